Context: an optimization exercise on an open-source flow, tuned for small area and a short achievable clock period. The choices shown serve that exercise and are no tape-out recipe.
In this exercise RTL edits were held to simulation tests only and were not proved equivalent to the original.
Order is by start time. A run may have started before the one above it ended, and the first run may already hold edits.
The series may have gaps, and a smaller design here may also do less where the tests do not look.
Power and IR drop assume default switching activity.

===== flow/run.sh =====
#!/bin/bash
# synth_recipe.tcl (not shown) runs the flow's synth.tcl, then flattens the netlist and writes it again
# the make line also repeats each setting of config.mk as NAME=value (left out here)
make -C /OpenROAD-flow-scripts/flow DESIGN_CONFIG=/design/flow/config.mk WORK_HOME=/design/flow/orfs CLKGATE_MAP_FILE= SYNTH_SCRIPT=/design/flow/synth_recipe.tcl finish

===== flow/design.v =====
module tpu_host_buffer #(
   parameter int ELEMS = 64
) (
   input  logic        clk,
   input  logic        rst_n,
   input  logic [7:0]  host_addr,
   input  logic [7:0]  host_wdata,
   input  logic        host_we,
   input  logic        host_start,
   output logic [7:0]  host_rdata,
   output logic        host_busy,
   output logic        host_done,
   output logic [7:0]  core_a_data,
   output logic [7:0]  core_b_data,
   output logic        core_valid,
   output logic        core_last,
   input  logic        core_ready,
   input  logic [15:0] res_data,
   input  logic        res_valid
);
   localparam int KW = $clog2(ELEMS);
   localparam logic [KW-1:0] K_LAST = KW'(ELEMS - 1);
   localparam logic [KW:0]   R_FULL = (KW + 1)'(ELEMS);
   typedef enum logic [1:0] {IDLE, STREAM, WAIT_RES, DONE} state_t;
   state_t        state_reg, state_next;
   logic [KW-1:0] k_reg, k_next;
   logic [KW:0]   r_reg, r_next;
   logic [7:0]    rdata_reg, rdata_next;
   logic [7:0]    a_mem   [ELEMS];
   logic [7:0]    b_mem   [ELEMS];
   logic [15:0]   res_mem [ELEMS];
   logic [KW-1:0] idx;
   logic          host_open;
   logic          buf_we;
   logic          res_we;
   logic          streaming;
   assign idx       = host_addr[KW-1:0];
   assign host_open = (state_reg == IDLE) || (state_reg == DONE);
   assign buf_we    = host_we && !host_addr[7] && host_open;
   assign streaming = (state_reg == STREAM);
   assign res_we    = res_valid && (streaming || state_reg == WAIT_RES) && (r_reg != R_FULL);
   always_ff @(posedge clk) begin
      if (buf_we && !host_addr[6])
         a_mem[idx] <= host_wdata;
      if (buf_we && host_addr[6])
         b_mem[idx] <= host_wdata;
      if (res_we)
         res_mem[r_reg[KW-1:0]] <= res_data;
   end
   always_comb begin
      rdata_next = '0;
      unique case (host_addr[7:6])
         2'b00:   rdata_next = a_mem[idx];
         2'b01:   rdata_next = b_mem[idx];
         2'b10:   rdata_next = res_mem[idx][7:0];
         default: rdata_next = res_mem[idx][15:8];
      endcase
   end
   always_ff @(posedge clk or negedge rst_n) begin
      if (!rst_n) begin
         state_reg <= IDLE;
         k_reg     <= '0;
         r_reg     <= '0;
         rdata_reg <= '0;
      end else begin
         state_reg <= state_next;
         k_reg     <= k_next;
         r_reg     <= r_next;
         rdata_reg <= rdata_next;
      end
   end
   always_comb begin
      state_next = state_reg;
      k_next     = k_reg;
      r_next     = r_reg;
      if (res_we)
         r_next = r_reg + 1'b1;
      unique case (state_reg)
         IDLE, DONE: begin
            if (host_start) begin
               state_next = STREAM;
               k_next     = '0;
               r_next     = '0;
            end else if (state_reg == DONE && buf_we) begin
               state_next = IDLE;
            end
         end
         STREAM: begin
            if (core_ready) begin
               if (k_reg == K_LAST)
                  state_next = WAIT_RES;
               else
                  k_next = k_reg + 1'b1;
            end
         end
         default: begin
            if (r_reg == R_FULL)
               state_next = DONE;
         end
      endcase
   end
   assign core_valid  = streaming;
   assign core_last   = streaming && (k_reg == K_LAST);
   assign core_a_data = streaming ? a_mem[k_reg] : 8'h00;
   assign core_b_data = streaming ? b_mem[k_reg] : 8'h00;
   assign host_rdata  = rdata_reg;
   assign host_busy   = streaming || (state_reg == WAIT_RES);
   assign host_done   = (state_reg == DONE);
endmodule

===== flow/config.mk =====
export PLATFORM = sky130hd
export DESIGN_NAME = tpu_host_buffer
export DESIGN_NICKNAME = tpu_host_buffer
export VERILOG_FILES = /design/flow/design.v
export SDC_FILE = /design/flow/constraint.sdc
export NUM_CORES = 4
export LEC_CHECK = 0
export CAP_MARGIN = 20
export CORE_MARGIN = 2
export CORE_UTILIZATION = 40
export SLEW_MARGIN = 20

===== flow/constraint.sdc =====
create_clock -name core_clock -period 6.0 [get_ports {clk}]
set_input_delay 1.2000 -clock core_clock [delete_from_list [all_inputs] [get_ports {clk}]]
set_output_delay 1.2000 -clock core_clock [all_outputs]
set_load 0.01 [all_outputs]

==> key figures, run 1 <==
Power
  – Clock power share: 37.8%
  – Peak VDD IR: 0.358 mV
  – Gate power share: 15.1%
  – Sequential Power Share: 47.1%
  – Tot Pwr: 34,500 µW
  – Switching share of power: 25.7%
  – Internal power: 25,700 µW
  – Cell Pwr Density: 345 nW/µm²
  – P_sw: 8880 µW
  – Lkg Pwr: 0.0312 µW

Clock tree
  – Maximum buffer depth of the clock tree: 3
  – Worst-Skew Late Latency: 0.88 ns
  – Hold-fix buffers at CTS: 0
  – Setup Buffers After CTS: 0
  – CTS resizes: 0
  – CTS HTree Levels: 4
  – CTS tree: built
  – Clock Sinks: 2,071
  – Clock-pin slew of the registers on the worst-case setup and hold paths: 0.06 ns
  – Root Driver: clkbuf_16
  – Total CTS buffers: 209

Timing
  – Final Hold Fails: 0
  – Setup violations, final: 0
  – Period utilisation layout: 95.8%
  – Highest clock rate: 174 MHz
  – Post-route setup TNS: 0 ns
  – Setup Skew: 0.0424 ns
  – Worst slew pin tran: 1.15 ns
  – Final worst path period need: 5.75 ns
  – RSZ-0062 raised after global routing: no
  – Relative slew slack: 23.1%
  – Slew Viols, Final: 0

Placement
  – Number of port buffers: 65
  – Placed Cells: 7,879
  – GPL Wtd Cong: 0.929
  – Dpl hpwl: 193,000 µm

Critical path
  – FF-to-FF End: res_mem[56][7]$_DFFE_PP_
  – Crit path top cell by count: mux4_2
  – R2R cell count: 7
  – CP Capture Type: output port
  – Arrival @ worst endpoint: 4.55 ns
  – Worst r2r src: r_reg[3]$_DFF_PN0_
  – CP Class: register to output port
  – CP max stage delay: 0.99 ns
  – Crit path required time: 4.80 ns
  – Critical-path cell list: buf_12 -> mux4_2 -> mux4_2 -> mux4_2 -> and2_1 -> clkdlybuf4s50_1
  – Worst Path Max Fanout: 51
  – Startpoint type of the worst setup path: register
  – R2R Setup Slk: 1.86 ns
  – Critical Path Start: k_reg[1]$_DFFE_PN0P_
  – CP max-delay cell: dfrtp_4
  – Setup crit end: core_a_data[5]

Routing
  – DR vias/cell: 6.65
  – DRT antenna net count: 0
  – DR vias: 54,900
  – Total Wirelength: 311,000 µm
  – Pre-antenna DRT Iters: 7
  – DRT iter0 DRCs: 9,107
  – Post-route DRC: 0
  – Drt wl/cell: 37.7 µm

GRT
  – Number of global-route vias before repair: 53,200
  – Antenna violations before repair: 20
  – Largest net degree at the start of global routing: 98
  – Total grt overflow: 0
  – First-pass GRT wire length: 430,000 µm
  – Tot GR Track Use: 27.5%
  – Gr busiest metal: met2
  – Met1 usage: 37.1%
  – Met3 Use GR: 7.35%
  – Met2 Use GR: 41.3%

Logic synthesis
  – Cells after Synth: 4,951
  – Post-synth EDFFs: 2,048
  – Syn_nets: 4,994
  – Synth cell types: 78
  – Flops & latches, synth: 2,071
  – Synth async-reset ratio: 1.11%
  – Mean post-synth cell area: 17.6 µm²
  – Post-Syn Area: 87,200 µm²
  – Synth Warn #: 1
  – Ys flop type: edfxtp_1
  – Sequential element share of the synthesized area: 71.2%

Finish
  – Area delta synth->final: 14.6%
  – Final core utilization: 46.1%
  – Commonest non-fill, non-tap cells in the layout: edfxtp_1, a22oi_1, mux4_2
  – Commonest non-fill, non-tap cell in the layout: edfxtp_1
  – Final net count: 5,281
  – Fraction of layout cells with a size suffix above 1: 24.5%
  – Number of flip-flops in the largest register: 1,024
  – Finished Layout Cells: 8,262

Floorplanning
  – Core Region: 217,000 µm²
  – Rows: 171
  – I/O pin cnt: 66
  – Die W: 471 µm
  – Initial Utilization: 40.2%
  – Die area: 222,000 µm²
  – Chip height: 471 µm

Min path
  – Worst hold path class: input pin to asynchronous set/reset pin

Outcome
  – Status: finished clean

Job
  – Max-cap violations: 0
## cell usage after synthesis (8+ instances only)
master / count / area [µm²]
o21ai_0: 108 / 541
a221oi_1: 144 / 1260
nand4_1: 28 / 175
nor2_1: 319 / 1200
mux4_2: 373 / 8400
and4b_1: 9 / 90.1
edfxtp_1: 2048 / 61500
a222oi_1: 16 / 160
a31oi_1: 51 / 319
nor4_1: 12 / 75.1
and2_1: 22 / 138
nor2b_1: 10 / 62.6
nor3_1: 15 / 75.1
a211oi_1: 28 / 210
buf_4: 33 / 248
clkbuf_1: 145 / 544
buf_6: 8 / 90.1
and3_1: 15 / 93.8
o211ai_1: 19 / 143
o221ai_1: 10 / 87.6
buf_2: 143 / 716
and4_1: 8 / 70.1
a2111oi_0: 18 / 158
a221o_1: 27 / 270
nand2_1: 103 / 387
o2bb2ai_1: 15 / 131
o22ai_1: 58 / 363
a21oi_1: 141 / 706
o2111ai_1: 11 / 96.3
inv_1: 9 / 33.8
a41oi_1: 13 / 114
dfrtp_1: 23 / 576
mux2_2: 146 / 1640
buf_1: 56 / 210
mux2i_1: 186 / 1860
a22oi_1: 374 / 2810
nand3_1: 31 / 155
a22o_1: 65 / 569
## critical path: cells and delay by family (launching register included)
family	cells	cell delay, ns
buffers and inverters	2	0.84
DFF	1	0.99
muxes	3	1.54
and+or+nand+nor	1	0.19
## layout make-up
type	count	area [µm²]
Timing Repair Buffer	461	4020
Fill cell	18400	117000
Inverter	12	47.5
Tap cell	2854	3570
Multi-Input combinational cell	2483	23500
Antenna cell	6	15.0
Clock inverter	119	1180
Sequential cell	2071	62100
Clock buffer	256	5550
## layer usage
metal  vias up  part of all wire, %  wire length, µm
li1      21400                    -                -
met1     28800                   38           117000
met2      3883                   45           140000
met3       794                   12            36800
met4        22                  5.5            17200
met5         -                0.047              146
## logic make-up (layout without fill, tap and decap cells)
kind of cell	Yosys count	count (layout)	share of synthesized area, %
adders and majority gates	5	5	0.0717
buffers and inverters	397	848	2.12
DFF	2071	2071	71.2
and+or+nand+nor	618	618	3.30
other	0	6	0
AOI/OAI and AO/OA	1150	1150	9.65
xor gates and xnor gates	5	5	0.0502
muxes	705	705	13.6
## per-stage QoR
step	hold slack, ns	area (µm²)	setup WS (ns)
2_1_floorplan	0.517	87200	2.13
3_3_place_gp	0.534	93200	0.0932
3_5_place_dp	0.550	93200	0.385
4_1_cts	0.442	99900	0.214
6_report	0.493	100000	0.251
5_1_grt	0.488	100000	0.205
## how the worst min path moves through the flow
stage | end | depth (start not counted)
6_report | r_reg[2]$_DFF_PN0_ | 1
5_1_grt | k_reg[1]$_DFFE_PN0P_ | 1
4_1_cts | k_reg[1]$_DFFE_PN0P_ | 1
3_5_place_dp | state_reg[0]$_DFFE_PN0P_ | 1
3_3_place_gp | state_reg[0]$_DFFE_PN0P_ | 1
2_1_floorplan | state_reg[0]$_DFFE_PN0P_ | 1
## power groups by stage
| stage | Sequential [µW] | Clock [µW] | Combinational (µW) |
|---|---|---|---|
| after floorplan | 16400 | 0 | 3120 |
| after global placement | 16600 | 0 | 5110 |
| after detailed placement | 16600 | 0 | 5150 |
| after CTS | 16300 | 13100 | 5160 |
| after global routing | 16300 | 13700 | 5360 |
| final | 16300 | 13100 | 5220 |
==> run 2, diff against run 1 <==
==> flow/design.v (replaced) <==
module tpu_host_buffer #(
   parameter int ELEMS = 64
) (
   input  logic        clk,
   input  logic        rst_n,
   input  logic [7:0]  host_addr,
   input  logic [7:0]  host_wdata,
   input  logic        host_we,
   input  logic        host_start,
   output logic [7:0]  host_rdata,
   output logic        host_busy,
   output logic        host_done,
   output logic [7:0]  core_a_data,
   output logic [7:0]  core_b_data,
   output logic        core_valid,
   output logic        core_last,
   input  logic        core_ready,
   input  logic [15:0] res_data,
   input  logic        res_valid
);
   localparam int KW = $clog2(ELEMS);
   logic          stream_q, wait_q, done_q, busy_q, last_q;
   logic [KW-1:0] kp_q;           
   logic [KW:0]   r_q;            
   logic [7:0]    a_q, b_q;       
   logic [1:0]    rsel_q;         
   logic [7:0]    ca_q, cb_q, cl_q, ch_q;   
   logic [7:0]    a_mem   [ELEMS];
   logic [7:0]    b_mem   [ELEMS];
   logic [15:0]   res_mem [ELEMS];
   logic [KW-1:0] idx;
   logic          host_open, buf_we, res_we, start, r_full, adv, at_end;
   assign idx       = host_addr[KW-1:0];
   assign host_open = !stream_q && !wait_q;
   assign buf_we    = host_we && !host_addr[7] && host_open;
   assign start     = host_start && host_open;
   assign r_full    = r_q[KW];
   assign res_we    = res_valid && busy_q && !r_full;
   assign adv       = stream_q && core_ready;
   assign at_end    = (kp_q == '0);   
   always_ff @(posedge clk) begin
      if (buf_we && !host_addr[6])
         a_mem[idx] <= host_wdata;
      if (buf_we && host_addr[6])
         b_mem[idx] <= host_wdata;
      if (res_we)
         res_mem[r_q[KW-1:0]] <= res_data;
   end
   always_ff @(posedge clk) begin
      cb_q <= b_mem[idx];
      cl_q <= res_mem[idx][7:0];
      ch_q <= res_mem[idx][15:8];
   end
   always_ff @(posedge clk or negedge rst_n) begin
      if (!rst_n) begin
         stream_q <= 1'b0;
         wait_q   <= 1'b0;
         done_q   <= 1'b0;
         busy_q   <= 1'b0;
         last_q   <= 1'b0;
         kp_q     <= '0;
         r_q      <= '0;
         a_q      <= '0;
         b_q      <= '0;
         rsel_q   <= '0;
         ca_q     <= '0;
      end else begin
         ca_q   <= a_mem[idx];
         rsel_q <= host_addr[7:6];
         if (start)
            r_q <= '0;
         else if (res_we)
            r_q <= r_q + 1'b1;
         if (start) begin
            stream_q <= 1'b1;
            busy_q   <= 1'b1;
            done_q   <= 1'b0;
            kp_q     <= KW'(1);
            last_q   <= 1'b0;
            a_q      <= (buf_we && host_addr[6:0] == 7'h00) ? host_wdata : a_mem[0];
            b_q      <= (buf_we && host_addr[6:0] == 7'h40) ? host_wdata : b_mem[0];
         end else if (stream_q) begin
            if (core_ready) begin
               if (at_end) begin
                  stream_q <= 1'b0;
                  wait_q   <= 1'b1;
                  a_q      <= '0;
                  b_q      <= '0;
               end else begin
                  a_q      <= a_mem[kp_q];
                  b_q      <= b_mem[kp_q];
               end
               kp_q   <= kp_q + 1'b1;
               last_q <= (kp_q == KW'(ELEMS - 1));
            end
         end else if (wait_q) begin
            if (r_full) begin
               wait_q <= 1'b0;
               busy_q <= 1'b0;
               done_q <= 1'b1;
            end
         end else if (done_q && buf_we) begin
            done_q <= 1'b0;
         end
      end
   end
   assign host_rdata  = rsel_q[1] ? (rsel_q[0] ? ch_q : cl_q) : (rsel_q[0] ? cb_q : ca_q);
   assign host_busy   = busy_q;
   assign host_done   = done_q;
   assign core_valid  = stream_q;
   assign core_last   = last_q;
   assign core_a_data = a_q;
   assign core_b_data = b_q;
endmodule
==> run 2 against run 1 <==
  * Still clean
  * Largest power group unchanged
  * First-iteration DRC count fell by 3.2%
  * Cell count rose by 1.1%
  * Clock skew rose by 0.0055 ns
==> key figures, run 2 <==
Timing
  – Slew Viols, Final: 0
  – Setup violations, final: 0
  – Final Hold Fails: 0
  – Highest clock rate: 234 MHz
  – Post-route setup TNS: 0 ns
  – Setup Skew: 0.0479 ns
  – Period utilisation layout: 71.1%
  – Relative slew slack: 20.6%
  – Worst slew pin tran: 1.19 ns
  – RSZ-0062 raised after global routing: no
  – Final worst slack: 1.73 ns
  – Final worst path period need: 4.27 ns

Critical path
  – Critical-path cell list: clkdlybuf4s50_1 -> or4b_2 -> nor2_1 -> nand2_1 -> nor2_1
  – CP Class: input pin to register
  – Worst Path Max Fanout: 8
  – R2R Setup Slk: 2.17 ns
  – CP max stage delay: 0.84 ns
  – Arrival @ worst endpoint: 4.74 ns
  – Crit path required time: 6.48 ns
  – CP Capture Type: register
  – CP max-delay cell: nor2_1
  – Crit path top cell by count: nor2_1
  – Startpoint type of the worst setup path: input pin

Placement
  – Placed Cells: 7,961
  – Dpl hpwl: 191,000 µm
  – Number of port buffers: 65
  – Pre-CTS setup slack: 0.901 ns
  – Placement Cell Area: 94,600 µm²
  – GPL Wtd Cong: 0.945

Logic synthesis
  – Dominant cells by area after synthesis: edfxtp_1, mux4_2, mux2i_1
  – Post-synth EDFFs: 2,048
  – Synth async-reset ratio: 2.08%
  – Compound-Gate Fraction of Synth Area: 8.02%
  – Syn_nets: 5,120
  – Most frequent cells after synthesis: edfxtp_1, mux4_2, nor2_1
  – Cells after Synth: 5,079
  – Sequential element share of the synthesized area: 70.2%
  – Synth cell types: 70
  – Synth Warn #: 1
  – Post-synth top area share: 68.5%
  – Ys flop type: edfxtp_1
  – Post-Syn Area: 89,800 µm²
  – Simple-gate share of the synthesized area: 3.23%
  – Flops & latches, synth: 2,116
  – XOR/XNOR share of the synthesized area: 0.0780%
  – Mean post-synth cell area: 17.7 µm²
  – Top-count cell post-synth: edfxtp_1
  – Adder-Cell Fraction of Synth Area: 0.0418%
  – Mux contribution to synthesized area: 16.3%
  – Largest family of logic cells by synthesized area: multiplexers
  – Synth area leader: edfxtp_1

Routing
  – DRT antenna net count: 0
  – DR vias: 54,300
  – Drt wl/cell: 36.6 µm
  – DRT iter0 DRCs: 8,816
  – Post-route DRC: 0
  – Total Wirelength: 305,000 µm
  – DR vias/cell: 6.50
  – Pre-antenna DRT Iters: 8

Floorplanning
  – Die W: 478 µm
  – Rows: 173
  – Chip height: 478 µm
  – I/O pin cnt: 66
  – Initial Utilization: 40.3%
  – Die area: 228,000 µm²
  – Core Region: 223,000 µm²

Power
  – Switching share of power: 27.4%
  – Cell Pwr Density: 362 nW/µm²
  – P_sw: 10,100 µW
  – Clock power share: 36.1%
  – Peak VDD IR: 0.382 mV
  – Internal power: 26,700 µW
  – Gate power share: 17.9%
  – Sequential Power Share: 46.1%
  – Lkg Pwr: 0.0320 µW

Clock tree
  – Clock Sinks: 2,116
  – Worst-Skew Late Latency: 0.85 ns
  – CTS resizes: 0
  – CTS tree: built
  – Root Driver: clkbuf_16
  – Total CTS buffers: 210
  – Clock-pin slew of the registers on the worst-case setup and hold paths: 0.06 ns
  – Hold-fix buffers at CTS: 0
  – Setup Buffers After CTS: 0
  – CTS HTree Levels: 4
  – Maximum buffer depth of the clock tree: 3

Finish
  – Number of flip-flops in the largest register: 1,024
  – Fin area: 102,000 µm²
  – Fraction of layout cells with a size suffix above 1: 22.6%
  – Finished Layout Cells: 8,352
  – Commonest non-fill, non-tap cells in the layout: edfxtp_1, mux4_2, mux2i_1
  – Area delta synth->final: 13.0%
  – Commonest non-fill, non-tap cell in the layout: edfxtp_1
  – Final net count: 5,241

GRT
  – Largest net degree at the start of global routing: 83
  – Total grt overflow: 0
  – Antenna violations before repair: 16
  – Number of global-route vias before repair: 52,400
  – First-pass GRT wire length: 424,000 µm
  – Tot GR Track Use: 26.2%

Job
  – Max-cap violations: 0

Outcome
  – Status: finished clean

Min path
  – Worst hold path class: input pin to asynchronous set/reset pin
==> run 2: kinds of logic (layout without fill, tap and decap cells) <==
logic type | Yosys count | count (layout)
flip-flops | 2116 | 2116
adder cells (fa/ha/maj) | 3 | 3
multiplexers | 905 | 905
AO/OA/AOI/OAI | 974 | 974
AND/OR/NAND/NOR | 672 | 672
buffers and inverters | 401 | 697
XOR/XNOR | 8 | 8
other | 0 | 2
==> run 2: layout make-up <==
| cell class | count | area (µm²) |
|---|---|---|
| Antenna cell | 2 | 5.00 |
| Clock buffer | 265 | 5600 |
| Clock inverter | 122 | 1260 |
| Fill cell | 18800 | 121000 |
| Inverter | 9 | 47.5 |
| Multi-Input combinational cell | 2562 | 25100 |
| Sequential cell | 2116 | 63100 |
| Tap cell | 2975 | 3720 |
| Timing Repair Buffer | 301 | 2730 |
==> run 2: path summary, 6_finish.rpt <==
check / start / to / cells after the start
worst max-delay path: host_addr[7] / b_mem[52][1]$_DFFE_PP_ / 5
worst min-delay path: rst_n / last_q$_DFFE_PN0P_ / 2
worst max register to register: wait_q$_DFFE_PN0P_ / b_mem[52][1]$_DFFE_PP_ / 4
worst min register to register: last_q$_DFFE_PN0P_ / last_q$_DFFE_PN0P_ / 2
max in group asynchronous: rst_n / kp_q[3]$_DFFE_PN0P_ / 2
min in group core_clock: last_q$_DFFE_PN0P_ / last_q$_DFFE_PN0P_ / 2
==> run 2: power groups by stage <==
| stage | clock [µW] | combinational, µW | sequential [µW] |
|---|---|---|---|
| 6_report | 13300 | 6570 | 16900 |
| 4_1_cts | 13300 | 6470 | 16900 |
| 5_1_grt | 13900 | 6780 | 16900 |
| 3_3_place_gp | 0 | 6420 | 17200 |
| 2_1_floorplan | 0 | 4070 | 17000 |
| 3_5_place_dp | 0 | 6460 | 17200 |
==> run 2: stage by stage <==
stage	hold WS [ns]	power (µW)	util (%)
2_1_floorplan	0.480	21000	-
3_3_place_gp	0.529	23600	42.5
3_5_place_dp	0.543	23700	42.5
4_1_cts	0.540	36700	45.6
5_1_grt	0.566	37700	45.6
6_report	0.563	36800	45.6
==> run 2: per-layer routing <==
| layer | share of wire, % | GRT usage [%] |
|---|---|---|
| met3 | 11 | 6.17 |
| met5 | 0.041 | 0 |
| met4 | 5.1 | 11.7 |
| met1 | 38 | 35.5 |
| met2 | 46 | 40.3 |
==> run 2: worst max-delay path: cells and delay by family <==
kind / cells / cell delay, ns
buffers and inverters: 1 / 0.61
AND/OR/NAND/NOR: 4 / 2.92
==> run 3, diff against run 2 <==
--- a/flow/config.mk
+++ b/flow/config.mk
@@ -6,6 +6,8 @@
 export NUM_CORES = 4
 export LEC_CHECK = 0
+export ABC_CLOCK_PERIOD_IN_PS = 2800
 export CAP_MARGIN = 20
 export CORE_MARGIN = 2
-export CORE_UTILIZATION = 40
+export CORE_UTILIZATION = 55
+export SETUP_SLACK_MARGIN = 3.2
 export SLEW_MARGIN = 20
==> run 3 against run 2 <==
  * Still clean on timing, DRC and antenna
  * Die area shrank 27%
  * Maximum frequency grew 20%
  * Global-route usage grew 12 points
==> key figures, run 3 <==
Logic synthesis
  – Dominant cells by area after synthesis: edfxtp_1, mux4_2, mux2i_1
  – Post-synth EDFFs: 2,048
  – Top-count cell post-synth: edfxtp_1
  – Cells after Synth: 5,079
  – Syn_nets: 5,120
  – Most frequent cells after synthesis: edfxtp_1, mux4_2, nor2_1
  – Ys flop type: edfxtp_1
  – Sequential element share of the synthesized area: 70.2%
  – Synth area leader: edfxtp_1
  – Flops & latches, synth: 2,116
  – Post-synth top area share: 68.5%
  – Post-Syn Area: 89,800 µm²
  – Mean post-synth cell area: 17.7 µm²
  – Synth cell types: 70
  – Synth Warn #: 1
  – Synth async-reset ratio: 2.08%

Clock tree
  – Clock Sinks: 2,116
  – Maximum buffer depth of the clock tree: 3
  – Root Driver: clkbuf_16
  – Total CTS buffers: 215
  – Worst-Skew Late Latency: 0.89 ns
  – Clock-pin slew of the registers on the worst-case setup and hold paths: 0.06 ns
  – CTS HTree Levels: 4
  – CTS tree: built

Min path
  – Worst hold path class: input pin to register

Placement
  – Pre-CTS setup slack: 1.19 ns
  – GPL Wtd Cong: 0.910
  – Placed Cells: 7,157
  – Number of port buffers: 65
  – Dpl hpwl: 190,000 µm

Critical path
  – CP Class: register to output port
  – CP max stage delay: 0.64 ns
  – Arrival @ worst endpoint: 2.35 ns
  – Startpoint type of the worst setup path: register
  – Worst Path Max Fanout: 7
  – Crit path required time: 4.80 ns
  – CP max-delay cell: mux4_2
  – CP Capture Type: output port
  – Critical-path cell list: buf_4 -> mux4_2 -> buf_6

GRT
  – Antenna violations before repair: 13
  – Number of global-route vias before repair: 53,900
  – Tot GR Track Use: 38.7%
  – First-pass GRT wire length: 443,000 µm
  – Gr busiest metal: met2
  – Met2 Use GR: 58.1%
  – Largest net degree at the start of global routing: 89
  – Met1 usage: 52.5%
  – Total grt overflow: 0
  – Met3 Use GR: 9.05%

Routing
  – DRT antenna net count: 0
  – Total Wirelength: 328,000 µm
  – Pre-antenna DRT Iters: 6
  – DR vias: 57,100
  – DR vias/cell: 7.23
  – Drt wl/cell: 41.5 µm
  – Post-route DRC: 0
  – DRT iter0 DRCs: 9,343

Floorplanning
  – Initial Utilization: 55.3%
  – Chip height: 408 µm
  – Die W: 408 µm
  – Core Region: 162,000 µm²
  – Die area: 167,000 µm²
  – I/O pin cnt: 66
  – Rows: 148

Timing
  – Setup violations, final: 0
  – Final worst slack: 2.45 ns
  – Worst slew pin tran: 1.10 ns
  – Worst Hold Margin: 0.519 ns
  – Slew Viols, Final: 0
  – RSZ-0062 raised after global routing: yes
  – Highest clock rate: 282 MHz
  – Post-route setup TNS: 0 ns
  – Final Hold Fails: 0
  – Final worst path period need: 3.55 ns
  – Setup Skew: 0.0308 ns
  – Period utilisation layout: 59.2%
  – Relative slew slack: 26.7%

Finish
  – Area delta synth->final: 20.8%
  – Number of flip-flops in the largest register: 1,024
  – Filler instances: 11,000
  – Commonest non-fill, non-tap cells in the layout: edfxtp_1, mux4_2, mux2i_1
  – Commonest non-fill, non-tap cell in the layout: edfxtp_1
  – Finished Layout Cells: 7,889
  – Final net count: 5,561
  – Fraction of layout cells with a size suffix above 1: 32.8%

Outcome
  – Status: finished clean

Power
  – Peak VDD IR: 0.349 mV
  – Cell Pwr Density: 350 nW/µm²
  – Lkg Pwr: 0.0352 µW

Job
  – Max-cap violations: 0
[run 3: cell types whose count changed in the layout (fill, tap and decap cells not counted), sizes merged, moves of 7 or more]
cell | before | now
clkdlybuf4s15 | 0 | 13
clkbuf | 265 | 302
clkdlybuf4s50 | 37 | 5
bufbuf | 0 | 14
diode | 2 | 9
buf | 264 | 560
clkinvlp | 14 | 6
[run 3: final timing paths]
path,from,to,slack [ns],cells past startpoint
hold reg to reg,done_q$_DFFE_PN0P_,done_q$_DFFE_PN0P_,0.53,2
min in group asynchronous,rst_n,a_q[2]$_DFFE_PN0P_,0.58,2
hold / removal,host_addr[7],rsel_q[1]$_DFF_PN0_,0.52,1
setup reg to reg,kp_q[0]$_DFFE_PN0P_,a_q[3]$_DFFE_PN0P_,3.15,6
setup / recovery,rsel_q[0]$_DFF_PN0_,host_rdata[6],2.45,3
max in group asynchronous,rst_n,kp_q[3]$_DFFE_PN0P_,4.69,2
[run 3: metrics by stage]
stage                     cell area, µm²  total power (µW)  util [%]
after global placement             94900             23800      58.4
after detailed placement           94900             23800      58.4
after global routing              108000             38800      66.8
after CTS                         106000             37600      65.3
after floorplan                    92000             21200         -
final                             109000             38000      66.8
[run 3: final cells by class]
| cell class | instances | area, µm² | area share (%) |
|---|---|---|---|
| clock inverter | 114 | 1170 | 1.08 |
| timing repair buffer | 612 | 8170 | 7.53 |
| multi-input combinational | 2565 | 27500 | 25.3 |
| sequential | 2116 | 63100 | 58.2 |
| timing repair inverter | 1 | 8.76 | 0.00807 |
| tap | 2175 | 2720 | 2.51 |
| inverter | 9 | 63.8 | 0.0588 |
| clock buffer | 288 | 5770 | 5.31 |
| antenna | 9 | 22.5 | 0.0208 |
[run 3: repair_timing]
| action | CTS | global route |
|---|---|---|
| pin swaps | 89 | 95 |
| setup buffers | 180 | 102 |
| endpoints found under the setup margin | 1946 | 1113 |
| hold buffers | 0 | 0 |
| resized for setup | 351 | 112 |
| cloned | 27 | 12 |
[run 3: power breakdown]
group          leakage (µW)  internal [µW]  switching, µW
combinational        0.0127           3130           4580
clock               0.00338           7580           5820
sequential           0.0191          16500            322
[run 3: metal layers]
| layer | vias to the layer above | share of wire (%) |
|---|---|---|
| li1 | 22200 | - |
| met2 | 4280 | 45 |
| met4 | 12 | 6.9 |
| met5 | - | 0.025 |
| met3 | 961 | 12 |
| met1 | 29600 | 36 |
[run 3: critical path, delay by kind of cell, from the launching register on]
kind                   cells  cell delay [ns]
buffers and inverters      2             0.32
multiplexers               1             0.64
flip-flops                 1             0.50
[run 3: cells by family (layout without fill, tap and decap cells)]
group	count (synthesis)	count (layout)	share of synthesized area, %
adders and majority gates	3	3	0.0418
muxes	905	905	16.3
AOI/OAI and AO/OA	974	974	8.02
xor gates and xnor gates	8	8	0.0780
and+or+nand+nor	672	675	3.23
buffers and inverters	401	1024	2.15
other	0	9	0
DFF	2116	2116	70.2
==> run 4, diff against run 3 <==
--- a/flow/design.v
+++ b/flow/design.v
@@ -24,6 +24,5 @@
    logic [KW:0]   r_q;            
    logic [7:0]    a_q, b_q;       
-   logic [1:0]    rsel_q;         
-   logic [7:0]    ca_q, cb_q, cl_q, ch_q;   
+   logic [7:0]    rdata_q, rdata_n;
    logic [7:0]    a_mem   [ELEMS];
    logic [7:0]    b_mem   [ELEMS];
@@ -47,8 +46,26 @@
          res_mem[r_q[KW-1:0]] <= res_data;
    end
-   always_ff @(posedge clk) begin
-      cb_q <= b_mem[idx];
-      cl_q <= res_mem[idx][7:0];
-      ch_q <= res_mem[idx][15:8];
+   logic [ELEMS-1:0] hsel, ksel;
+   logic [7:0]       ca_n, cb_n, cl_n, ch_n, an_n, bn_n;
+   always_comb begin
+      ca_n = '0; cb_n = '0; cl_n = '0; ch_n = '0; an_n = '0; bn_n = '0;
+      for (int i = 0; i < ELEMS; i++) begin
+         hsel[i] = (idx == KW'(i));
+         ksel[i] = (kp_q == KW'(i));
+         ca_n |= a_mem[i] & {8{hsel[i]}};
+         cb_n |= b_mem[i] & {8{hsel[i]}};
+         cl_n |= res_mem[i][7:0] & {8{hsel[i]}};
+         ch_n |= res_mem[i][15:8] & {8{hsel[i]}};
+         an_n |= a_mem[i] & {8{ksel[i]}};
+         bn_n |= b_mem[i] & {8{ksel[i]}};
+      end
+   end
+   always_comb begin
+      unique case (host_addr[7:6])
+         2'b00:   rdata_n = ca_n;
+         2'b01:   rdata_n = cb_n;
+         2'b10:   rdata_n = cl_n;
+         default: rdata_n = ch_n;
+      endcase
    end
    always_ff @(posedge clk or negedge rst_n) begin
@@ -63,9 +80,7 @@
          a_q      <= '0;
          b_q      <= '0;
-         rsel_q   <= '0;
-         ca_q     <= '0;
+         rdata_q  <= '0;
       end else begin
-         ca_q   <= a_mem[idx];
-         rsel_q <= host_addr[7:6];
+         rdata_q <= rdata_n;
          if (start)
             r_q <= '0;
@@ -88,6 +103,6 @@
                   b_q      <= '0;
                end else begin
-                  a_q      <= a_mem[kp_q];
-                  b_q      <= b_mem[kp_q];
+                  a_q      <= an_n;
+                  b_q      <= bn_n;
                end
                kp_q   <= kp_q + 1'b1;
@@ -105,5 +120,5 @@
       end
    end
-   assign host_rdata  = rsel_q[1] ? (rsel_q[0] ? ch_q : cl_q) : (rsel_q[0] ? cb_q : ca_q);
+   assign host_rdata  = rdata_q;
    assign host_busy   = busy_q;
    assign host_done   = done_q;
==> run 4 against run 3 <==
  * The run now fails in global routing (5_1_grt)
  * Area after synthesis shrank 6.9%
  * Synthesized cell count rose by 7.1%
==> key figures, run 4 <==
Logic synthesis
  – Synth Warn #: 1
  – Flops & latches, synth: 2,090
  – Cells after Synth: 5,438
  – Top-count cell post-synth: edfxtp_1
  – Syn_nets: 5,481
  – Post-synth EDFFs: 2,048
  – Ys flop type: edfxtp_1
  – Most frequent cells after synthesis: edfxtp_1, a22oi_1, nor2_1
  – Synth area leader: edfxtp_1
  – Mean post-synth cell area: 15.4 µm²
  – Post-Syn Area: 83,700 µm²
  – Synth async-reset ratio: 2.01%
  – Sequential element share of the synthesized area: 74.8%
  – Synth cell types: 72
  – Dominant cells by area after synthesis: edfxtp_1, a22oi_1, nand4_1
  – Post-synth top area share: 73.5%

Floorplanning
  – Die W: 394 µm
  – Chip height: 394 µm
  – I/O pin cnt: 66
  – Initial Utilization: 55.2%
  – Rows: 143

Clock tree
  – Total CTS buffers: 206
  – CTS HTree Levels: 4
  – Maximum buffer depth of the clock tree: 3
  – Clock Sinks: 2,090
  – Root Driver: clkbuf_16

GRT
  – Total grt overflow: 89
  – Largest net degree at the start of global routing: 74
  – Tot GR Track Use: 80.7%

Timing
  – Worst endpoint type: sequential cell input
  – Worst_ep grt: rdata_q[7]$_DFF_PN0_/D

Outcome
  – Status: did not finish
  – Stop Error: [ERROR GRT-0232] Routing congestion too high. Check the congestion heatmap in the GUI.
  – Failed at: global routing (5_1_grt)

Placement
  – Number of port buffers: 65
  – Dpl hpwl: 323,000 µm
  – Placement Cell Area: 91,100 µm²
  – GPL Wtd Cong: 1.15
-- run 4: changes by cell type after synthesis, sizes merged, moves of 89 or more --
cell	before	now
nand4	14	231
nand3	24	113
a221oi	201	51
nand2	178	290
mux2i	328	41
a22oi	145	1151
mux4	429	0
mux2	148	12
clkbuf	148	237
o22ai	112	11
buf	244	146
-- run 4: per-stage QoR --
stage	TNS, ns	std cells	setup WS, ns	hold slack, ns
global placement	-0.153	7637	-0.153	0.489
detailed placement	0	7642	0.266	0.500
CTS	0	8529	2.86	0.482
floorplan	0	5438	2.68	0.505
-- run 4: worst max-delay path by stage --
stage | start | to
after floorplan | host_addr[0] | rdata_q[1]$_DFF_PN0_
after global placement | host_addr[5] | rdata_q[2]$_DFF_PN0_
after detailed placement | host_addr[3] | rdata_q[7]$_DFF_PN0_
after CTS | host_addr[3] | rdata_q[7]$_DFF_PN0_
-- run 4: repair_timing --
| item | CTS |
|---|---|
| pin swaps | 267 |
| endpoints found under the hold margin | 0 |
| setup buffers | 484 |
| resized for setup | 806 |
| endpoints found under the setup margin | 1736 |
| cloned | 24 |
| hold buffers | 0 |
-- run 4: metal layers --
metal  overflow  track usage, %
met4         41            75.6
met1          3            82.2
met2         43            90.0
met3          0            73.5
met5          2            49.2
-- run 4: power groups by stage --
stage	clock network, µW	registers (µW)	logic, µW
2_1_floorplan	0	16600	1420
3_3_place_gp	0	16600	3740
4_1_cts	13200	16300	5000
3_5_place_dp	0	16600	3740
-- run 4: logic make-up after synthesis --
| group | share of synthesized area (%) |
|---|---|
| flops | 74.8 |
| compound gates | 14.3 |
| fa+ha+maj | 0.0748 |
| xor+xnor | 0.0837 |
| buf+inv | 1.96 |
| mux | 0.652 |
| simple gates | 8.16 |
==> run 5, diff against run 4 <==
--- a/flow/design.v
+++ b/flow/design.v
@@ -24,5 +24,5 @@
    logic [KW:0]   r_q;            
    logic [7:0]    a_q, b_q;       
-   logic [7:0]    rdata_q, rdata_n;
+   logic [7:0]    rlo_q, rhi_q;   
    logic [7:0]    a_mem   [ELEMS];
    logic [7:0]    b_mem   [ELEMS];
@@ -46,26 +46,26 @@
          res_mem[r_q[KW-1:0]] <= res_data;
    end
-   logic [ELEMS-1:0] hsel, ksel;
-   logic [7:0]       ca_n, cb_n, cl_n, ch_n, an_n, bn_n;
+   logic [ELEMS-1:0] ksel;
+   logic [7:0]       sel_lo;
+   logic [31:0]      sel_hi;
+   logic [255:0]     hsel;
+   logic [7:0]       rlo_n, rhi_n, an_n, bn_n;
    always_comb begin
-      ca_n = '0; cb_n = '0; cl_n = '0; ch_n = '0; an_n = '0; bn_n = '0;
+      for (int j = 0; j < 8; j++)
+         sel_lo[j] = (host_addr[2:0] == 3'(j));
+      for (int m = 0; m < 32; m++)
+         sel_hi[m] = (host_addr[7:3] == 5'(m));
+      for (int i = 0; i < 256; i++)
+         hsel[i] = sel_hi[i / 8] && sel_lo[i % 8];
+      rlo_n = '0; rhi_n = '0; an_n = '0; bn_n = '0;
       for (int i = 0; i < ELEMS; i++) begin
-         hsel[i] = (idx == KW'(i));
          ksel[i] = (kp_q == KW'(i));
-         ca_n |= a_mem[i] & {8{hsel[i]}};
-         cb_n |= b_mem[i] & {8{hsel[i]}};
-         cl_n |= res_mem[i][7:0] & {8{hsel[i]}};
-         ch_n |= res_mem[i][15:8] & {8{hsel[i]}};
+         rlo_n |= a_mem[i]          & {8{hsel[i]}};
+         rlo_n |= b_mem[i]          & {8{hsel[i + 64]}};
+         rhi_n |= res_mem[i][7:0]   & {8{hsel[i + 128]}};
+         rhi_n |= res_mem[i][15:8]  & {8{hsel[i + 192]}};
          an_n |= a_mem[i] & {8{ksel[i]}};
          bn_n |= b_mem[i] & {8{ksel[i]}};
       end
-   end
-   always_comb begin
-      unique case (host_addr[7:6])
-         2'b00:   rdata_n = ca_n;
-         2'b01:   rdata_n = cb_n;
-         2'b10:   rdata_n = cl_n;
-         default: rdata_n = ch_n;
-      endcase
    end
    always_ff @(posedge clk or negedge rst_n) begin
@@ -80,7 +80,9 @@
          a_q      <= '0;
          b_q      <= '0;
-         rdata_q  <= '0;
+         rlo_q    <= '0;
+         rhi_q    <= '0;
       end else begin
-         rdata_q <= rdata_n;
+         rlo_q  <= rlo_n;
+         rhi_q  <= rhi_n;
          if (start)
             r_q <= '0;
@@ -120,5 +122,5 @@
       end
    end
-   assign host_rdata  = rdata_q;
+   assign host_rdata  = rlo_q | rhi_q;
    assign host_busy   = busy_q;
    assign host_done   = done_q;
--- a/flow/config.mk
+++ b/flow/config.mk
@@ -6,8 +6,7 @@
 export NUM_CORES = 4
 export LEC_CHECK = 0
-export ABC_CLOCK_PERIOD_IN_PS = 2800
 export CAP_MARGIN = 20
 export CORE_MARGIN = 2
-export CORE_UTILIZATION = 55
-export SETUP_SLACK_MARGIN = 3.2
+export CORE_UTILIZATION = 40
+export SETUP_SLACK_MARGIN = 3.3
 export SLEW_MARGIN = 20
==> run 5 against run 4 <==
  * The run again fails in global routing (5_1_grt)
  * Area after synthesis increased by 9.0%
  * Synthesized cell count is 29% higher
==> key figures, run 5 <==
Clock tree
  – Root Driver: clkbuf_16
  – Maximum buffer depth of the clock tree: 3
  – Total CTS buffers: 216
  – Clock Sinks: 2,098
  – CTS HTree Levels: 4

Logic synthesis
  – Top-count cell post-synth: edfxtp_1
  – Post-synth top area share: 67.4%
  – Syn_nets: 7,050
  – Flops & latches, synth: 2,098
  – Most frequent cells after synthesis: edfxtp_1, nand3_1, nand4_1
  – Sequential element share of the synthesized area: 68.8%
  – Mean post-synth cell area: 13.0 µm²
  – Compound-Gate Fraction of Synth Area: 7.19%
  – Adder-Cell Fraction of Synth Area: 0.0686%
  – Simple-gate share of the synthesized area: 19.1%
  – Ys flop type: edfxtp_1
  – Synth area leader: edfxtp_1
  – Largest family of logic cells by synthesized area: simple AND/OR/NAND/NOR gates
  – Post-Syn Area: 91,200 µm²
  – Post-synth EDFFs: 2,048
  – Dominant cells by area after synthesis: edfxtp_1, nand3_1, nand4_1
  – Synth Warn #: 1
  – Synth cell types: 82
  – XOR/XNOR share of the synthesized area: 0.0768%
  – Cells after Synth: 7,007
  – Synth async-reset ratio: 2.38%
  – Mux contribution to synthesized area: 1.63%

Placement
  – Dpl hpwl: 497,000 µm
  – Number of port buffers: 65
  – Placed Cells: 9,954
  – Pre-CTS setup slack: 0.486 ns
  – GPL Wtd Cong: 1.14

Floorplanning
  – I/O pin cnt: 66
  – Rows: 175
  – Initial Utilization: 40.2%
  – Chip height: 481 µm
  – Die W: 481 µm

Outcome
  – Stop Error: [ERROR GRT-0232] Routing congestion too high. Check the congestion heatmap in the GUI.
  – Failed at: global routing (5_1_grt)
  – Status: did not finish

GRT
  – Largest net degree at the start of global routing: 85
  – Total grt overflow: 1
  – Tot GR Track Use: 67.5%
==> run 5: changes by cell type after synthesis, sizes merged, moves of 42 or more <==
cell,change
nor4,+64
o22ai,+81
a22oi,-859
nand2,-141
mux2,+56
o21ai,+42
clkbuf,+236
nand4,+292
nor2,-54
nand3,+1597
==> run 5: power by group through the flow <==
stage	registers, µW	clock network, µW	logic [µW]
2_1_floorplan	16700	0	2180
3_3_place_gp	16900	0	5230
3_5_place_dp	16900	0	5230
4_1_cts	16600	13900	7110
==> run 5: worst max-delay path by stage <==
stage,from,end,slack (ns)
floorplan,host_addr[7],b_mem[16][0]$_DFFE_PP_,2.42
global placement,host_addr[1],rhi_q[7]$_DFF_PN0_,0.48
detailed placement,host_addr[4],rhi_q[2]$_DFF_PN0_,0.49
CTS,host_addr[0],rlo_q[4]$_DFF_PN0_,2.80
==> run 5: per-stage QoR <==
stage | power, µW | instance area, µm² | hold slack, ns
floorplan | 18900 | 93400 | 0.482
global placement | 22100 | 99500 | 0.525
detailed placement | 22100 | 99800 | 0.523
CTS | 37600 | 118000 | 0.247
==> run 5: logic make-up after synthesis <==
family,count (synthesis)
fa+ha+maj,5
xor+xnor,8
compound gates,876
buf+inv,670
simple gates,3212
flops,2098
mux,138
==> run 5: metal layers <==
layer / global-route usage (%) / GRT overflow
met1: 67.0 / 1
met2: 86.7 / 0
met3: 45.7 / 0
met4: 73.9 / 0
met5: 18.5 / 0
==> run 5: what timing repair did <==
| item | CTS |
|---|---|
| gates cloned | 63 |
| setup buffers | 492 |
| hold buffers | 0 |
| gates resized for setup | 911 |
| pin swaps | 338 |
| endpoints found under the setup margin | 2095 |
==> run 6, diff against run 5 <==
--- a/flow/design.v
+++ b/flow/design.v
@@ -24,5 +24,5 @@
    logic [KW:0]   r_q;            
    logic [7:0]    a_q, b_q;       
-   logic [7:0]    rlo_q, rhi_q;   
+   logic [7:0]    rdata_q, rdata_n;
    logic [7:0]    a_mem   [ELEMS];
    logic [7:0]    b_mem   [ELEMS];
@@ -46,26 +46,11 @@
          res_mem[r_q[KW-1:0]] <= res_data;
    end
-   logic [ELEMS-1:0] ksel;
-   logic [7:0]       sel_lo;
-   logic [31:0]      sel_hi;
-   logic [255:0]     hsel;
-   logic [7:0]       rlo_n, rhi_n, an_n, bn_n;
    always_comb begin
-      for (int j = 0; j < 8; j++)
-         sel_lo[j] = (host_addr[2:0] == 3'(j));
-      for (int m = 0; m < 32; m++)
-         sel_hi[m] = (host_addr[7:3] == 5'(m));
-      for (int i = 0; i < 256; i++)
-         hsel[i] = sel_hi[i / 8] && sel_lo[i % 8];
-      rlo_n = '0; rhi_n = '0; an_n = '0; bn_n = '0;
-      for (int i = 0; i < ELEMS; i++) begin
-         ksel[i] = (kp_q == KW'(i));
-         rlo_n |= a_mem[i]          & {8{hsel[i]}};
-         rlo_n |= b_mem[i]          & {8{hsel[i + 64]}};
-         rhi_n |= res_mem[i][7:0]   & {8{hsel[i + 128]}};
-         rhi_n |= res_mem[i][15:8]  & {8{hsel[i + 192]}};
-         an_n |= a_mem[i] & {8{ksel[i]}};
-         bn_n |= b_mem[i] & {8{ksel[i]}};
-      end
+      unique case (host_addr[7:6])
+         2'b00:   rdata_n = a_mem[idx];
+         2'b01:   rdata_n = b_mem[idx];
+         2'b10:   rdata_n = res_mem[idx][7:0];
+         default: rdata_n = res_mem[idx][15:8];
+      endcase
    end
    always_ff @(posedge clk or negedge rst_n) begin
@@ -80,9 +65,7 @@
          a_q      <= '0;
          b_q      <= '0;
-         rlo_q    <= '0;
-         rhi_q    <= '0;
+         rdata_q  <= '0;
       end else begin
-         rlo_q  <= rlo_n;
-         rhi_q  <= rhi_n;
+         rdata_q <= rdata_n;
          if (start)
             r_q <= '0;
@@ -105,6 +88,6 @@
                   b_q      <= '0;
                end else begin
-                  a_q      <= an_n;
-                  b_q      <= bn_n;
+                  a_q      <= a_mem[kp_q];
+                  b_q      <= b_mem[kp_q];
                end
                kp_q   <= kp_q + 1'b1;
@@ -122,5 +105,5 @@
       end
    end
-   assign host_rdata  = rlo_q | rhi_q;
+   assign host_rdata  = rdata_q;
    assign host_busy   = busy_q;
    assign host_done   = done_q;
--- a/flow/config.mk
+++ b/flow/config.mk
@@ -8,5 +8,7 @@
 export CAP_MARGIN = 20
 export CORE_MARGIN = 2
-export CORE_UTILIZATION = 40
+export CORE_UTILIZATION = 50
+export CTS_CLUSTER_DIAMETER = 60
+export CTS_CLUSTER_SIZE = 30
 export SETUP_SLACK_MARGIN = 3.3
 export SLEW_MARGIN = 20
==> run 6 against run 5 <==
  * Synthesized cell count is 30% lower
  * The run now finishes clean
  * Area after synthesis fell by 4.8%
==> key figures, run 6 <==
GRT
  – Tot GR Track Use: 37.3%
  – First-pass GRT wire length: 451,000 µm
  – Number of global-route vias before repair: 53,600
  – Total grt overflow: 0
  – Antenna violations before repair: 13
  – Largest net degree at the start of global routing: 91

Logic synthesis
  – Syn_nets: 4,980
  – Sequential element share of the synthesized area: 72.1%
  – Synth async-reset ratio: 2.01%
  – Post-Syn Area: 86,800 µm²
  – Mean post-synth cell area: 17.6 µm²
  – Synth Warn #: 1
  – Post-synth EDFFs: 2,048
  – Synth cell types: 72
  – Top-count cell post-synth: edfxtp_1
  – Dominant cells by area after synthesis: edfxtp_1, mux4_2, a22oi_1
  – Post-synth top area share: 70.9%
  – Cells after Synth: 4,939
  – Most frequent cells after synthesis: edfxtp_1, a22oi_1, mux4_2
  – Synth area leader: edfxtp_1
  – Flops & latches, synth: 2,090
  – Ys flop type: edfxtp_1

Floorplanning
  – Core Region: 172,000 µm²
  – Die W: 421 µm
  – I/O pin cnt: 66
  – Rows: 152
  – Initial Utilization: 50.4%
  – Die area: 177,000 µm²
  – Chip height: 421 µm

Routing
  – Post-route DRC: 0
  – Pre-antenna DRT Iters: 6
  – DR vias/cell: 7.37
  – Total Wirelength: 341,000 µm
  – DRT antenna net count: 0
  – DRT iter0 DRCs: 9,944
  – Drt wl/cell: 44.0 µm
  – DR vias: 57,100

Critical path
  – FF-to-FF End: a_q[6]$_DFFE_PN0P_
  – CP Class: input pin to register
  – R2R cell count: 9
  – Startpoint type of the worst setup path: input pin
  – R2R Setup Slk: 2.87 ns
  – Arrival @ worst endpoint: 3.87 ns
  – Worst r2r src: kp_q[0]$_DFFE_PN0P_
  – Worst Path Max Fanout: 10
  – Crit path required time: 6.72 ns
  – CP Capture Type: register

Clock tree
  – Worst-Skew Late Latency: 0.84 ns
  – Hold-fix buffers at CTS: 0
  – Root Driver: clkbuf_16
  – Clock Sinks: 2,090
  – CTS tree: built
  – Clock-pin slew of the registers on the worst-case setup and hold paths: 0.09 ns
  – Total CTS buffers: 142
  – CTS HTree Levels: 4
  – Maximum buffer depth of the clock tree: 3

Timing
  – Period utilisation layout: 52.5%
  – Highest clock rate: 317 MHz
  – Post-route setup TNS: 0 ns
  – Relative slew slack: 25.1%
  – Final worst slack: 2.85 ns
  – Worst slew pin tran: 1.12 ns
  – RSZ-0062 raised after global routing: yes
  – Setup Skew: 0.0428 ns
  – Final Hold Fails: 0
  – Setup violations, final: 0
  – Final worst path period need: 3.15 ns
  – Slew Viols, Final: 0

Finish
  – Area delta synth->final: 20.3%
  – Final net count: 5,361
  – Commonest non-fill, non-tap cells in the layout: edfxtp_1, a22oi_1, mux4_2
  – Commonest non-fill, non-tap cell in the layout: edfxtp_1
  – Filler instances: 12,400
  – Fraction of layout cells with a size suffix above 1: 32.6%
  – Number of flip-flops in the largest register: 1,024

Placement
  – Dpl hpwl: 194,000 µm
  – Number of port buffers: 65
  – Pre-CTS setup slack: 0.639 ns
  – GPL Wtd Cong: 0.915

Outcome
  – Status: finished clean

Power
  – Peak VDD IR: 0.288 mV
  – Cell Pwr Density: 339 nW/µm²
  – Lkg Pwr: 0.0324 µW

Min path
  – Worst hold path class: input pin to asynchronous set/reset pin

Job
  – Max-cap violations: 0
run 6: cells by family (layout without fill, tap and decap cells):
kind of cell | count (synthesis) | count (layout) | share of synthesized area (%)
compound gates | 1255 | 1255 | 11.0
buf+inv | 397 | 891 | 2.01
fa+ha+maj | 3 | 3 | 0.0433
other cells | 0 | 6 | 0
mux | 580 | 580 | 11.5
flops | 2090 | 2090 | 72.1
simple gates | 606 | 610 | 3.27
xor+xnor | 8 | 8 | 0.0807
run 6: power breakdown:
group | switching [µW] | total, µW | internal [µW] | leakage [µW]
clock network | 5590 | 10600 | 4990 | 0.00237
logic | 4610 | 8280 | 3680 | 0.0112
registers | 235 | 16500 | 16300 | 0.0189
total | 10400 | 35400 | 24900 | 0.0324
run 6: area by class of cell:
class	count	area (µm²)	share of cell area, %
flip-flops and latches	2090	62600	59.9
multi-input cells	2456	26000	24.9
repair buffers	618	8010	7.67
clock buffers	155	3730	3.57
well taps	2310	2890	2.77
clock inverters	106	1140	1.09
inverters	12	57.6	0.0551
diodes	6	15.0	0.0144
run 6: critical path: stages:
cell,delay [ns]
buf_16,0.16
and3b_4,0.35
buf_12,0.21
a22o_1,0.27
a221oi_4,0.20
nand3_2,0.16
a222oi_1,0.64
nand3_2,0.33
and4_1,0.29
run 6: timing repair:
action / CTS / global route
cloned: 31 / 19
setup endpoints to repair: 2098 / 522
pin swaps: 111 / 109
setup buffers: 175 / 98
resized for setup: 419 / 186
run 6: through the flow:
stage | util, % | instances | instance area [µm²] | power, µW | hold slack (ns)
2_1_floorplan | - | 4939 | 88900 | 20700 | 0.534
3_3_place_gp | 53.6 | 7162 | 92300 | 23200 | 0.507
3_5_place_dp | 53.7 | 7163 | 92400 | 23200 | 0.516
4_1_cts | 59.1 | 7630 | 102000 | 34600 | 0.511
5_1_grt | 60.6 | 7747 | 104000 | 36000 | 0.540
6_report | 60.7 | 7753 | 104000 | 35400 | 0.509
run 6: worst max path at each step:
stage / cells past startpoint / slack (ns) / from / end
after floorplan: 8 / 2.95 / host_addr[2] / b_mem[15][0]$_DFFE_PP_
after global placement: 8 / 0.35 / host_addr[5] / rdata_q[2]$_DFF_PN0_
after detailed placement: 8 / 0.64 / host_addr[5] / rdata_q[5]$_DFF_PN0_
after CTS: 10 / 2.96 / host_addr[2] / rdata_q[5]$_DFF_PN0_
after global routing: 10 / 2.88 / host_addr[0] / rdata_q[5]$_DFF_PN0_
final: 9 / 2.85 / host_addr[2] / rdata_q[3]$_DFF_PN0_
run 6: metal layers:
layer	GRT usage [%]	vias up	part of all wire [%]
li1	-	21800	-
met1	50.0	29600	35
met4	18.0	14	6.3
met2	57.1	4807	45
met5	0	-	0.027
met3	9.70	940	14
==> run 7, diff against run 6 <==
--- a/flow/design.v
+++ b/flow/design.v
@@ -24,5 +24,5 @@
    logic [KW:0]   r_q;            
    logic [7:0]    a_q, b_q;       
-   logic [7:0]    rdata_q, rdata_n;
+   logic [7:0]    rlo_q, rlo_n, rhi_q, rhi_n;
    logic [7:0]    a_mem   [ELEMS];
    logic [7:0]    b_mem   [ELEMS];
@@ -46,12 +46,6 @@
          res_mem[r_q[KW-1:0]] <= res_data;
    end
-   always_comb begin
-      unique case (host_addr[7:6])
-         2'b00:   rdata_n = a_mem[idx];
-         2'b01:   rdata_n = b_mem[idx];
-         2'b10:   rdata_n = res_mem[idx][7:0];
-         default: rdata_n = res_mem[idx][15:8];
-      endcase
-   end
+   assign rlo_n = host_addr[7] ? 8'h00 : (host_addr[6] ? b_mem[idx] : a_mem[idx]);
+   assign rhi_n = host_addr[7] ? (host_addr[6] ? res_mem[idx][15:8] : res_mem[idx][7:0]) : 8'h00;
    always_ff @(posedge clk or negedge rst_n) begin
       if (!rst_n) begin
@@ -65,7 +59,9 @@
          a_q      <= '0;
          b_q      <= '0;
-         rdata_q  <= '0;
+         rlo_q    <= '0;
+         rhi_q    <= '0;
       end else begin
-         rdata_q <= rdata_n;
+         rlo_q  <= rlo_n;
+         rhi_q  <= rhi_n;
          if (start)
             r_q <= '0;
@@ -105,5 +101,5 @@
       end
    end
-   assign host_rdata  = rdata_q;
+   assign host_rdata  = rlo_q | rhi_q;
    assign host_busy   = busy_q;
    assign host_done   = done_q;
==> run 7 against run 6 <==
  * Still clean
  * Clock power rose by 7%
  * Flip-flop and latch count rose by 8
  * Register-to-register slack improved by 0.15 ns
  * Sequential share of layout area fell by 1.6 points
  * Critical endpoint is now rlo_q[5]$_DFF_PN0_
==> key figures, run 7 <==
Clock tree
  – CTS HTree Levels: 4
  – Hold-fix buffers at CTS: 0
  – Maximum buffer depth of the clock tree: 3
  – Worst-Skew Late Latency: 0.85 ns
  – Clock-pin slew of the registers on the worst-case setup and hold paths: 0.08 ns
  – Root Driver: clkbuf_16
  – Total CTS buffers: 148
  – Clock Sinks: 2,098
  – CTS tree: built

Finish
  – Area delta synth->final: 19.7%
  – Final net count: 5,540
  – Final core utilization: 60.3%
  – Commonest non-fill, non-tap cell in the layout: edfxtp_1
  – Commonest non-fill, non-tap cells in the layout: edfxtp_1, mux4_2, mux2i_1
  – Number of flip-flops in the largest register: 1,024
  – Fraction of layout cells with a size suffix above 1: 34.6%

Logic synthesis
  – XOR/XNOR share of the synthesized area: 0.0682%
  – Mean post-synth cell area: 17.5 µm²
  – Post-synth EDFFs: 2,048
  – Ys flop type: edfxtp_1
  – Top-count cell post-synth: edfxtp_1
  – Post-synth top area share: 68.4%
  – Compound-Gate Fraction of Synth Area: 8.20%
  – Cells after Synth: 5,136
  – Largest family of logic cells by synthesized area: multiplexers
  – Dominant cells by area after synthesis: edfxtp_1, mux4_2, mux2i_1
  – Sequential element share of the synthesized area: 69.8%
  – Synth cell types: 72
  – Synth Warn #: 1
  – Flops & latches, synth: 2,098
  – Simple-gate share of the synthesized area: 3.21%
  – Post-Syn Area: 89,800 µm²
  – Most frequent cells after synthesis: edfxtp_1, mux4_2, mux2i_1
  – Synth async-reset ratio: 2.38%
  – Adder-Cell Fraction of Synth Area: 0.0418%
  – Mux contribution to synthesized area: 16.2%
  – Syn_nets: 5,177
  – Synth area leader: edfxtp_1

Critical path
  – Critical-path cell list: buf_16 -> buf_12 -> buf_16 -> buf_16 -> mux4_2 -> a221oi_1 -> o22ai_1 -> nor4_4 -> nor3_1
  – Startpoint type of the worst setup path: input pin
  – CP max-delay cell: nor4_4
  – CP Class: input pin to register
  – Worst Path Max Fanout: 14
  – Crit path required time: 6.69 ns
  – Arrival @ worst endpoint: 3.74 ns
  – CP max stage delay: 0.61 ns
  – CP Capture Type: register
  – Crit path top cell by count: buf_16

Routing
  – DRT antenna net count: 0
  – Pre-antenna DRT Iters: 8
  – DRT iter0 DRCs: 9,490
  – Drt wl/cell: 42.3 µm
  – Post-route DRC: 0
  – DR vias/cell: 7.21
  – DR vias: 57,600
  – Total Wirelength: 338,000 µm

Power
  – Peak VDD IR: 0.321 mV
  – Cell Pwr Density: 347 nW/µm²
  – Lkg Pwr: 0.0345 µW
  – Tot Pwr: 37,400 µW

Placement
  – Pre-CTS setup slack: 1.16 ns
  – Number of port buffers: 65
  – GPL Wtd Cong: 0.936
  – Dpl hpwl: 199,000 µm

Timing
  – Final Hold Fails: 0
  – Period utilisation layout: 50.8%
  – Final worst path period need: 3.05 ns
  – Final worst slack: 2.95 ns
  – Worst slew pin tran: 1.10 ns
  – Highest clock rate: 328 MHz
  – Relative slew slack: 26.7%
  – Setup Skew: 0.0450 ns
  – Slew Viols, Final: 0
  – Setup violations, final: 0
  – RSZ-0062 raised after global routing: yes

Floorplanning
  – Chip height: 428 µm
  – I/O pin cnt: 66
  – Die W: 428 µm
  – Initial Utilization: 50.4%
  – Die area: 183,000 µm²
  – Rows: 155
  – Core Region: 178,000 µm²

Min path
  – Worst hold path class: input pin to asynchronous set/reset pin

GRT
  – Antenna violations before repair: 13
  – Largest net degree at the start of global routing: 84
  – Total grt overflow: 0
  – First-pass GRT wire length: 454,000 µm
  – Number of global-route vias before repair: 54,200
  – Tot GR Track Use: 35.9%

Outcome
  – Status: finished clean

Job
  – Max-cap violations: 0
run 7: cell count changes after synthesis, sizes merged, moves of 40 or more:
cell / before / now
o22ai: 41 / 168
o21ai: 51 / 160
nand2: 121 / 161
mux4: 324 / 407
a22o: 101 / 55
nor2: 283 / 345
a31oi: 81 / 27
a22oi: 481 / 161
mux2i: 149 / 377
run 7: layout make-up:
| type | instances | area [µm²] |
|---|---|---|
| fillers | 13000 | 70900 |
| inverters | 8 | 66.3 |
| flip-flops and latches | 2098 | 62800 |
| clock inverters | 113 | 1420 |
| clock buffers | 164 | 3900 |
| well taps | 2355 | 2950 |
| repair buffers | 603 | 7920 |
| multi-input cells | 2640 | 28500 |
| diodes | 6 | 15.0 |
run 7: path summary, 6_finish.rpt:
check                                    start             endpoint  slack, ns  cells after the start
min in group core_clock     b_q[7]$_DFFE_PN0P_   b_q[7]$_DFFE_PN0P_       0.52                      1
min                                      rst_n   b_q[0]$_DFFE_PN0P_       0.16                      1
max in group asynchronous                rst_n  kp_q[0]$_DFFE_PN0P_       4.68                      2
min reg2reg                 b_q[7]$_DFFE_PN0P_   b_q[7]$_DFFE_PN0P_       0.52                      1
max reg2reg                kp_q[0]$_DFFE_PN0P_   b_q[5]$_DFFE_PN0P_       3.02                     10
max                               host_addr[0]   rlo_q[5]$_DFF_PN0_       2.95                      9
run 7: repair_timing:
action,4_1_cts,5_1_grt
setup buffers,206,77
pin swaps,106,83
gates resized for setup,530,200
endpoints found under the setup margin,2063,272
gates cloned,34,14
run 7: critical path: cells and delay by family:
kind | cells | cell delay, ns
AO/OA/AOI/OAI | 2 | 0.47
multiplexers | 1 | 0.57
buffers and inverters | 4 | 0.70
AND/OR/NAND/NOR | 2 | 0.75
run 7: kinds of logic (layout without fill, tap and decap cells):
family          Yosys count  after routing
xor+xnor                  7              7
compound gates         1034           1034
simple gates            664            667
buf+inv                 401            888
other cells               0              6
flops                  2098           2098
fa+ha+maj                 3              3
mux                     929            929
run 7: through the flow:
stage	cells	area, µm²	TNS, ns	hold slack (ns)
global placement	7366	94800	-0.00521	0.502
finish	7987	108000	0	0.161
CTS	7890	106000	0	0.134
floorplan	5136	91900	0	0.522
global route	7982	108000	0	0.156
detailed placement	7373	95000	0	0.512
run 7: where the power goes:
group,switching [µW],total [µW],internal [µW]
Combinational,5280,9450,4170
Clock,5700,11300,5550
Sequential,283,16600,16400
Total,11300,37400,26100
run 7: metal layers:
layer,wire length (µm),share of wire [%],GRT usage (%),up-vias
met3,39200,12,8.53,1016
met5,88,0.026,0,-
met2,155000,46,55.3,4378
met1,118000,35,46.6,30000
met4,25600,7.6,21.6,12
li1,-,-,-,22200
==> run 8, diff against run 7 <==
--- a/flow/design.v
+++ b/flow/design.v
@@ -24,5 +24,5 @@
    logic [KW:0]   r_q;            
    logic [7:0]    a_q, b_q;       
-   logic [7:0]    rlo_q, rlo_n, rhi_q, rhi_n;
+   logic [7:0]    rdata_q, rdata_n;
    logic [7:0]    a_mem   [ELEMS];
    logic [7:0]    b_mem   [ELEMS];
@@ -46,6 +46,12 @@
          res_mem[r_q[KW-1:0]] <= res_data;
    end
-   assign rlo_n = host_addr[7] ? 8'h00 : (host_addr[6] ? b_mem[idx] : a_mem[idx]);
-   assign rhi_n = host_addr[7] ? (host_addr[6] ? res_mem[idx][15:8] : res_mem[idx][7:0]) : 8'h00;
+   always_comb begin
+      unique case (host_addr[7:6])
+         2'b00:   rdata_n = a_mem[idx];
+         2'b01:   rdata_n = b_mem[idx];
+         2'b10:   rdata_n = res_mem[idx][7:0];
+         default: rdata_n = res_mem[idx][15:8];
+      endcase
+   end
    always_ff @(posedge clk or negedge rst_n) begin
       if (!rst_n) begin
@@ -59,9 +65,7 @@
          a_q      <= '0;
          b_q      <= '0;
-         rlo_q    <= '0;
-         rhi_q    <= '0;
+         rdata_q  <= '0;
       end else begin
-         rlo_q  <= rlo_n;
-         rhi_q  <= rhi_n;
+         rdata_q <= rdata_n;
          if (start)
             r_q <= '0;
@@ -101,5 +105,5 @@
       end
    end
-   assign host_rdata  = rlo_q | rhi_q;
+   assign host_rdata  = rdata_q;
    assign host_busy   = busy_q;
    assign host_done   = done_q;
--- a/flow/config.mk
+++ b/flow/config.mk
@@ -13,2 +13,3 @@
 export SETUP_SLACK_MARGIN = 3.3
 export SLEW_MARGIN = 20
+export TNS_END_PERCENT = 5
==> run 8 against run 7 <==
  * Final area is 3.8% lower
  * Critical path type unchanged
  * Highest routed layer unchanged
  * Flip-flop and latch count shrank 8
  * Area after synthesis fell by 3.4%
  * Power down 5.8%
==> key figures, run 8 <==
Outcome
  – Status: finished clean

Timing
  – RSZ-0062 raised after global routing: yes
  – Final worst path period need: 3.10 ns
  – Highest clock rate: 323 MHz
  – Relative slew slack: 22.6%
  – Setup violations, final: 0
  – Final Hold Fails: 0
  – Setup Skew: 0.0449 ns
  – Period utilisation layout: 51.6%
  – Post-route setup TNS: 0 ns
  – Worst slew pin tran: 1.16 ns
  – Slew Viols, Final: 0
  – Worst Hold Margin: 0.486 ns

Finish
  – Area delta synth->final: 19.2%
  – Finished Layout Cells: 7,712
  – Filler instances: 12,400
  – Seq. cell area: 62,600 µm²
  – Number of flip-flops in the largest register: 1,024
  – Fin area: 103,000 µm²
  – Multi-input gate area: 25,700 µm²
  – Fraction of layout cells with a size suffix above 1: 31.7%
  – Commonest non-fill, non-tap cells in the layout: edfxtp_1, a22oi_1, mux4_2
  – Commonest non-fill, non-tap cell in the layout: edfxtp_1
  – Final net count: 5,314
  – Final core utilization: 60.1%

Logic synthesis
  – Sequential element share of the synthesized area: 72.1%
  – Synth Warn #: 1
  – Synth async-reset ratio: 2.01%
  – Synth area leader: edfxtp_1
  – Top-count cell post-synth: edfxtp_1
  – Mean post-synth cell area: 17.6 µm²
  – Adder-Cell Fraction of Synth Area: 0.0433%
  – Mux contribution to synthesized area: 11.5%
  – Ys flop type: edfxtp_1
  – Post-synth top area share: 70.9%
  – Simple-gate share of the synthesized area: 3.27%
  – Synth cell types: 72
  – Cells after Synth: 4,939
  – Post-synth EDFFs: 2,048
  – Compound-Gate Fraction of Synth Area: 11.0%
  – XOR/XNOR share of the synthesized area: 0.0807%
  – Flops & latches, synth: 2,090
  – Syn_nets: 4,980
  – Post-Syn Area: 86,800 µm²
  – Dominant cells by area after synthesis: edfxtp_1, mux4_2, a22oi_1
  – Most frequent cells after synthesis: edfxtp_1, a22oi_1, mux4_2
  – Largest family of logic cells by synthesized area: multiplexers

Routing
  – Post-route DRC: 0
  – Pre-antenna DRT Iters: 8
  – DR vias: 56,500
  – DRT iter0 DRCs: 9,925
  – Total Wirelength: 329,000 µm
  – DRT antenna net count: 0
  – Drt wl/cell: 42.7 µm
  – DR vias/cell: 7.33

Clock tree
  – CTS tree: built
  – CTS HTree Levels: 4
  – Root Driver: clkbuf_16
  – Total CTS buffers: 144
  – Clock Sinks: 2,090
  – Worst-Skew Late Latency: 0.88 ns
  – Clock-pin slew of the registers on the worst-case setup and hold paths: 0.10 ns
  – Maximum buffer depth of the clock tree: 3

Min path
  – Worst hold path class: input pin to asynchronous set/reset pin

Floorplanning
  – Initial Utilization: 50.4%
  – Chip height: 421 µm
  – Die W: 421 µm
  – I/O pin cnt: 66
  – Rows: 152
  – Die area: 177,000 µm²
  – Core Region: 172,000 µm²

GRT
  – Total grt overflow: 0
  – Antenna violations before repair: 16
  – First-pass GRT wire length: 449,000 µm
  – Number of global-route vias before repair: 53,300
  – Largest net degree at the start of global routing: 84
  – Tot GR Track Use: 37.2%

Critical path
  – CP Capture Type: register
  – R2R Setup Slk: 2.97 ns
  – Worst Path Max Fanout: 22
  – Arrival @ worst endpoint: 3.84 ns
  – Worst r2r src: kp_q[0]$_DFFE_PN0P_
  – Startpoint type of the worst setup path: input pin
  – R2R cell count: 7
  – CP Class: input pin to register
  – Crit path required time: 6.74 ns
  – FF-to-FF End: b_q[7]$_DFFE_PN0P_

Placement
  – GPL Wtd Cong: 0.930
  – Number of port buffers: 65
  – Dpl hpwl: 193,000 µm
  – Placed Cells: 7,175
  – Placement Cell Area: 92,300 µm²

Power
  – Lkg Pwr: 0.0322 µW
  – Peak VDD IR: 0.331 mV
  – Cell Pwr Density: 340 nW/µm²

Job
  – Max-cap violations: 0
-- run 8: cell types whose count changed after synthesis, sizes merged, moves of 39 or more --
cell,before,now
a31oi,27,81
mux4,407,324
buf,264,225
nand2,161,121
a22o,55,101
o22ai,168,41
a22oi,161,481
mux2i,377,149
nor2,345,283
o21ai,160,51
-- run 8: where the power goes --
group / total (µW) / switching (µW) / internal [µW]
clock: 10900 / 5740 / 5140
sequential: 16500 / 265 / 16300
combinational: 7740 / 4330 / 3410
-- run 8: how the worst max path moves through the flow --
stage                                           to  cells past startpoint  slack [ns]           startpoint
after detailed placement      rdata_q[3]$_DFF_PN0_                     10         1.0         host_addr[0]
after global routing            a_q[5]$_DFFE_PN0P_                      7        2.94  kp_q[0]$_DFFE_PN0P_
final                         rdata_q[3]$_DFF_PN0_                     10        2.90         host_addr[0]
after global placement        rdata_q[4]$_DFF_PN0_                      9        0.51         host_addr[2]
after CTS                 res_mem[35][3]$_DFFE_PP_                      6        3.02            res_valid
after floorplan               rdata_q[6]$_DFF_PN0_                     10        2.94         host_addr[2]
-- run 8: layout make-up --
cell class	count	area share, %
Multi-Input combinational cell	2455	24.9
Clock inverter	115	1.38
Inverter	12	0.0532
Clock buffer	154	3.58
Tap cell	2310	2.79
Sequential cell	2090	60.5
Antenna cell	6	0.0145
Timing Repair Buffer	570	6.77
-- run 8: repair_timing --
action | CTS | global route
setup buffers | 185 | 35
pin swaps | 113 | 22
cloned | 42 | 0
resized for setup | 498 | 47
setup endpoints to repair | 1993 | 1354
hold buffers | 0 | 0
-- run 8: cell families (layout without fill, tap and decap cells) --
group	count (synthesis)	in the layout
flops	2090	2090
compound gates	1255	1255
simple gates	606	609
mux	580	580
buf+inv	397	851
xor+xnor	8	8
fa+ha+maj	3	3
other cells	0	6
-- run 8: critical path, stage by stage --
cell,delay [ns]
clkbuf_16,0.16
and3b_4,0.27
buf_4,0.16
buf_6,0.18
a22o_1,0.27
a221oi_1,0.24
a31oi_1,0.25
nor4_2,0.52
nand3_2,0.27
and4_1,0.26
-- run 8: stage by stage --
step / setup slack, ns / total power [µW]
global route: 2.94 / 35800
global placement: 0.508 / 23200
CTS: 3.02 / 34900
detailed placement: 0.997 / 23200
finish: 2.90 / 35200
floorplan: 2.94 / 20700
-- run 8: routing by layer --
| metal | global-route usage (%) | up-vias | share of wire [%] |
|---|---|---|---|
| met5 | 0 | - | 0.027 |
| met4 | 19.4 | 16 | 6.2 |
| met3 | 9.02 | 850 | 13 |
| met2 | 56.2 | 4656 | 45 |
| met1 | 50.3 | 29300 | 36 |
| li1 | - | 21700 | - |
==> run 9, diff against run 8 <==
--- a/flow/design.v
+++ b/flow/design.v
@@ -24,5 +24,5 @@
    logic [KW:0]   r_q;            
    logic [7:0]    a_q, b_q;       
-   logic [7:0]    rdata_q, rdata_n;
+   logic [7:0]    rlo_q, rlo_n, rhi_q, rhi_n;
    logic [7:0]    a_mem   [ELEMS];
    logic [7:0]    b_mem   [ELEMS];
@@ -46,12 +46,6 @@
          res_mem[r_q[KW-1:0]] <= res_data;
    end
-   always_comb begin
-      unique case (host_addr[7:6])
-         2'b00:   rdata_n = a_mem[idx];
-         2'b01:   rdata_n = b_mem[idx];
-         2'b10:   rdata_n = res_mem[idx][7:0];
-         default: rdata_n = res_mem[idx][15:8];
-      endcase
-   end
+   assign rlo_n = host_addr[7] ? 8'h00 : (host_addr[6] ? b_mem[idx] : a_mem[idx]);
+   assign rhi_n = host_addr[7] ? (host_addr[6] ? res_mem[idx][15:8] : res_mem[idx][7:0]) : 8'h00;
    always_ff @(posedge clk or negedge rst_n) begin
       if (!rst_n) begin
@@ -65,7 +59,9 @@
          a_q      <= '0;
          b_q      <= '0;
-         rdata_q  <= '0;
+         rlo_q    <= '0;
+         rhi_q    <= '0;
       end else begin
-         rdata_q <= rdata_n;
+         rlo_q  <= rlo_n;
+         rhi_q  <= rhi_n;
          if (start)
             r_q <= '0;
@@ -105,5 +101,5 @@
       end
    end
-   assign host_rdata  = rdata_q;
+   assign host_rdata  = rlo_q | rhi_q;
    assign host_busy   = busy_q;
    assign host_done   = done_q;
==> run 9 against run 8 <==
  * Still clean on timing, DRC and antenna
  * Die area increased by 3.5%
  * Maximum frequency decreased by 0.36%
  * Sequential power about the same
  * First-iteration DRC count shrank 12%
  * Clock power is essentially flat
  * Power up 1.7%
  * Via count grew 0.16%
==> key figures, run 9 <==
Outcome
  – Status: finished clean

Power
  – Switching share of power: 30.1%
  – Internal power: 25,000 µW
  – Sequential Power Share: 46.4%
  – Gate power share: 22.4%
  – Peak VDD IR: 0.319 mV
  – Cell Pwr Density: 341 nW/µm²
  – Tot Pwr: 35,800 µW
  – Lkg Pwr: 0.0336 µW
  – Clock power share: 31.2%
  – P_sw: 10,800 µW

GRT
  – Largest net degree at the start of global routing: 81
  – First-pass GRT wire length: 442,000 µm
  – Gr busiest metal: met2
  – Met1 usage: 46.4%
  – Total grt overflow: 0
  – Met3 Use GR: 7.58%
  – Number of global-route vias before repair: 53,300
  – Met2 Use GR: 53.8%
  – Tot GR Track Use: 34.9%
  – Antenna violations before repair: 14

Finish
  – Final net count: 5,458
  – Final core utilization: 58.7%
  – Fraction of layout cells with a size suffix above 1: 31.1%
  – Commonest non-fill, non-tap cells in the layout: edfxtp_1, mux4_2, mux2i_1
  – Area delta synth->final: 16.6%
  – Fin area: 105,000 µm²
  – Number of flip-flops in the largest register: 1,024
  – Commonest non-fill, non-tap cell in the layout: edfxtp_1

Logic synthesis
  – Post-synth top area share: 68.4%
  – Sequential element share of the synthesized area: 69.8%
  – Post-Syn Area: 89,800 µm²
  – Most frequent cells after synthesis: edfxtp_1, mux4_2, mux2i_1
  – Synth async-reset ratio: 2.38%
  – Ys flop type: edfxtp_1
  – Dominant cells by area after synthesis: edfxtp_1, mux4_2, mux2i_1
  – Flops & latches, synth: 2,098
  – Mean post-synth cell area: 17.5 µm²
  – Synth area leader: edfxtp_1
  – Cells after Synth: 5,136
  – Post-synth EDFFs: 2,048
  – Synth Warn #: 1
  – Synth cell types: 72
  – Syn_nets: 5,177
  – Top-count cell post-synth: edfxtp_1

Routing
  – Pre-antenna DRT Iters: 8
  – DRT antenna net count: 0
  – DRT iter0 DRCs: 8,773
  – DR vias/cell: 7.16
  – Drt wl/cell: 42.4 µm
  – Total Wirelength: 335,000 µm
  – DR vias: 56,600
  – Post-route DRC: 0

Timing
  – Post-route setup TNS: 0 ns
  – Highest clock rate: 322 MHz
  – Period utilisation layout: 51.8%
  – Setup violations, final: 0
  – Worst slew pin tran: 1.12 ns
  – Final worst slack: 2.89 ns
  – Relative slew slack: 25.1%
  – Setup Skew: 0.0345 ns
  – Slew Viols, Final: 0
  – RSZ-0062 raised after global routing: yes
  – Final worst path period need: 3.11 ns
  – Final Hold Fails: 0

Critical path
  – Crit path required time: 6.71 ns
  – Worst r2r src: kp_q[0]$_DFFE_PN0P_
  – Arrival @ worst endpoint: 3.82 ns
  – Critical Path Start: kp_q[0]$_DFFE_PN0P_
  – Startpoint type of the worst setup path: register
  – CP Class: register to register
  – Worst Path Max Fanout: 11
  – CP Capture Type: register

Clock tree
  – CTS HTree Levels: 4
  – Total CTS buffers: 145
  – Maximum buffer depth of the clock tree: 3
  – Clock-pin slew of the registers on the worst-case setup and hold paths: 0.08 ns
  – Hold-fix buffers at CTS: 0
  – Worst-Skew Late Latency: 0.87 ns
  – CTS tree: built
  – Root Driver: clkbuf_16
  – Clock Sinks: 2,098

Placement
  – Number of port buffers: 65
  – Placement Cell Area: 94,800 µm²
  – Dpl hpwl: 196,000 µm
  – GPL Wtd Cong: 0.924
  – Pre-CTS setup slack: 0.611 ns

Min path
  – Worst hold path class: input pin to asynchronous set/reset pin

Job
  – Max-cap violations: 0

Floorplanning
  – Rows: 155
  – I/O pin cnt: 66
  – Chip height: 428 µm
  – Initial Utilization: 50.4%
  – Die W: 428 µm
  – Core Region: 178,000 µm²
  – Die area: 183,000 µm²
==> run 9: changes by cell type in the layout (fill, tap and decap cells not counted), sizes merged, moves of 38 or more <==
| cell | before | now |
|---|---|---|
| o22ai | 41 | 168 |
| mux4 | 324 | 407 |
| o21ai | 51 | 160 |
| a31oi | 81 | 27 |
| a22o | 101 | 55 |
| mux2i | 149 | 377 |
| nand2 | 121 | 161 |
| buf | 510 | 462 |
| a22oi | 481 | 161 |
| mux2 | 107 | 145 |
| nor2 | 283 | 345 |
==> run 9: repair_timing <==
item                                    4_1_cts  5_1_grt
endpoints found under the setup margin     2049     1948
gates resized for setup                     262      200
cloned                                       17       28
setup buffers                                70      100
pin swaps                                    40       55
==> run 9: final timing paths <==
path | endpoint | cells past startpoint | slack (ns)
setup reg to reg | a_q[1]$_DFFE_PN0P_ | 8 | 2.89
max in group asynchronous | kp_q[0]$_DFFE_PN0P_ | 1 | 4.62
setup / recovery | a_q[1]$_DFFE_PN0P_ | 8 | 2.89
hold / removal | a_q[3]$_DFFE_PN0P_ | 1 | 0.50
min in group core_clock | b_q[5]$_DFFE_PN0P_ | 2 | 0.50
hold reg to reg | b_q[5]$_DFFE_PN0P_ | 2 | 0.50
==> run 9: kinds of logic after synthesis <==
group | share of synthesized area, %
DFF | 69.8
AOI/OAI and AO/OA | 8.20
muxes | 16.2
and+or+nand+nor | 3.21
buffers and inverters | 2.41
xor gates and xnor gates | 0.0682
adders and majority gates | 0.0418
==> run 9: critical path, stage by stage (launching register included) <==
cell	delay, ns
dfrtp_4	0.45
buf_12	0.14
buf_4	0.25
mux4_2	0.55
mux2i_2	0.36
o22ai_1	0.18
nor2_1	0.33
o21ai_1	0.27
a221o_1	0.42
==> run 9: area by class of cell <==
| cell class | count | area (µm²) |
|---|---|---|
| Antenna cell | 8 | 20.0 |
| Clock buffer | 150 | 3690 |
| Clock inverter | 118 | 1590 |
| Fill cell | 13300 | 73700 |
| Inverter | 8 | 80.1 |
| Multi-Input combinational cell | 2640 | 27400 |
| Sequential cell | 2098 | 62800 |
| Tap cell | 2355 | 2950 |
| Timing Repair Buffer | 524 | 6190 |
==> run 9: metal layers <==
metal | wire length, µm | up-vias
met5 | 28 | -
met3 | 41300 | 955
met4 | 23400 | 4
li1 | - | 22000
met1 | 118000 | 29300
met2 | 152000 | 4353
==> run 9: through the flow <==
step / std cells / hold slack, ns
after floorplan: 5136 / 0.520
after global placement: 7408 / 0.484
after detailed placement: 7410 / 0.494
after CTS: 7765 / 0.511
after global routing: 7893 / 0.535
final: 7901 / 0.501
==> run 9: power by group through the flow <==
stage	clock network (µW)	logic [µW]	registers (µW)
after floorplan	0	4380	16800
after global placement	0	6770	17000
after detailed placement	0	6800	17000
after CTS	11200	7470	16600
after global routing	11700	8150	16600
final	11100	8000	16600
==> run 10, diff against run 9 <==
--- a/flow/design.v
+++ b/flow/design.v
@@ -24,5 +24,5 @@
    logic [KW:0]   r_q;            
    logic [7:0]    a_q, b_q;       
-   logic [7:0]    rlo_q, rlo_n, rhi_q, rhi_n;
+   logic [7:0]    rdata_q, rdata_n;
    logic [7:0]    a_mem   [ELEMS];
    logic [7:0]    b_mem   [ELEMS];
@@ -46,6 +46,12 @@
          res_mem[r_q[KW-1:0]] <= res_data;
    end
-   assign rlo_n = host_addr[7] ? 8'h00 : (host_addr[6] ? b_mem[idx] : a_mem[idx]);
-   assign rhi_n = host_addr[7] ? (host_addr[6] ? res_mem[idx][15:8] : res_mem[idx][7:0]) : 8'h00;
+   always_comb begin
+      unique case (host_addr[7:6])
+         2'b00:   rdata_n = a_mem[idx];
+         2'b01:   rdata_n = b_mem[idx];
+         2'b10:   rdata_n = res_mem[idx][7:0];
+         default: rdata_n = res_mem[idx][15:8];
+      endcase
+   end
    always_ff @(posedge clk or negedge rst_n) begin
       if (!rst_n) begin
@@ -59,9 +65,7 @@
          a_q      <= '0;
          b_q      <= '0;
-         rlo_q    <= '0;
-         rhi_q    <= '0;
+         rdata_q  <= '0;
       end else begin
-         rlo_q  <= rlo_n;
-         rhi_q  <= rhi_n;
+         rdata_q <= rdata_n;
          if (start)
             r_q <= '0;
@@ -101,5 +105,5 @@
       end
    end
-   assign host_rdata  = rlo_q | rhi_q;
+   assign host_rdata  = rdata_q;
    assign host_busy   = busy_q;
    assign host_done   = done_q;
--- a/flow/config.mk
+++ b/flow/config.mk
@@ -8,5 +8,5 @@
 export CAP_MARGIN = 20
 export CORE_MARGIN = 2
-export CORE_UTILIZATION = 50
+export CORE_UTILIZATION = 60
 export CTS_CLUSTER_DIAMETER = 60
 export CTS_CLUSTER_SIZE = 30
==> run 10 against run 9 <==
  * Still clean on timing, DRC and antenna
  * Critical path depth is 2 higher
  * Wire length is 3.4% lower
  * Area after synthesis is 3.4% lower
  * Maximum frequency is 6.1% lower
  * Sequential share of layout area is 2.0 points higher
  * Flip-flop and latch count is 8 lower
  * Clock-buffer cell count is 9 higher
  * Sequential power hardly changed
  * Clock skew is 0.0059 ns higher
  * Highest routed layer unchanged
==> key figures, run 10 <==
Clock tree
  – CTS HTree Levels: 4
  – Root Driver: clkbuf_16
  – Worst-Skew Late Latency: 0.84 ns
  – Clock-pin slew of the registers on the worst-case setup and hold paths: 0.10 ns
  – Hold-fix buffers at CTS: 0
  – Total CTS buffers: 144
  – CTS tree: built
  – Maximum buffer depth of the clock tree: 3
  – Clock Sinks: 2,090

Power
  – Tot Pwr: 35,000 µW
  – Clock power share: 30.9%
  – Gate power share: 21.8%
  – Cell Pwr Density: 347 nW/µm²
  – Lkg Pwr: 0.0314 µW
  – Peak VDD IR: 0.300 mV
  – Sequential Power Share: 47.3%
  – Internal power: 24,900 µW
  – Switching share of power: 28.9%
  – P_sw: 10,100 µW

Logic synthesis
  – XOR/XNOR share of the synthesized area: 0.0807%
  – Mux contribution to synthesized area: 11.5%
  – Synth Warn #: 1
  – Synth cell types: 72
  – Top-count cell post-synth: edfxtp_1
  – Mean post-synth cell area: 17.6 µm²
  – Dominant cells by area after synthesis: edfxtp_1, mux4_2, a22oi_1
  – Synth async-reset ratio: 2.01%
  – Sequential element share of the synthesized area: 72.1%
  – Synth area leader: edfxtp_1
  – Post-synth EDFFs: 2,048
  – Cells after Synth: 4,939
  – Post-synth top area share: 70.9%
  – Flops & latches, synth: 2,090
  – Post-Syn Area: 86,800 µm²
  – Simple-gate share of the synthesized area: 3.27%
  – Largest family of logic cells by synthesized area: multiplexers
  – Compound-Gate Fraction of Synth Area: 11.0%
  – Most frequent cells after synthesis: edfxtp_1, a22oi_1, mux4_2
  – Syn_nets: 4,980
  – Ys flop type: edfxtp_1
  – Adder-Cell Fraction of Synth Area: 0.0433%

Finish
  – Fraction of layout cells with a size suffix above 1: 29.4%
  – Number of flip-flops in the largest register: 1,024
  – Seq. cell area: 62,600 µm²
  – Commonest non-fill, non-tap cell in the layout: edfxtp_1
  – Final net count: 5,242
  – Final core utilization: 70.3%
  – Area delta synth->final: 16.4%
  – Multi-input gate area: 25,100 µm²
  – Commonest non-fill, non-tap cells in the layout: edfxtp_1, a22oi_1, mux4_2
  – Filler instances: 9,184

Timing
  – Period utilisation layout: 55.1%
  – Final Hold Fails: 0
  – Worst Hold Margin: 0.530 ns
  – Worst slew pin tran: 1.12 ns
  – Slew Viols, Final: 0
  – Setup violations, final: 0
  – Relative slew slack: 25.1%
  – RSZ-0062 raised after global routing: yes
  – Final worst path period need: 3.31 ns
  – Highest clock rate: 302 MHz
  – Post-route setup TNS: 0 ns
  – Setup Skew: 0.0404 ns

Critical path
  – Arrival @ worst endpoint: 4.02 ns
  – Crit path required time: 6.71 ns
  – Startpoint type of the worst setup path: input pin
  – CP Capture Type: register
  – CP Class: input pin to register
  – R2R cell count: 6
  – Worst Path Max Fanout: 31

Placement
  – Number of port buffers: 65
  – GPL Wtd Cong: 0.951
  – Dpl hpwl: 191,000 µm

Floorplanning
  – Initial Utilization: 60.4%
  – Core Region: 144,000 µm²
  – Die area: 148,000 µm²
  – Chip height: 384 µm
  – I/O pin cnt: 66
  – Die W: 384 µm
  – Rows: 139

Outcome
  – Status: finished clean

Routing
  – DR vias: 56,600
  – DR vias/cell: 7.82
  – Post-route DRC: 0
  – DRT antenna net count: 0
  – Total Wirelength: 323,000 µm
  – DRT iter0 DRCs: 10,500
  – Drt wl/cell: 44.7 µm
  – Pre-antenna DRT Iters: 18

GRT
  – Tot GR Track Use: 44.0%
  – Antenna violations before repair: 18
  – Total grt overflow: 0
  – Number of global-route vias before repair: 52,900
  – First-pass GRT wire length: 441,000 µm
  – Largest net degree at the start of global routing: 83

Min path
  – Worst hold path class: input pin to asynchronous set/reset pin

Job
  – Max-cap violations: 0
==> run 10: cell types whose count changed after synthesis, moves of 36 or more <==
cell      delta
buf_6       -36
buf_4       -36
a221oi_1    -36
mux2i_1    -228
mux4_2      -83
a31oi_1     +54
nor2_1      -61
o22ai_1    -127
nand2_1     -40
a22oi_1    +320
o21ai_0    -108
mux2_2      -38
a22o_1      +46
==> run 10: repair_timing <==
action / in CTS / in global routing
pin swaps: 59 / 27
setup endpoints to repair: 1780 / 1796
resized for setup: 318 / 51
hold endpoints to repair: 0 / 0
gates cloned: 35 / 1
setup buffers: 132 / 24
==> run 10: stage by stage <==
stage                     area, µm²  std cells  worst slack [ns]
after floorplan               88200       4939              2.94
after global placement        91600       6765             0.735
after detailed placement      91700       6766             0.730
after CTS                    100000       7199              2.88
after global routing         101000       7227              2.81
final                        101000       7232              2.69
==> run 10: path summary, 6_finish.rpt <==
kind | start | to | slack [ns]
setup reg to reg | kp_q[4]$_DFFE_PN0P_ | a_q[0]$_DFFE_PN0P_ | 2.93
hold / removal | rst_n | r_q[3]$_DFFE_PN0P_ | 0.53
hold reg to reg | last_q$_DFFE_PN0P_ | last_q$_DFFE_PN0P_ | 0.54
max in group asynchronous | rst_n | kp_q[1]$_DFFE_PN0P_ | 4.75
setup / recovery | host_addr[1] | rdata_q[3]$_DFF_PN0_ | 2.69
min in group core_clock | last_q$_DFFE_PN0P_ | last_q$_DFFE_PN0P_ | 0.54
==> run 10: cells by family (layout without fill, tap and decap cells) <==
family	count (synthesis)	in the layout
AOI/OAI and AO/OA	1255	1255
xor gates and xnor gates	8	8
adders and majority gates	3	3
buffers and inverters	397	775
DFF	2090	2090
muxes	580	580
other	0	8
and+or+nand+nor	606	610
==> run 10: power by group through the flow <==
stage	Clock [µW]	Sequential, µW	Combinational (µW)
6_report	10800	16600	7650
5_1_grt	11300	16600	7760
4_1_cts	10800	16600	7430
3_5_place_dp	0	17000	6070
3_3_place_gp	0	17000	6050
2_1_floorplan	0	16700	3960
==> run 10: cell type report <==
type                       instances  area share (%)
antenna                            8          0.0198
clock buffer                     159            3.85
clock inverter                   107            1.20
inverter                          12          0.0533
multi-input combinational       2456            24.9
sequential                      2090            61.9
tap                             1903            2.36
timing repair buffer             497            5.71
==> run 10: per-layer routing <==
layer	track usage (%)	wire length [µm]
met1	60.0	111000
met4	24.3	22600
met2	64.5	143000
met5	0	169
met3	12.6	47400
==> run 10: worst max-delay path: stages <==
cell       delay [ns]
bufbuf_16        0.35
nor3b_4          0.11
buf_4            0.15
buf_6            0.21
a22o_1           0.25
a221oi_2         0.16
nand3_1          0.16
a222oi_1         0.73
nand3_2          0.34
and4_1           0.30
==> run 11, diff against run 10 <==
--- a/flow/design.v
+++ b/flow/design.v
@@ -24,5 +24,5 @@
    logic [KW:0]   r_q;            
    logic [7:0]    a_q, b_q;       
-   logic [7:0]    rdata_q, rdata_n;
+   logic [7:0]    rlo_q, rlo_n, rhi_q, rhi_n;
    logic [7:0]    a_mem   [ELEMS];
    logic [7:0]    b_mem   [ELEMS];
@@ -46,12 +46,6 @@
          res_mem[r_q[KW-1:0]] <= res_data;
    end
-   always_comb begin
-      unique case (host_addr[7:6])
-         2'b00:   rdata_n = a_mem[idx];
-         2'b01:   rdata_n = b_mem[idx];
-         2'b10:   rdata_n = res_mem[idx][7:0];
-         default: rdata_n = res_mem[idx][15:8];
-      endcase
-   end
+   assign rlo_n = host_addr[7] ? 8'h00 : (host_addr[6] ? b_mem[idx] : a_mem[idx]);
+   assign rhi_n = host_addr[7] ? (host_addr[6] ? res_mem[idx][15:8] : res_mem[idx][7:0]) : 8'h00;
    always_ff @(posedge clk or negedge rst_n) begin
       if (!rst_n) begin
@@ -65,7 +59,9 @@
          a_q      <= '0;
          b_q      <= '0;
-         rdata_q  <= '0;
+         rlo_q    <= '0;
+         rhi_q    <= '0;
       end else begin
-         rdata_q <= rdata_n;
+         rlo_q  <= rlo_n;
+         rhi_q  <= rhi_n;
          if (start)
             r_q <= '0;
@@ -105,5 +101,5 @@
       end
    end
-   assign host_rdata  = rdata_q;
+   assign host_rdata  = rlo_q | rhi_q;
    assign host_busy   = busy_q;
    assign host_done   = done_q;
==> run 11 against run 10 <==
  * Critical path type unchanged
  * Maximum frequency rose by 4.6%
  * Cell count rose by 4.3%
  * First-iteration DRC count fell by 2.3%
  * Register-to-register slack improved by 0.05 ns
  * Sequential power barely moved
  * Critical path depth fell by 1
  * Still clean on timing, DRC and antenna
  * Wire length rose by 2.0%
  * Critical endpoint is now rhi_q[5]$_DFF_PN0_
==> key figures, run 11 <==
Floorplanning
  – Chip height: 391 µm
  – I/O pin cnt: 66
  – Die area: 153,000 µm²
  – Die W: 391 µm
  – Rows: 142
  – Core Region: 149,000 µm²
  – Initial Utilization: 60.2%

Critical path
  – Crit path required time: 6.66 ns
  – CP Class: input pin to register
  – CP max-delay cell: o2bb2ai_2
  – CP max stage delay: 0.59 ns
  – Arrival @ worst endpoint: 3.82 ns
  – CP Capture Type: register
  – Critical-path cell list: buf_16 -> buf_4 -> nor2b_4 -> bufbuf_16 -> a22o_1 -> a22oi_1 -> o2bb2ai_2 -> nor4_1 -> nor3_1
  – Worst Path Max Fanout: 24
  – WP buf/inv: 3
  – CP delay by family, top: compound AO/OA/AOI/OAI gates
  – Startpoint type of the worst setup path: input pin

Timing
  – Post-route setup TNS: 0 ns
  – Setup Skew: 0.0381 ns
  – Slew Viols, Final: 0
  – Final Hold Fails: 0
  – Setup violations, final: 0
  – Relative slew slack: 28.8%
  – RSZ-0062 raised after global routing: yes
  – Worst slew pin tran: 1.07 ns
  – Highest clock rate: 316 MHz
  – Period utilisation layout: 52.7%
  – Final worst path period need: 3.16 ns

Power
  – Switching share of power: 30.1%
  – Gate power share: 24.1%
  – Lkg Pwr: 0.0338 µW
  – Cell Pwr Density: 345 nW/µm²
  – Internal power: 25,300 µW
  – Sequential Power Share: 46.0%
  – P_sw: 10,900 µW
  – Peak VDD IR: 0.358 mV
  – Clock power share: 29.9%

Logic synthesis
  – Largest family of logic cells by synthesized area: multiplexers
  – Post-Syn Area: 89,800 µm²
  – Cells after Synth: 5,136
  – Top-count cell post-synth: edfxtp_1
  – Mean post-synth cell area: 17.5 µm²
  – Adder-Cell Fraction of Synth Area: 0.0418%
  – Post-synth top area share: 68.4%
  – Synth async-reset ratio: 2.38%
  – Dominant cells by area after synthesis: edfxtp_1, mux4_2, mux2i_1
  – Sequential element share of the synthesized area: 69.8%
  – Synth cell types: 72
  – Most frequent cells after synthesis: edfxtp_1, mux4_2, mux2i_1
  – Syn_nets: 5,177
  – Flops & latches, synth: 2,098
  – Mux contribution to synthesized area: 16.2%
  – Ys flop type: edfxtp_1
  – Post-synth EDFFs: 2,048
  – Synth area leader: edfxtp_1
  – Compound-Gate Fraction of Synth Area: 8.20%
  – Synth Warn #: 1
  – XOR/XNOR share of the synthesized area: 0.0682%
  – Simple-gate share of the synthesized area: 3.21%

GRT
  – Largest net degree at the start of global routing: 83
  – First-pass GRT wire length: 447,000 µm
  – Number of global-route vias before repair: 53,700
  – Antenna violations before repair: 28
  – Tot GR Track Use: 43.0%
  – Total grt overflow: 0

Placement
  – GPL Wtd Cong: 0.974
  – Placement Cell Area: 94,200 µm²
  – Number of port buffers: 65
  – Dpl hpwl: 195,000 µm

Finish
  – Commonest non-fill, non-tap cell in the layout: edfxtp_1
  – Commonest non-fill, non-tap cells in the layout: edfxtp_1, mux4_2, mux2i_1
  – Number of flip-flops in the largest register: 1,024
  – Fraction of layout cells with a size suffix above 1: 31.4%
  – Final net count: 5,505
  – Area delta synth->final: 16.5%
  – Fin area: 105,000 µm²

Routing
  – DR vias/cell: 7.66
  – Total Wirelength: 330,000 µm
  – DRT antenna net count: 0
  – DRT iter0 DRCs: 10,200
  – Drt wl/cell: 43.7 µm
  – Post-route DRC: 0
  – DR vias: 57,800
  – Pre-antenna DRT Iters: 7

Clock tree
  – Root Driver: clkbuf_16
  – Clock Sinks: 2,098
  – Worst-Skew Late Latency: 0.83 ns
  – Total CTS buffers: 145
  – CTS tree: built
  – Maximum buffer depth of the clock tree: 3
  – Clock-pin slew of the registers on the worst-case setup and hold paths: 0.09 ns
  – CTS HTree Levels: 4

Min path
  – Worst hold path class: register to register

Outcome
  – Status: finished clean

Job
  – Max-cap violations: 0
[run 11: changes by cell type in the layout (fill, tap and decap cells not counted), sizes merged, moves of 73 or more]
cell and delta:
mux4 +83, o22ai +127, o21ai +109, buf +73, a22oi -320, mux2i +228
[run 11: path summary, 6_finish.rpt]
check | start | to | slack [ns] | cells past startpoint
worst min register to register | b_q[5]$_DFFE_PN0P_ | b_q[5]$_DFFE_PN0P_ | 0.50 | 2
min in group asynchronous | rst_n | b_q[6]$_DFFE_PN0P_ | 0.60 | 2
max in group asynchronous | rst_n | kp_q[0]$_DFFE_PN0P_ | 4.63 | 2
worst max register to register | kp_q[0]$_DFFE_PN0P_ | b_q[5]$_DFFE_PN0P_ | 2.98 | 8
worst min-delay path | b_q[5]$_DFFE_PN0P_ | b_q[5]$_DFFE_PN0P_ | 0.50 | 2
worst max-delay path | host_addr[2] | rhi_q[5]$_DFF_PN0_ | 2.84 | 9
[run 11: stage by stage]
step	utilization [%]	total power, µW	hold WS, ns	setup slack, ns	cells
detailed placement	63.1	23900	0.491	1.12	6991
CTS	69.0	35000	0.507	2.99	7423
global placement	63.1	23800	0.484	0.911	6987
global route	70.1	36800	0.540	2.98	7531
finish	70.2	36200	0.504	2.84	7543
floorplan	-	21200	0.520	3.01	5136
[run 11: routing by layer]
metal  part of all wire (%)  track usage [%]
met1                     34             59.0
met3                     15             13.5
met5                  0.079                0
met4                    7.0             22.7
met2                     43             62.3
[run 11: worst register-to-register path, cell delays in order (launching register included)]
cell      delay (ns)
dfrtp_4         0.45
buf_12          0.20
buf_4           0.18
mux4_2          0.50
nor2b_1         0.14
a211oi_1        0.64
a31oi_1         0.21
a31oi_2         0.42
o211ai_1        0.15
[run 11: what timing repair did]
action                     4_1_cts  5_1_grt
hold buffers                     0        0
resized for setup              357      123
gates cloned                    33        6
setup buffers                  132       98
setup endpoints to repair     2009     1759
pin swaps                       69       32
[run 11: kinds of logic after synthesis]
logic type | count (synthesis)
compound gates | 1034
buf+inv | 401
simple gates | 664
mux | 929
fa+ha+maj | 3
xor+xnor | 7
flops | 2098
[run 11: area by class of cell]
type	count	area, µm²
sequential	2098	62800
fill	9554	44500
multi-input combinational	2641	27500
timing repair buffer	570	6820
clock buffer	156	3840
tap	1944	2430
clock inverter	111	1250
inverter	8	47.5
antenna	15	37.5
[run 11: power groups by stage]
stage               clock network [µW]  registers [µW]  logic [µW]
global placement                     0           17100        6750
global route                     11300           16600        8810
floorplan                            0           16800        4380
finish                           10800           16600        8700
detailed placement                   0           17100        6790
CTS                              10800           16600        7570

## afterwards: timing with drivers on the ports
No port has a modelled driver above. Below, the same layouts with a new extraction and two added sets of constraints.
Step 1, drivers: a clkbuf_16 drives clk and a buf_2 each remaining input, both assumed.
Step 2, shift: input delay + t, output delay - t, t = (earliest + latest rising clock arrival at the registers) / 2. This alone moves slack from input paths to output paths.
Slacks: no drivers / after step 1 / after step 2; pairs: no drivers / after step 1.
run	shift t [ns]	setup slack, ns	slew at the worst register clock pin (ns)
run 1	0.942	0.251 / 0.170 / 0.187	0.07 / 0.07
run 2	0.916	1.735 / 1.799 / 0.883	0.07 / 0.07
run 3	0.964	2.449 / 2.354 / 1.919	0.07 / 0.07
run 6	0.910	2.850 / 2.646 / 1.736	0.11 / 0.11
run 7	0.915	2.949 / 2.737 / 1.822	0.10 / 0.10
run 8	0.944	2.904 / 2.653 / 1.710	0.11 / 0.11
run 9	0.942	2.893 / 2.671 / 1.730	0.10 / 0.10
run 10	0.906	2.691 / 2.383 / 1.477	0.10 / 0.10
run 11	0.897	2.836 / 2.487 / 1.590	0.10 / 0.10
After both steps every run listed still meets setup and hold. The setup slack of run 11, which loses most, moves by -0.349 ns with the drivers and by -1.246 ns with both steps.
